From an optimization exercise on the open Yosys and OpenROAD flow, aimed at small area and few clock cycles; shortcuts taken in it are not production practice.
Where RTL was checked, it was by simulation tests only, not by an equivalence proof against the original.
The runs stand in the order in which they began. Some may have run side by side, so a run need not build on the results above it, and the first need not be the original design.
Not every run is shown, and edits may drop behaviour that the tests do not exercise.
No functional check of the RTL was part of run 2.
Power and IR drop assume default switching activity.

==> design.v <==
package armDpPkg;
	typedef logic [32-1:0] dataT;
	typedef logic [4-1:0] regAddrT;
	typedef logic [12-1:0] operand2T;
	typedef enum logic [3:0] {
		AND = 4'd0,
		EOR = 4'd1,
		SUB = 4'd2,
		RSB = 4'd3,
		ADD = 4'd4,
		ADC = 4'd5,
		SBC = 4'd6,
		RSC = 4'd7,
		TST = 4'd8,
		TEQ = 4'd9,
		CMP = 4'd10,
		CMN = 4'd11,
		ORR = 4'd12,
		MOV = 4'd13,
		BIC = 4'd14,
		MVN = 4'd15
	} aluOpT;
	typedef enum logic [1:0] {
		LSL = 2'd0,
		LSR = 2'd1,
		ASR = 2'd2,
		ROR = 2'd3
	} shiftTypeT;
	typedef struct packed {
		logic n;  
		logic z;  
		logic c;  
		logic v;  
	} flagsT;
endpackage
`timescale 1ns/10ps
module regFile (
	input logic CLK,
	input logic CLR,
	input armDpPkg::regAddrT rdAddrA,
	input armDpPkg::regAddrT rdAddrB,
	output armDpPkg::dataT rdDataA,
	output armDpPkg::dataT rdDataB,
	input logic wrEn,
	input armDpPkg::regAddrT wrAddr,
	input armDpPkg::dataT wrData
);
	armDpPkg::dataT regs [0:16-1];
	always_ff @(posedge CLK or negedge CLR)
	begin
		if (!CLR)
		begin
			for (int i = 0; i < 16; i++)
				regs[i] <= '0;
		end
		else if (wrEn)
			regs[wrAddr] <= wrData;
	end
	assign rdDataA = (wrEn && (wrAddr == rdAddrA)) ? wrData : regs[rdAddrA];
	assign rdDataB = (wrEn && (wrAddr == rdAddrB)) ? wrData : regs[rdAddrB];
endmodule
`timescale 1ns/10ps
module shifterOperand (
	input logic imm,
	input armDpPkg::operand2T operand2,
	input armDpPkg::dataT rmValue,
	output armDpPkg::dataT value
);
	logic [4:0] amount;
	armDpPkg::shiftTypeT shiftType;
	armDpPkg::dataT immValue;
	armDpPkg::dataT regValue;
	function automatic logic [32-1:0] rotateRight(input logic [32-1:0] word,
		input logic [4:0] count);
		logic [2*32-1:0] doubled;
		doubled = {word, word} >> count;
		rotateRight = doubled[32-1:0];
	endfunction
	assign immValue = rotateRight({{(32-8){1'b0}}, operand2[7:0]},
		{operand2[11:8], 1'b0});
	assign amount = operand2[11:7];
	assign shiftType = armDpPkg::shiftTypeT'(operand2[6:5]);
	always_comb
	begin
		case (shiftType)
			armDpPkg::LSL: regValue = rmValue << amount;
			armDpPkg::LSR: regValue = rmValue >> amount;
			armDpPkg::ASR: regValue = armDpPkg::dataT'($signed(rmValue) >>> amount);
			armDpPkg::ROR: regValue = rotateRight(rmValue, amount);
		endcase
	end
	assign value = imm ? immValue : regValue;
endmodule
`timescale 1ns/10ps
module operandFetch (
	input logic CLK,
	input logic CLR,
	input logic cmdValid,
	output logic cmdReady,
	input armDpPkg::aluOpT cmdOp,
	input logic cmdSetFlags,
	input armDpPkg::regAddrT cmdRd,
	input armDpPkg::regAddrT cmdRn,
	input logic cmdImm,
	input armDpPkg::operand2T cmdOperand2,
	output armDpPkg::regAddrT rnAddr,
	output armDpPkg::regAddrT rmAddr,
	input armDpPkg::dataT rnData,
	input armDpPkg::dataT rmData,
	output logic opValid,
	input logic opReady,
	output armDpPkg::aluOpT opOp,
	output logic opSetFlags,
	output armDpPkg::regAddrT opRd,
	output armDpPkg::dataT opRnValue,
	output armDpPkg::dataT opOperand2Value  
);
	armDpPkg::dataT operand2Value;
	logic accept;
	assign rnAddr = cmdRn;
	assign rmAddr = cmdOperand2[4-1:0];  
	shifterOperand shifter (
		.imm(cmdImm),
		.operand2(cmdOperand2),
		.rmValue(rmData),
		.value(operand2Value)
	);
	assign cmdReady = !opValid || opReady;
	assign accept = cmdValid && cmdReady;
	always_ff @(posedge CLK or negedge CLR)
	begin
		if (!CLR)
			opValid <= 1'b0;
		else if (cmdReady)
			opValid <= cmdValid;
	end
	always_ff @(posedge CLK)
	begin
		if (accept)
		begin
			opOp <= cmdOp;
			opSetFlags <= cmdSetFlags;
			opRd <= cmdRd;
			opRnValue <= rnData;
			opOperand2Value <= operand2Value;
		end
	end
endmodule
`timescale 1ns/10ps
module aluCore (
	input armDpPkg::aluOpT op,
	input armDpPkg::dataT rnValue,
	input armDpPkg::dataT operand2Value,
	input armDpPkg::flagsT flagsIn,
	output armDpPkg::dataT result,
	output armDpPkg::flagsT flagsOut,
	output logic writesRd
);
	armDpPkg::dataT addA;
	armDpPkg::dataT addB;
	logic addCin;
	logic arith;
	logic [32:0] sum;
	logic overflow;
	always_comb
	begin
		addA = rnValue;
		addB = operand2Value;
		addCin = 1'b0;
		arith = 1'b1;
		case (op)
			armDpPkg::ADD, armDpPkg::CMN: addCin = 1'b0;
			armDpPkg::ADC: addCin = flagsIn.c;
			armDpPkg::SUB, armDpPkg::CMP:
			begin
				addB = ~operand2Value;
				addCin = 1'b1;
			end
			armDpPkg::SBC:
			begin
				addB = ~operand2Value;
				addCin = flagsIn.c;  
			end
			armDpPkg::RSB:
			begin
				addA = operand2Value;
				addB = ~rnValue;
				addCin = 1'b1;
			end
			armDpPkg::RSC:
			begin
				addA = operand2Value;
				addB = ~rnValue;
				addCin = flagsIn.c;
			end
			default: arith = 1'b0;
		endcase
	end
	assign sum = {1'b0, addA} + {1'b0, addB} + {{32{1'b0}}, addCin};
	assign overflow = (addA[32-1] == addB[32-1])
		&& (sum[32-1] != addA[32-1]);
	always_comb
	begin
		case (op)
			armDpPkg::AND, armDpPkg::TST: result = rnValue & operand2Value;
			armDpPkg::EOR, armDpPkg::TEQ: result = rnValue ^ operand2Value;
			armDpPkg::ORR: result = rnValue | operand2Value;
			armDpPkg::MOV: result = operand2Value;
			armDpPkg::BIC: result = rnValue & ~operand2Value;
			armDpPkg::MVN: result = ~operand2Value;
			default: result = sum[32-1:0];
		endcase
	end
	assign writesRd = !(op == armDpPkg::TST || op == armDpPkg::TEQ || op == armDpPkg::CMP || op == armDpPkg::CMN);
	assign flagsOut.n = result[32-1];
	assign flagsOut.z = (result == '0);
	assign flagsOut.c = arith ? sum[32] : flagsIn.c;  
	assign flagsOut.v = arith ? overflow : flagsIn.v;
endmodule
`timescale 1ns/10ps
module executeStage (
	input logic CLK,
	input logic CLR,
	input logic opValid,
	output logic opReady,
	input armDpPkg::aluOpT opOp,
	input logic opSetFlags,
	input armDpPkg::regAddrT opRd,
	input armDpPkg::dataT opRnValue,
	input armDpPkg::dataT opOperand2Value,
	output logic wrEn,
	output armDpPkg::regAddrT wrAddr,
	output armDpPkg::dataT wrData,
	output logic rspValid,
	input logic rspReady,
	output armDpPkg::dataT rspResult,
	output armDpPkg::flagsT rspFlags
);
	armDpPkg::flagsT flagsQ;
	armDpPkg::flagsT aluFlags;
	armDpPkg::dataT aluResult;
	logic writesRd;
	logic capture;
	aluCore alu (
		.op(opOp),
		.rnValue(opRnValue),
		.operand2Value(opOperand2Value),
		.flagsIn(flagsQ),
		.result(aluResult),
		.flagsOut(aluFlags),
		.writesRd(writesRd)
	);
	assign opReady = !rspValid || rspReady;
	assign capture = opValid && opReady;
	assign wrEn = capture && writesRd;
	assign wrAddr = opRd;
	assign wrData = aluResult;
	always_ff @(posedge CLK or negedge CLR)
	begin
		if (!CLR)
		begin
			rspValid <= 1'b0;
			flagsQ <= '0;
		end
		else
		begin
			if (capture)
				rspValid <= 1'b1;
			else if (rspReady)
				rspValid <= 1'b0;
			if (capture && (opSetFlags || !writesRd))
				flagsQ <= aluFlags;
		end
	end
	always_ff @(posedge CLK)
	begin
		if (capture)
			rspResult <= aluResult;
	end
	assign rspFlags = flagsQ;
endmodule
`timescale 1ns/10ps
module armDpTop (
	input logic CLK,
	input logic CLR,
	input logic cmdValid,
	output logic cmdReady,
	input armDpPkg::aluOpT cmdOp,
	input logic cmdSetFlags,
	input armDpPkg::regAddrT cmdRd,
	input armDpPkg::regAddrT cmdRn,
	input logic cmdImm,
	input armDpPkg::operand2T cmdOperand2,
	output logic rspValid,
	input logic rspReady,
	output armDpPkg::dataT rspResult,
	output armDpPkg::flagsT rspFlags
);
	armDpPkg::regAddrT rnAddr;
	armDpPkg::regAddrT rmAddr;
	armDpPkg::dataT rnData;
	armDpPkg::dataT rmData;
	logic wrEn;
	armDpPkg::regAddrT wrAddr;
	armDpPkg::dataT wrData;
	logic opValid;
	logic opReady;
	armDpPkg::aluOpT opOp;
	logic opSetFlags;
	armDpPkg::regAddrT opRd;
	armDpPkg::dataT opRnValue;
	armDpPkg::dataT opOperand2Value;
	operandFetch fetch (
		.CLK(CLK),
		.CLR(CLR),
		.cmdValid(cmdValid),
		.cmdReady(cmdReady),
		.cmdOp(cmdOp),
		.cmdSetFlags(cmdSetFlags),
		.cmdRd(cmdRd),
		.cmdRn(cmdRn),
		.cmdImm(cmdImm),
		.cmdOperand2(cmdOperand2),
		.rnAddr(rnAddr),
		.rmAddr(rmAddr),
		.rnData(rnData),
		.rmData(rmData),
		.opValid(opValid),
		.opReady(opReady),
		.opOp(opOp),
		.opSetFlags(opSetFlags),
		.opRd(opRd),
		.opRnValue(opRnValue),
		.opOperand2Value(opOperand2Value)
	);
	executeStage exec (
		.CLK(CLK),
		.CLR(CLR),
		.opValid(opValid),
		.opReady(opReady),
		.opOp(opOp),
		.opSetFlags(opSetFlags),
		.opRd(opRd),
		.opRnValue(opRnValue),
		.opOperand2Value(opOperand2Value),
		.wrEn(wrEn),
		.wrAddr(wrAddr),
		.wrData(wrData),
		.rspValid(rspValid),
		.rspReady(rspReady),
		.rspResult(rspResult),
		.rspFlags(rspFlags)
	);
	regFile regs (
		.CLK(CLK),
		.CLR(CLR),
		.rdAddrA(rnAddr),
		.rdAddrB(rmAddr),
		.rdDataA(rnData),
		.rdDataB(rmData),
		.wrEn(wrEn),
		.wrAddr(wrAddr),
		.wrData(wrData)
	);
endmodule
==> run.sh <==
#!/bin/bash
# synth_recipe.tcl (not shown) runs the flow's synth.tcl, then flattens the netlist and writes it again
# the make line also repeats each setting of config.mk as NAME=value (left out here)
make -C /OpenROAD-flow-scripts/flow DESIGN_CONFIG=/design/flow/config.mk WORK_HOME=/design/flow/orfs CLKGATE_MAP_FILE= SYNTH_SCRIPT=/design/flow/synth_recipe.tcl finish
==> config.mk <==
export PLATFORM = sky130hd
export DESIGN_NAME = armDpTop
export DESIGN_NICKNAME = armDpTop
export VERILOG_FILES = /design/flow/design.v
export SDC_FILE = /design/flow/constraint.sdc
export NUM_CORES = 4
export LEC_CHECK = 0
export CAP_MARGIN = 20
export CORE_MARGIN = 2
export CORE_UTILIZATION = 40
export SLEW_MARGIN = 20
==> constraint.sdc <==
create_clock -name core_clock -period 10.0 [get_ports {CLK}]
set_input_delay 2.0000 -clock core_clock [delete_from_list [all_inputs] [get_ports {CLK}]]
set_output_delay 2.0000 -clock core_clock [all_outputs]
set_load 0.01 [all_outputs]
==> summary.txt, run 1 <==
Synth Register Bits = 623
RR Startpoint = fetch.opOp[3]
crit path max fanout = 33
Worst Path Class, Setup = flip-flop to flip-flop
CTS Buffer Depth = 3
status = finished clean
post-synthesis compound-gate area fraction = 28.82%
fmax = 134.6 MHz
# rows = 118
grt total ovfl = 0
Fillers = 10,270
final WL = 212,800 um
clock latency (worst-skew pair) = 0.67 ns
EDFF count, synth = 105
worst reg2reg path depth = 21
Setup violations, final = 0
max-cap violations = 0
CP required = 10.41 ns
Leak = 18.76 nW
Synth area leaders = dfrtp_1, o21ai_0, edfxtp_1
post-synthesis xor/xnor area fraction = 0.6740%
vias per cell = 6.984
cts bufs inserted = 76
CTS sink count = 623
Post-synth ARST share = 83.15%
Synth cell types = 110
Worst EP arrival = 7.84 ns
DRC = 0
pre-CTS setup slack = 2.548 ns
vias in the first global route = 39,850
Final HPWL DP = 139,500 um
CTS clk-pin slew, worst paths = 0.06 ns
Reg2Reg Setup Slack = 2.57 ns
placer congestion estimate = 1.044
core area = 103,300 um^2
final worst path period need = 7.428 ns
Slew @ Worst Pin = 1.374 ns
CTS HTree Levels = 3
worst setup margin = 2.572 ns
vias = 43,190
largest family of logic cells by synthesized area = compound AO/OA/AOI/OAI gates
die area = 106,600 um^2
commonest register cell after synthesis = dfrtp_1
Final Skew = 0.03242 ns
final hold viol count = 0
Worst Setup SP = fetch.opOp[3]
Starting DRT DRC Count = 7,640
post-synthesis mux area share = 7.595%
Seq/Total Area, Yosys = 38.76%
Power Density = 226.2 nW/um^2
IO Pins = 68
setup bufs post-CTS = 0
CTS tree = done
most numerous cell in the Yosys netlist = nand2_1
Synth top area share = 31.17%
Critical Path Sink Type = flip-flop
first-pass GRT wire length = 300,200 um
iteration count of the initial detailed-routing pass = 7
Worst VDD drop = 144.8 uV
Syn. warnings = 6
Startpoint Class = flip-flop
share of cells above drive strength 1 = 11.02%
crit path to = fetch.opOperand2Value[26]
Initial Util = 40.23%
root buf cell = clkbuf_16
Slew headroom = 7.631%
Routed Antenna Nets = 0
Slew Limit Fails = 0
die span in y = 326.4 um
Area Overhead vs Synth = 10.91%
Syn Inst Count = 4,893
largest net degree at the start of global routing = 149
PostCTS Resize Cnt = 0
fin nets = 4,836
Total Neg Setup Slack = 0 ns
wire length per cell = 34.41 um
initial antenna violation count = 9
Avg Inst Size Synth = 8.498 um^2
leading area contributor after synthesis = dfrtp_1
total track usage = 38.69%
Tcrit/Tclk final = 74.28%
Port Buf Inserts = 67
area share of fa/ha/maj cells after synthesis = 1.992%
worst hold path type = flip-flop to flip-flop
Syn Nets = 4,988
Die Wd = 326.4 um
cell area after synthesis = 41,580 um^2
cts hold-fix bufs = 0
RSZ-0062 raised after global routing = no
Synth top cells by count = nand2_1, o21ai_0, dfrtp_1
worst reg2reg endpoint = fetch.opOperand2Value[26]
post-synthesis simple-gate area fraction = 16.57%
==> per-layer routing <==
metal  vias up  global-route usage, %  routed length, um
met4         8                  23.40              16030
met2      3494                  55.52              87440
met1     20900                  50.78              80640
met3       830                  12.24              28650
met5         -                 0.3993                 53
li1      17960                      -                  -
==> cell families after synthesis <==
family                   count (synthesis)
XOR/XNOR                                32
flip-flops                             623
adder cells (fa/ha/maj)                 65
AND/OR/NAND/NOR                       1522
multiplexers                           270
buffers and inverters                  569
AO/OA/AOI/OAI                         1812
==> critical path, cell delays in order, from the launching register on <==
cell and delay (ns):
edfxtp_1 0.82, nand2_1 0.14, and3_1 0.21, buf_4 0.24, inv_1 0.09, nand2_1 0.33
o21ai_0 0.38, fa_1 0.26, inv_1 0.07, fa_1 0.47, nand2b_1 0.21, a21o_1 0.21
nand2_1 0.26, o211a_1 0.77, inv_1 0.21, a22oi_1 0.97, mux4_2 0.50, inv_1 0.06
o32ai_1 0.25, a211oi_1 0.08, a221o_1 0.35, o31a_1 0.28
==> power by group <==
part	switching [mW]	internal, mW
Clock	1.21	1.68
Sequential	0.786	3.41
Combinational	2.22	1.13
Total	4.22	6.22
==> cell usage in the layout (no fill, tap or decap), types with 70 or more instances in the layout <==
master	Yosys	final
a221oi_1	70	70
dfrtp_1	518	518
mux2_2	109	109
clkbuf_16	0	77
nand2_1	768	756
inv_1	115	112
mux2i_1	131	131
buf_4	16	148
o21ai_0	631	631
a22oi_1	222	222
nor2_1	254	239
edfxtp_1	105	105
nand3_1	122	118
o22ai_1	80	79
a21oi_1	214	212
==> worst min-delay path by stage <==
stage	from	to	slack, ns	cells after the start
CTS	fetch.opValid	exec.rspValid	0.50	1
finish	fetch.opValid	exec.rspValid	0.50	1
floorplan	regs.regs[4][28]	regs.regs[4][28]	0.46	2
global placement	fetch.opValid	exec.rspValid	0.48	1
detailed placement	fetch.opValid	exec.rspValid	0.48	1
global route	fetch.opValid	exec.rspValid	0.52	1
==> flip-flops by register name, indices dropped and copies added (netlist names) <==
| register | flops |
|---|---|
| fetch.opOp | 4 |
| fetch.opOperand2Value | 32 |
| fetch.opSetFlags | 1 |
| regs.regs | 512 |
| exec.flagsQ | 4 |
| fetch.opRd | 4 |
| exec.rspResult | 32 |
| exec.rspValid | 1 |
| fetch.opValid | 1 |
| fetch.opRnValue | 32 |
==> area by class of cell <==
cell class                 count  area [um^2]  area share (%)
antenna                        4        10.01         0.02170
clock buffer                 109         2167           4.699
clock inverter                29        392.9          0.8519
inverter                     123        461.7           1.001
multi-input combinational   3701        23440           50.82
sequential                   623        16120           34.94
tap                         1380         1727           3.744
timing repair buffer         216         1805           3.915
==> per-stage QoR <==
step           total power [mW]  cell area, um^2  std cells  util, %  hold WS [ns]
4_1_cts                   10.27            46090       6180    44.60        0.5013
6_report                  10.43            46120       6185    44.62        0.4999
2_1_floorplan             5.926            41580       4893        -        0.4592
3_5_place_dp              7.394            43530       6042    42.12        0.4805
5_1_grt                   10.84            46110       6181    44.61        0.5181
3_3_place_gp              7.339            43520       6042    42.11        0.4759
Testbench counts, summed over its fixed seeds: cycles 12,016.
==> inputs of run 2 (changes only) <==
==> design.v (replaced) <==
package armDpPkg;
	typedef logic [32-1:0] dataT;
	typedef logic [4-1:0] regAddrT;
	typedef logic [12-1:0] operand2T;
	typedef enum logic [3:0] {
		AND = 4'd0,
		EOR = 4'd1,
		SUB = 4'd2,
		RSB = 4'd3,
		ADD = 4'd4,
		ADC = 4'd5,
		SBC = 4'd6,
		RSC = 4'd7,
		TST = 4'd8,
		TEQ = 4'd9,
		CMP = 4'd10,
		CMN = 4'd11,
		ORR = 4'd12,
		MOV = 4'd13,
		BIC = 4'd14,
		MVN = 4'd15
	} aluOpT;
	typedef enum logic [1:0] {
		LSL = 2'd0,
		LSR = 2'd1,
		ASR = 2'd2,
		ROR = 2'd3
	} shiftTypeT;
	typedef struct packed {
		logic n;  
		logic z;  
		logic c;  
		logic v;  
	} flagsT;
endpackage
`timescale 1ns/10ps
module regFile (
	input logic CLK,
	input logic CLR,
	input armDpPkg::regAddrT rdAddrA,
	input armDpPkg::regAddrT rdAddrB,
	output armDpPkg::dataT rdDataA,
	output armDpPkg::dataT rdDataB,
	input logic wrEn,
	input armDpPkg::regAddrT wrAddr,
	input armDpPkg::dataT wrData
);
	armDpPkg::dataT regs [0:16-1];
	logic [16-1:0] written;
	always_ff @(posedge CLK or negedge CLR)
	begin
		if (!CLR)
			written <= '0;
		else if (wrEn)
			written[wrAddr] <= 1'b1;
	end
	always_ff @(posedge CLK)
	begin
		if (wrEn)
			regs[wrAddr] <= wrData;
	end
	always_comb
	begin
		rdDataA = '0;
		rdDataB = '0;
		for (int i = 0; i < 16; i++)
		begin
			if (written[i] && rdAddrA == i)
				rdDataA = rdDataA | regs[i];
			if (written[i] && rdAddrB == i)
				rdDataB = rdDataB | regs[i];
		end
	end
endmodule
`timescale 1ns/10ps
module shifterOperand (
	input logic imm,
	input armDpPkg::operand2T operand2,
	input armDpPkg::dataT rmValue,
	output armDpPkg::dataT value
);
	logic [4:0] amount;
	logic [4:0] rotAmount;
	armDpPkg::dataT rotIn;
	armDpPkg::dataT rotated;
	armDpPkg::dataT lowMask;   
	armDpPkg::dataT keep;
	logic isLsl;
	logic isRor;
	logic fill;
	assign amount = operand2[11:7];
	assign isLsl = !imm && operand2[6:5] == 2'd0;
	assign isRor = imm || operand2[6:5] == 2'd3;
	assign fill = !imm && operand2[6:5] == 2'd2 && rmValue[32-1];
	assign rotIn = imm ? {{(32-8){1'b0}}, operand2[7:0]} : rmValue;
	assign rotAmount = imm ? {operand2[11:8], 1'b0} : (isLsl ? 5'd0 - amount : amount);
	assign rotated = ({rotIn, rotIn} >> rotAmount);
	always_comb
	begin
		for (int i = 0; i < 32; i++)
			lowMask[i] = (i >= amount);
		for (int i = 0; i < 32; i++)
			keep[i] = isRor || (isLsl ? lowMask[i] : lowMask[32-1-i]);
	end
	assign value = (rotated & keep) | ({32{fill}} & ~keep);
endmodule
`timescale 1ns/10ps
module operandFetch (
	input logic CLK,
	input logic CLR,
	input logic cmdValid,
	output logic cmdReady,
	input armDpPkg::aluOpT cmdOp,
	input logic cmdSetFlags,
	input armDpPkg::regAddrT cmdRd,
	input armDpPkg::regAddrT cmdRn,
	input logic cmdImm,
	input armDpPkg::operand2T cmdOperand2,
	input logic rspReady,
	output logic opValid,
	output armDpPkg::aluOpT opOp,
	output logic opSetFlags,
	output armDpPkg::regAddrT opRd,
	output armDpPkg::regAddrT opRn,
	output logic opImm,
	output armDpPkg::operand2T opOperand2
);
	assign cmdReady = !opValid || rspReady;
	always_ff @(posedge CLK or negedge CLR)
	begin
		if (!CLR)
			opValid <= 1'b0;
		else if (cmdReady)
			opValid <= cmdValid;
	end
	always_ff @(posedge CLK)
	begin
		if (cmdReady)
		begin
			opOp <= cmdOp;
			opSetFlags <= cmdSetFlags;
			opRd <= cmdRd;
			opRn <= cmdRn;
			opImm <= cmdImm;
			opOperand2 <= cmdOperand2;
		end
	end
endmodule
`timescale 1ns/10ps
module aluCore (
	input armDpPkg::aluOpT op,
	input armDpPkg::dataT rnValue,
	input armDpPkg::dataT operand2Value,
	input armDpPkg::flagsT flagsIn,
	output armDpPkg::dataT result,
	output armDpPkg::flagsT flagsOut,
	output logic writesRd
);
	logic invA;
	logic invB;
	logic cin;
	logic arith;
	armDpPkg::dataT x;
	armDpPkg::dataT y;
	logic [32:0] sum;
	logic overflow;
	always_comb
	begin
		invA = 1'b0;
		invB = 1'b0;
		cin = 1'b0;
		arith = 1'b1;
		case (op)
			armDpPkg::ADD, armDpPkg::CMN: cin = 1'b0;
			armDpPkg::ADC: cin = flagsIn.c;
			armDpPkg::SUB, armDpPkg::CMP:
			begin
				invB = 1'b1;
				cin = 1'b1;
			end
			armDpPkg::SBC:
			begin
				invB = 1'b1;
				cin = flagsIn.c;
			end
			armDpPkg::RSB:
			begin
				invA = 1'b1;
				cin = 1'b1;
			end
			armDpPkg::RSC:
			begin
				invA = 1'b1;
				cin = flagsIn.c;
			end
			armDpPkg::BIC, armDpPkg::MVN:
			begin
				invB = 1'b1;
				arith = 1'b0;
			end
			default: arith = 1'b0;
		endcase
	end
	assign x = rnValue ^ {32{invA}};
	assign y = operand2Value ^ {32{invB}};
	assign sum = {1'b0, x} + {1'b0, y} + {{32{1'b0}}, cin};
	assign overflow = (x[32-1] == y[32-1])
		&& (sum[32-1] != x[32-1]);
	always_comb
	begin
		case (op)
			armDpPkg::AND, armDpPkg::TST, armDpPkg::BIC: result = x & y;
			armDpPkg::EOR, armDpPkg::TEQ: result = x ^ y;
			armDpPkg::ORR: result = x | y;
			armDpPkg::MOV, armDpPkg::MVN: result = y;
			default: result = sum[32-1:0];
		endcase
	end
	assign writesRd = !(op == armDpPkg::TST || op == armDpPkg::TEQ || op == armDpPkg::CMP || op == armDpPkg::CMN);
	assign flagsOut.n = result[32-1];
	assign flagsOut.z = (result == '0);
	assign flagsOut.c = arith ? sum[32] : flagsIn.c;
	assign flagsOut.v = arith ? overflow : flagsIn.v;
endmodule
`timescale 1ns/10ps
module executeStage (
	input logic CLK,
	input logic CLR,
	input logic take,
	input logic updateFlags,
	input armDpPkg::flagsT aluFlags,
	output armDpPkg::flagsT flagsQ,
	output armDpPkg::flagsT rspFlags
);
	always_ff @(posedge CLK or negedge CLR)
	begin
		if (!CLR)
			flagsQ <= '0;
		else if (take && updateFlags)
			flagsQ <= aluFlags;
	end
	assign rspFlags = updateFlags ? aluFlags : flagsQ;
endmodule
`timescale 1ns/10ps
module armDpTop (
	input logic CLK,
	input logic CLR,
	input logic cmdValid,
	output logic cmdReady,
	input armDpPkg::aluOpT cmdOp,
	input logic cmdSetFlags,
	input armDpPkg::regAddrT cmdRd,
	input armDpPkg::regAddrT cmdRn,
	input logic cmdImm,
	input armDpPkg::operand2T cmdOperand2,
	output logic rspValid,
	input logic rspReady,
	output armDpPkg::dataT rspResult,
	output armDpPkg::flagsT rspFlags
);
	armDpPkg::aluOpT opQ;
	logic setFlagsQ;
	armDpPkg::regAddrT rdQ;
	armDpPkg::regAddrT rnQ;
	logic immQ;
	armDpPkg::operand2T operand2Q;
	armDpPkg::dataT rnData;
	armDpPkg::dataT rmData;
	armDpPkg::dataT operand2Value;
	armDpPkg::dataT aluResult;
	armDpPkg::flagsT flagsQ;
	armDpPkg::flagsT aluFlags;
	logic writesRd;
	logic take;
	operandFetch fetch (
		.CLK(CLK),
		.CLR(CLR),
		.cmdValid(cmdValid),
		.cmdReady(cmdReady),
		.cmdOp(cmdOp),
		.cmdSetFlags(cmdSetFlags),
		.cmdRd(cmdRd),
		.cmdRn(cmdRn),
		.cmdImm(cmdImm),
		.cmdOperand2(cmdOperand2),
		.rspReady(rspReady),
		.opValid(rspValid),
		.opOp(opQ),
		.opSetFlags(setFlagsQ),
		.opRd(rdQ),
		.opRn(rnQ),
		.opImm(immQ),
		.opOperand2(operand2Q)
	);
	regFile regs (
		.CLK(CLK),
		.CLR(CLR),
		.rdAddrA(rnQ),
		.rdAddrB(operand2Q[4-1:0]),
		.rdDataA(rnData),
		.rdDataB(rmData),
		.wrEn(take && writesRd),
		.wrAddr(rdQ),
		.wrData(aluResult)
	);
	shifterOperand shifter (
		.imm(immQ),
		.operand2(operand2Q),
		.rmValue(rmData),
		.value(operand2Value)
	);
	aluCore alu (
		.op(opQ),
		.rnValue(rnData),
		.operand2Value(operand2Value),
		.flagsIn(flagsQ),
		.result(aluResult),
		.flagsOut(aluFlags),
		.writesRd(writesRd)
	);
	executeStage exec (
		.CLK(CLK),
		.CLR(CLR),
		.take(take),
		.updateFlags(setFlagsQ || !writesRd),
		.aluFlags(aluFlags),
		.flagsQ(flagsQ),
		.rspFlags(rspFlags)
	);
	assign take = rspValid && rspReady;
	assign rspResult = aluResult;
endmodule
==> summary.txt, run 2 <==
status = complete, but fails checks
Blocking Checks = negative setup slack
wire length per cell = 36.73 um (+6.7%)
worst reg2reg path depth = 36 (+71%)
Critical Path Sink Type = output port
Synth Register Bits = 559 (-10%)
cell family with most CP delay = simple AND/OR/NAND/NOR gates
commonest non-fill, non-tap cell in the layout = buf_4
GR Util met2 = 62.32% (+6.8 points)
Leak = 17.74 nW (-5.5%)
Final Skew = 0.06523 ns (+0.03280 ns)
largest net degree at the start of global routing = 39 (-74%)
leading area contributor after synthesis = edfxtp_1
Post-synth ARST share = 3.757% (-79 points)
fin area = 43,970 um^2 (-4.6%)
Synth top area share = 48.77% (+18 points)
worst setup margin = -0.7767 ns (-3.348 ns)
dpl cell area = 40,050 um^2 (-8.0%)
Syn Inst Count = 3,030 (-38%)
Syn. warnings = 5 (-1)
Worst VDD drop = 157.0 uV (+8.4%)
Final HPWL DP = 124,600 um (-11%)
Hold Slack = 0.4893 ns (-0.01063 ns)
Startpoint Class = flip-flop
gr busiest metal = met2
worst reg2reg endpoint = exec.flagsQ[2]
# rows = 105 (-11%)
CTS tree = done
vias per cell = 6.848 (-1.9%)
final worst path period need = 10.78 ns (+3.348 ns)
Avg Inst Size Synth = 10.93 um^2 (+29%)
Port Buf Inserts = 67 (unchanged)
Synth top cells by count = edfxtp_1, and3_1, nor2_1
Setup violations, final = 5 (+5)
total track usage = 40.24% (+1.5 points)
fmax = 92.79 MHz (-31%)
final hold viol count = 0 (unchanged)
root buf cell = clkbuf_16
Reg2Reg Setup Slack = 1.62 ns (-0.95 ns)
vias in the first global route = 31,800 (-20%)
Die Wd = 291.8 um (-11%)
die area = 85,130 um^2 (-20%)
Area Overhead vs Synth = 32.76%
Power Density = 208.7 nW/um^2 (-7.7%)
Syn Nets = 3,135 (-37%)
Worst EP arrival = 8.78 ns (+0.94 ns)
fin nets = 3,797 (-21%)
grt total ovfl = 0 (unchanged)
hold_sp = exec.flagsQ[3]
IO Pins = 68 (unchanged)
initial antenna violation count = 8 (-1)
vias = 32,970 (-24%)
crit path max fanout = 9 (-73%)
critical path's largest stage delay = 0.56 ns (-0.41 ns)
Tcrit/Tclk final = 107.8% (+33 points)
most used cell, CP = buf_4
core area = 81,980 um^2 (-21%)
Synth area leaders = edfxtp_1, and3_1, a22oi_1
Slew @ Worst Pin = 1.132 ns (-0.2414 ns)
CTS clk-pin slew, worst paths = 0.07 ns (about the same)
clock latency (worst-skew pair) = 0.68 ns (about the same)
share of cells above drive strength 1 = 31.61% (+21 points)
placer congestion estimate = 1.035 (-0.82%)
Worst Path Class, Setup = flip-flop to output port
worst path bufs/invs = 11 (+6)
cell area after synthesis = 33,120 um^2 (-20%)
Worst path depth = 35 (+67%)
max-cap violations = 0 (unchanged)
Hold EP = exec.flagsQ[3]
Initial Util = 40.41% (+0.17 points)
Seq/Total Area, Yosys = 50.36% (+12 points)
most frequent cells in the layout = buf_4, edfxtp_1, and3_1, nand2_1, nor2_1
GR Layer Usage met3 = 10.70% (-1.5 points)
final WL = 176,800 um (-17%)
DRC = 0 (unchanged)
pre-CTS setup slack = -1.265 ns (-3.813 ns)
CTS Buffer Depth = 3 (unchanged)
Critical Path Slowest Stage Cell = nand4_1
RR Startpoint = fetch.opOperand2[3]
Routed Antenna Nets = 0 (unchanged)
max reg flops = 512 (unchanged)
CP required = 8.00 ns (-2.41 ns)
most flop-heavy register = regs.regs
worst hold path stage count = 2 (+1)
RSZ-0062 raised after global routing = yes
met1 usage = 50.06% (-0.71 points)
Slew headroom = 24.00% (+16 points)
iteration count of the initial detailed-routing pass = 9 (+2)
first-pass GRT wire length = 242,700 um (-19%)
cts bufs inserted = 59 (-22%)
most numerous cell in the Yosys netlist = edfxtp_1
CTS sink count = 559 (-10%)
Slew Limit Fails = 0 (unchanged)
commonest register cell after synthesis = edfxtp_1
top flop regs = regs.regs (512), regs.written (16), fetch.opOperand2 (12)
Synth cell types = 107 (-2.7%)
CTS HTree Levels = 2 (-1)
worst hold path type = flip-flop to flip-flop
Starting DRT DRC Count = 5,422 (-29%)
die span in y = 291.8 um (-11%)
EDFF count, synth = 538 (+410%)
## run 2: cell types whose count changed after synthesis, sizes merged, moves of 104 or more
cell	change
o21ai	-544
dfrtp	-497
a21oi	-104
edfxtp	+433
mux2i	-118
nand2	-607
and3	+328
clkbuf	-155
## run 2: layout make-up
cell class / instances / area (um^2)
fill: 7121 / 38000
sequential: 559 / 16680
multi-input combinational: 2131 / 16230
timing repair buffer: 855 / 7386
clock buffer: 70 / 1518
tap: 1070 / 1339
clock inverter: 41 / 490.5
inverter: 86 / 325.3
antenna: 2 / 5.005
## run 2: repair_timing
action | in CTS | in global routing
setup buffers | 48 | 32
pin swaps | 61 | 68
hold endpoints to repair | 0 | 0
cloned | 1 | 1
hold buffers | 0 | 0
gates resized for setup | 189 | 143
setup endpoints to repair | 25 | 25
## run 2: tightest hold or removal path, delay by kind of cell (launching register included)
family          cells  cell delay (ns)
flops               1             0.34
simple gates        1             0.05
compound gates      1             0.06
## run 2: worst max path at each step
stage,endpoint,slack (ns),startpoint
after floorplan,rspFlags[2],0.16,fetch.opOperand2[7]
after global placement,rspFlags[2],-1.33,fetch.opOperand2[0]
after detailed placement,rspFlags[2],-1.27,fetch.opOperand2[0]
after CTS,rspFlags[2],-0.54,fetch.opOperand2[2]
after global routing,rspFlags[2],-0.88,fetch.opOperand2[3]
final,rspFlags[2],-0.78,fetch.opOperand2[3]
## run 2: layer usage
layer,vias to the layer above,wire (um),part of all wire (%)
met1,16090,64310,36
met3,735,21390,12
met2,2735,77630,44
met5,-,23,0.013
li1,13410,-,-
met4,4,13440,7.6
## run 2: logic make-up after synthesis
kind of cell | Yosys count | synth area share [%]
adder cells (fa/ha/maj) | 75 | 2.878
AO/OA/AOI/OAI | 905 | 21.07
AND/OR/NAND/NOR | 1020 | 17.09
XOR/XNOR | 100 | 2.667
flip-flops | 559 | 50.36
multiplexers | 31 | 1.243
buffers and inverters | 340 | 4.695
## run 2: per-stage QoR
step / power [mW] / instances / util [%] / TNS (ns)
floorplan: 4.506 / 3030 / - / 0
global placement: 6.436 / 4624 / 48.86 / -5.258
detailed placement: 6.462 / 4624 / 48.86 / -4.831
CTS: 8.918 / 4783 / 52.63 / -0.7014
global route: 9.430 / 4812 / 53.64 / -3.080
finish: 9.178 / 4814 / 53.64 / -1.772
## run 2: where the power goes
part | switching (mW) | internal [mW]
clock | 1.01 | 1.28
sequential | 0.0637 | 2.94
combinational | 2.32 | 1.57
total | 3.39 | 5.79
==> inputs of run 3 (changes only) <==
--- a/design.v
+++ b/design.v
@@ -41,2 +41,3 @@
 	input armDpPkg::regAddrT rdAddrB,
+	input logic rdEnB,
 	output armDpPkg::dataT rdDataA,
@@ -49,2 +50,4 @@
 	logic [16-1:0] written;
+	logic [16-1:0] selA;
+	logic [16-1:0] selB;
 	always_ff @(posedge CLK or negedge CLR)
@@ -62,13 +65,50 @@
 	always_comb
-	begin
-		rdDataA = '0;
-		rdDataB = '0;
 		for (int i = 0; i < 16; i++)
 		begin
-			if (written[i] && rdAddrA == i)
-				rdDataA = rdDataA | regs[i];
-			if (written[i] && rdAddrB == i)
-				rdDataB = rdDataB | regs[i];
+			selA[i] = written[i] && rdAddrA == i;
+			selB[i] = written[i] && rdEnB && rdAddrB == i;
 		end
+	for (genvar b = 0; b < 32; b++)
+	begin : bitSlice
+		logic [16-1:0] column;
+		for (genvar i = 0; i < 16; i++)
+			assign column[i] = regs[i][b];
+		rfReadBit readA (.data(column), .sel(selA), .q(rdDataA[b]));
+		rfReadBit readB (.data(column), .sel(selB), .q(rdDataB[b]));
+	end
+endmodule
+module rfReadBit (
+	input logic [16-1:0] data,
+	input logic [16-1:0] sel,
+	output logic q
+);
+	logic [5:0] partN;
+	for (genvar k = 0; k < 5; k++)
+	begin : group
+		rfAoi222 aoi (
+			.a0(data[3*k]), .b0(sel[3*k]),
+			.a1(data[3*k+1]), .b1(sel[3*k+1]),
+			.a2(data[3*k+2]), .b2(sel[3*k+2]),
+			.y(partN[k])
+		);
 	end
+	assign partN[5] = !(data[15] && sel[15]);
+	rfNand6 combine (.a(partN), .y(q));
+endmodule
+module rfAoi222 (
+	input logic a0,
+	input logic b0,
+	input logic a1,
+	input logic b1,
+	input logic a2,
+	input logic b2,
+	output logic y
+);
+	assign y = !((a0 && b0) || (a1 && b1) || (a2 && b2));
+endmodule
+module rfNand6 (
+	input logic [5:0] a,
+	output logic y
+);
+	assign y = !(&a);
 endmodule
@@ -81,11 +121,11 @@
 );
+	localparam int W = 32;
 	logic [4:0] amount;
 	logic [4:0] rotAmount;
-	armDpPkg::dataT rotIn;
-	armDpPkg::dataT rotated;
-	armDpPkg::dataT lowMask;   
-	armDpPkg::dataT keep;
 	logic isLsl;
 	logic isRor;
-	logic fill;
+	logic fillN;
+	armDpPkg::dataT rotIn;
+	armDpPkg::dataT keep;
+	armDpPkg::dataT level [0:5];
 	assign amount = operand2[11:7];
@@ -93,14 +133,33 @@
 	assign isRor = imm || operand2[6:5] == 2'd3;
-	assign fill = !imm && operand2[6:5] == 2'd2 && rmValue[32-1];
-	assign rotIn = imm ? {{(32-8){1'b0}}, operand2[7:0]} : rmValue;
+	assign fillN = !(!imm && operand2[6:5] == 2'd2 && rmValue[W-1]);
+	assign rotIn = {rmValue[W-1:8], rmValue[7:0] | ({8{imm}} & operand2[7:0])};
 	assign rotAmount = imm ? {operand2[11:8], 1'b0} : (isLsl ? 5'd0 - amount : amount);
-	assign rotated = ({rotIn, rotIn} >> rotAmount);
+	assign level[0] = rotIn;
+	for (genvar l = 0; l < 5; l++)
+	begin : stage
+		for (genvar i = 0; i < W; i++)
+		begin : bitMux
+			shMux2i mux (
+				.a(level[l][i]),
+				.b(level[l][(i + (1 << l)) % W]),
+				.s(rotAmount[l]),
+				.y(level[l+1][i])
+			);
+		end
+	end
 	always_comb
-	begin
-		for (int i = 0; i < 32; i++)
-			lowMask[i] = (i >= amount);
-		for (int i = 0; i < 32; i++)
-			keep[i] = isRor || (isLsl ? lowMask[i] : lowMask[32-1-i]);
+		for (int i = 0; i < W; i++)
+			keep[i] = isRor || (isLsl ? (i >= amount) : (W - 1 - i >= amount));
+	for (genvar i = 0; i < W; i++)
+	begin : fillMux
+		shMux2i mux (.a(fillN), .b(level[5][i]), .s(keep[i]), .y(value[i]));
 	end
-	assign value = (rotated & keep) | ({32{fill}} & ~keep);
+endmodule
+module shMux2i (
+	input logic a,
+	input logic b,
+	input logic s,
+	output logic y
+);
+	assign y = !(s ? b : a);
 endmodule
@@ -153,7 +212,9 @@
 	input armDpPkg::dataT operand2Value,
+	input logic setFlags,
 	input armDpPkg::flagsT flagsIn,
 	output armDpPkg::dataT result,
-	output armDpPkg::flagsT flagsOut,
+	output armDpPkg::flagsT flagsOut,  
 	output logic writesRd
 );
+	localparam int W = 32;
 	logic invA;
@@ -162,6 +223,13 @@
 	logic arith;
+	logic selG;
+	logic selP;
+	logic selY;
 	armDpPkg::dataT x;
 	armDpPkg::dataT y;
-	logic [32:0] sum;
+	armDpPkg::dataT p;
+	armDpPkg::dataT g;
+	armDpPkg::dataT logicN;
+	logic [W:0] carry;
 	logic overflow;
+	logic update;
 	always_comb
@@ -203,22 +271,96 @@
 	end
-	assign x = rnValue ^ {32{invA}};
-	assign y = operand2Value ^ {32{invB}};
-	assign sum = {1'b0, x} + {1'b0, y} + {{32{1'b0}}, cin};
-	assign overflow = (x[32-1] == y[32-1])
-		&& (sum[32-1] != x[32-1]);
+	assign selG = op == armDpPkg::AND || op == armDpPkg::TST || op == armDpPkg::BIC
+		|| op == armDpPkg::ORR;
+	assign selP = op == armDpPkg::EOR || op == armDpPkg::TEQ || op == armDpPkg::ORR;
+	assign selY = op == armDpPkg::MOV || op == armDpPkg::MVN;
+	for (genvar i = 0; i < W; i++)
+	begin : front
+		aluFront bitFront (
+			.a(rnValue[i]),
+			.b(operand2Value[i]),
+			.invA(invA),
+			.invB(invB),
+			.x(x[i]),
+			.y(y[i]),
+			.p(p[i]),
+			.g(g[i])
+		);
+	end
+	aluCarry carries (.g(g), .p(p), .cin(cin), .carry(carry));
+	for (genvar i = 0; i < W; i++)
+	begin : back
+		aluResultBit bitResult (
+			.p(p[i]),
+			.g(g[i]),
+			.y(y[i]),
+			.c(carry[i]),
+			.arith(arith),
+			.selG(selG),
+			.selP(selP),
+			.selY(selY),
+			.logicN(logicN[i]),
+			.r(result[i])
+		);
+	end
+	assign overflow = carry[W] ^ carry[W-1];
+	assign writesRd = !(op == armDpPkg::TST || op == armDpPkg::TEQ || op == armDpPkg::CMP || op == armDpPkg::CMN);
+	assign update = setFlags || !writesRd;
+	assign flagsOut.n = update ? result[W-1] : flagsIn.n;
+	assign flagsOut.z = update ? (result == '0) : flagsIn.z;
+	assign flagsOut.c = (update && arith) ? carry[W] : flagsIn.c;
+	assign flagsOut.v = (update && arith) ? overflow : flagsIn.v;
+endmodule
+module aluFront (
+	input logic a,
+	input logic b,
+	input logic invA,
+	input logic invB,
+	output logic x,
+	output logic y,
+	output logic p,
+	output logic g
+);
+	assign x = a ^ invA;
+	assign y = b ^ invB;
+	assign p = x ^ y;
+	assign g = x & y;
+endmodule
+module aluCarry (
+	input armDpPkg::dataT g,
+	input armDpPkg::dataT p,
+	input logic cin,
+	output logic [32:0] carry
+);
+	localparam int W = 32;
+	armDpPkg::dataT gg;
+	armDpPkg::dataT pp;
 	always_comb
 	begin
-		case (op)
-			armDpPkg::AND, armDpPkg::TST, armDpPkg::BIC: result = x & y;
-			armDpPkg::EOR, armDpPkg::TEQ: result = x ^ y;
-			armDpPkg::ORR: result = x | y;
-			armDpPkg::MOV, armDpPkg::MVN: result = y;
-			default: result = sum[32-1:0];
-		endcase
+		gg = g;
+		pp = p;
+		gg[0] = g[0] | (p[0] & cin);
+		for (int l = 0; l < 5; l++)
+			for (int i = 0; i < W; i++)
+				if ((i >> l) % 2 == 1)
+				begin
+					gg[i] = gg[i] | (pp[i] & gg[((i >> l) << l) - 1]);
+					pp[i] = pp[i] & pp[((i >> l) << l) - 1];
+				end
 	end
-	assign writesRd = !(op == armDpPkg::TST || op == armDpPkg::TEQ || op == armDpPkg::CMP || op == armDpPkg::CMN);
-	assign flagsOut.n = result[32-1];
-	assign flagsOut.z = (result == '0);
-	assign flagsOut.c = arith ? sum[32] : flagsIn.c;
-	assign flagsOut.v = arith ? overflow : flagsIn.v;
+	assign carry = {gg, cin};
+endmodule
+module aluResultBit (
+	input logic p,
+	input logic g,
+	input logic y,
+	input logic c,
+	input logic arith,
+	input logic selG,
+	input logic selP,
+	input logic selY,
+	output logic logicN,
+	output logic r
+);
+	assign logicN = !((selG && g) || (selP && p) || (selY && y));
+	assign r = !logicN || (arith && (p ^ c));
 endmodule
@@ -229,3 +371,2 @@
 	input logic take,
-	input logic updateFlags,
 	input armDpPkg::flagsT aluFlags,
@@ -238,6 +379,6 @@
 			flagsQ <= '0;
-		else if (take && updateFlags)
+		else if (take)
 			flagsQ <= aluFlags;
 	end
-	assign rspFlags = updateFlags ? aluFlags : flagsQ;
+	assign rspFlags = aluFlags;
 endmodule
@@ -299,2 +440,3 @@
 		.rdAddrB(operand2Q[4-1:0]),
+		.rdEnB(!immQ),
 		.rdDataA(rnData),
@@ -315,2 +457,3 @@
 		.operand2Value(operand2Value),
+		.setFlags(setFlagsQ),
 		.flagsIn(flagsQ),
@@ -324,3 +467,2 @@
 		.take(take),
-		.updateFlags(setFlagsQ || !writesRd),
 		.aluFlags(aluFlags),
--- a/config.mk
+++ b/config.mk
@@ -9,3 +9,9 @@
 export CORE_MARGIN = 2
-export CORE_UTILIZATION = 40
+export CORE_UTILIZATION = 65
+export CTS_BUF_LIST = sky130_fd_sc_hd__clkbuf_8
+export CTS_CLUSTER_DIAMETER = 100
+export CTS_CLUSTER_SIZE = 16
+export PLACE_DENSITY = 0.72
+export SETUP_SLACK_MARGIN = 0.3
 export SLEW_MARGIN = 20
+export SYNTH_HIERARCHICAL = 1
==> summary.txt, run 3 <==
Seq/Total Area, Yosys = 60.70% (+10 points)
root buf cell = clkbuf_8
Seq pwr share = 48.5% (+16 points)
wire length per cell = 33.90 um (-7.7%)
CTS HTree Levels = 2 (unchanged)
Port Buf Inserts = 67 (unchanged)
share of cells above drive strength 1 = 14.50% (-17 points)
core area = 41,850 um^2 (-49%)
Slew headroom = 16.24% (-7.8 points)
fmax = 104.7 MHz (+13%)
first-pass GRT wire length = 132,100 um (-46%)
total track usage = 40.73% (+0.49 points)
initial antenna violation count = 1 (-7)
Synth area leaders = edfxtp_1, a222oi_1, mux2i_1
cell area after synthesis = 27,480 um^2 (-17%)
CP required = 8.00 ns (about the same)
iteration count of the initial detailed-routing pass = 14 (+5)
Psw = 2.122 mW (-37%)
Synth top cells by count = edfxtp_1, a222oi_1, mux2i_1
placer congestion estimate = 1.008 (-2.6%)
final WL = 90,750 um (-49%)
worst setup margin = 0.4453 ns (+1.222 ns)
largest net degree at the start of global routing = 34 (-13%)
top sig layer = met4
n_diodes = 0 (-2)
grt total ovfl = 0 (unchanged)
internal power = 4.115 mW (-29%)
fin nets = 2,191 (-42%)
vias per cell = 8.216 (+20%)
Comb power frac = 33.7% (-8.7 points)
Synth cell types = 82 (-23%)
die span in y = 209.6 um (-28%)
vias in the first global route = 20,500 (-36%)
commonest non-fill, non-tap cell in the layout = edfxtp_1
# rows = 75 (-29%)
die area = 43,940 um^2 (-48%)
Starting DRT DRC Count = 6,169 (+14%)
most frequent cells in the layout = edfxtp_1, a222oi_1, mux2i_1, buf_4, nand2_1
Power Density = 201.1 nW/um^2 (-3.7%)
Critical Path Sink Type = output port
Leak = 10.95 nW (-38%)
CTS tree = done
Die Wd = 209.6 um (-28%)
IO Pins = 68 (unchanged)
Area Overhead vs Synth = 12.89%
cts bufs inserted = 41 (-31%)
clock latency (worst-skew pair) = 0.66 ns (-0.02 ns)
RSZ-0062 raised after global routing = no
leading area contributor after synthesis = edfxtp_1
Total Neg Setup Slack = 0 ns (+1.772 ns)
DRC = 0 (unchanged)
wl on met1 = 32,250 um (-50%)
Synth Register Bits = 559 (unchanged)
pre-CTS setup slack = 0.3012 ns (+1.567 ns)
top flop regs = regs.regs (512), regs.written (16), fetch.opOperand2 (12)
Final HPWL DP = 60,070 um (-52%)
Startpoint Class = flip-flop
Routed Antenna Nets = 0 (unchanged)
Avg Inst Size Synth = 14.37 um^2 (+31%)
max-cap violations = 0 (unchanged)
EDFF count, synth = 538 (unchanged)
crit path max fanout = 32 (+23)
Hold Slack = 0.5167 ns (+0.02740 ns)
Tcrit/Tclk final = 95.55% (-12 points)
Post-synth ARST share = 3.757% (unchanged)
most flop-heavy register = regs.regs
most numerous cell in the Yosys netlist = edfxtp_1
CTS Buffer Depth = 3 (unchanged)
met2 WL = 39,890 um (-49%)
final hold viol count = 0 (unchanged)
CTS sink count = 559 (unchanged)
Setup violations, final = 0 (-5)
Initial Util = 65.66% (+25 points)
cts hold-fix bufs = 0 (unchanged)
Slew @ Worst Pin = 1.256 ns (+0.1240 ns)
routed wl met3 = 14,810 um (-31%)
CTS clk-pin slew, worst paths = 0.11 ns (+0.04 ns)
max reg flops = 512 (unchanged)
Synth top area share = 58.79% (+10 points)
Worst EP arrival = 7.55 ns (-1.23 ns)
commonest register cell after synthesis = edfxtp_1
Final Skew = 0.03768 ns (-0.02755 ns)
Worst Path Class, Setup = flip-flop to output port
vias = 21,990 (-33%)
Syn Nets = 1,982 (-37%)
worst hold path type = flip-flop to flip-flop
status = finished clean
Slew Limit Fails = 0 (unchanged)
final worst path period need = 9.555 ns (-1.222 ns)
clock power share = 17.8% (-7.1 points)
Syn. warnings = 14 (+9)
Reg2Reg Setup Slack = 3.02 ns (+1.40 ns)
Worst VDD drop = 167.6 uV (+6.8%)
Switching Share = 34.02% (-2.9 points)
Syn Inst Count = 1,912 (-37%)
run 3: worst max-delay path, cell delays in order, from the launching register on:
cell	delay [ns]
edfxtp_1	0.46
buf_4	0.16
nor3b_1	0.07
and3_1	0.21
buf_12	0.19
a222oi_1	0.76
nand3_1	0.16
a21o_1	0.27
mux2i_4	0.28
mux2i_1	0.17
mux2i_1	0.29
mux2i_1	0.17
mux2i_1	0.25
mux2i_1	0.15
xor2_1	0.23
ha_1	0.39
nand4_1	0.19
nor4_4	0.30
inv_2	0.07
o31ai_4	0.36
o21bai_2	0.16
a31oi_1	0.21
xnor2_1	0.13
o21ai_1	0.13
nor4_2	0.26
nand4_1	0.34
o31ai_2	0.35
buf_2	0.18
run 3: per-module statistics from Yosys, one instance, submodules excluded:
module	area, um^2	times used
shifterOperand	865.8	1
operandFetch	828.3	1
aluFront	30.03	32
executeStage	175.2	1
aluCore	257.7	1
shMux2i	10.01	192
rfAoi222	10.01	320
regFile	16540	1
aluCarry	713.2	1
aluResultBit	27.53	32
rfReadBit	3.754	64
rfNand6	13.76	64
armDpTop	16.27	1
run 3: kinds of logic (layout without fill, tap and decap cells):
logic type               Yosys count  in the layout  share of synthesized area [%]
adder cells (fa/ha/maj)           40             40                          1.821
AND/OR/NAND/NOR                  401            401                          8.205
buffers and inverters             76            302                          1.193
multiplexers                     201            201                          7.385
AO/OA/AOI/OAI                    536            536                          17.54
flip-flops                       559            559                          60.70
XOR/XNOR                          99             99                          3.155
run 3: repair_timing:
| item | in CTS | in global routing |
|---|---|---|
| pin swaps | 13 | 40 |
| setup buffers | 8 | 12 |
| setup endpoints to repair | 4 | 4 |
| resized for setup | 25 | 76 |
| hold endpoints to repair | 0 | 0 |
run 3: final cells by class:
type / count / area [um^2]
fill: 2682 / 10830
multi-input combinational: 1277 / 10960
timing repair buffer: 192 / 1844
tap: 539 / 674.4
inverter: 50 / 187.7
sequential: 559 / 16680
clock buffer: 41 / 564.3
clock inverter: 19 / 108.9
run 3: per-stage QoR:
stage	utilization (%)	total power, mW	cells	area, um^2
4_1_cts	73.23	6.101	2665	30650
2_1_floorplan	-	4.181	1912	27480
5_1_grt	74.12	6.434	2677	31020
3_3_place_gp	71.08	4.961	2593	29750
6_report	74.12	6.237	2677	31020
3_5_place_dp	71.31	5.008	2597	29840
run 3: power groups by stage:
| stage | combinational [mW] | sequential [mW] | clock (mW) |
|---|---|---|---|
| finish | 2.10 | 3.02 | 1.11 |
| global route | 2.21 | 3.03 | 1.19 |
| CTS | 1.96 | 3.02 | 1.12 |
| detailed placement | 1.94 | 3.07 | 0 |
| global placement | 1.89 | 3.07 | 0 |
| floorplan | 1.12 | 3.06 | 0 |
run 3: routing by layer:
metal  up-vias  track usage (%)
met4         0            15.58
met5         -                0
met3       296            12.45
met1     10660            56.53
li1       8905                -
met2      2133            61.03
run 3: path summary, 6_finish.rpt:
| path | startpoint | cells after the start | to |
|---|---|---|---|
| worst min-delay path | exec.flagsQ[3] | 1 | exec.flagsQ[3] |
| max in group asynchronous | CLR | 1 | regs.written[0] |
| worst min register to register | exec.flagsQ[3] | 1 | exec.flagsQ[3] |
| worst max register to register | fetch.opOperand2[3] | 27 | exec.flagsQ[2] |
| worst max-delay path | fetch.opOperand2[3] | 27 | rspFlags[2] |
| min in group asynchronous | CLR | 1 | regs.written[10] |
Testbench counts for the RTL of run 3, summed over its fixed seeds: cycles 12,008.
==> inputs of run 4 (changes only) <==
--- a/design.v
+++ b/design.v
@@ -45,2 +45,3 @@
 	input logic wrEn,
+	input logic clear,
 	input armDpPkg::regAddrT wrAddr,
@@ -49,16 +50,13 @@
 	armDpPkg::dataT regs [0:16-1];
-	logic [16-1:0] written;
+	logic [16-1:0] regWrite;
 	logic [16-1:0] selA;
 	logic [16-1:0] selB;
-	always_ff @(posedge CLK or negedge CLR)
-	begin
-		if (!CLR)
-			written <= '0;
-		else if (wrEn)
-			written[wrAddr] <= 1'b1;
-	end
+	always_comb
+		for (int i = 0; i < 16; i++)
+			regWrite[i] = clear || (wrEn && wrAddr == i);
 	always_ff @(posedge CLK)
 	begin
-		if (wrEn)
-			regs[wrAddr] <= wrData;
+		for (int i = 0; i < 16; i++)
+			if (regWrite[i])
+				regs[i] <= wrData;
 	end
@@ -67,4 +65,4 @@
 		begin
-			selA[i] = written[i] && rdAddrA == i;
-			selB[i] = written[i] && rdEnB && rdAddrB == i;
+			selA[i] = rdAddrA == i;
+			selB[i] = rdEnB && rdAddrB == i;
 		end
@@ -178,2 +176,3 @@
 	input logic rspReady,
+	output logic clearing,
 	output logic opValid,
@@ -186,3 +185,10 @@
 );
-	assign cmdReady = !opValid || rspReady;
+	always_ff @(posedge CLK or negedge CLR)
+	begin
+		if (!CLR)
+			clearing <= 1'b1;
+		else
+			clearing <= 1'b0;
+	end
+	assign cmdReady = !clearing && (!opValid || rspReady);
 	always_ff @(posedge CLK or negedge CLR)
@@ -213,2 +219,3 @@
 	input logic setFlags,
+	input logic clear,  
 	input armDpPkg::flagsT flagsIn,
@@ -270,7 +277,9 @@
 		endcase
+		if (clear)
+			arith = 1'b0;
 	end
-	assign selG = op == armDpPkg::AND || op == armDpPkg::TST || op == armDpPkg::BIC
-		|| op == armDpPkg::ORR;
-	assign selP = op == armDpPkg::EOR || op == armDpPkg::TEQ || op == armDpPkg::ORR;
-	assign selY = op == armDpPkg::MOV || op == armDpPkg::MVN;
+	assign selG = !clear && (op == armDpPkg::AND || op == armDpPkg::TST || op == armDpPkg::BIC
+		|| op == armDpPkg::ORR);
+	assign selP = !clear && (op == armDpPkg::EOR || op == armDpPkg::TEQ || op == armDpPkg::ORR);
+	assign selY = !clear && (op == armDpPkg::MOV || op == armDpPkg::MVN);
 	for (genvar i = 0; i < W; i++)
@@ -415,2 +424,3 @@
 	logic take;
+	logic clearing;
 	operandFetch fetch (
@@ -427,2 +437,3 @@
 		.rspReady(rspReady),
+		.clearing(clearing),
 		.opValid(rspValid),
@@ -444,2 +455,3 @@
 		.wrEn(take && writesRd),
+		.clear(clearing),
 		.wrAddr(rdQ),
@@ -458,2 +470,3 @@
 		.setFlags(setFlagsQ),
+		.clear(clearing),
 		.flagsIn(flagsQ),
==> summary.txt, run 4 <==
CP required = 8.00 ns (about the same)
Avg Inst Size Synth = 14.29 um^2 (-0.58%)
cell area after synthesis = 26,810 um^2 (-2.4%)
wire length per cell = 36.60 um (+8.0%)
Starting DRT DRC Count = 6,114 (-0.89%)
total track usage = 44.13% (+3.4 points)
EDFF count, synth = 538 (unchanged)
Synth area leaders = edfxtp_1, a222oi_1, mux2i_1
most frequent cells in the layout = edfxtp_1, a222oi_1, mux2i_1, buf_4, nand2_1
max reg flops = 512 (unchanged)
Slew headroom = 26.30% (+10 points)
Port Buf Inserts = 67 (unchanged)
# rows = 74 (-1.3%)
Critical Path Sink Type = output port
status = finished clean
top flop regs = regs.regs (512), fetch.opOperand2 (12)
worst hold path type = flip-flop to flip-flop
Register Area = 16,310 um^2 (-2.2%)
hold_sp = exec.flagsQ[2]
crit path max fanout = 17 (-47%)
CTS HTree Levels = 2 (unchanged)
Power Density = 249.6 nW/um^2 (+24%)
core area = 40,740 um^2 (-2.7%)
vias per cell = 8.310 (+1.1%)
fin nets = 2,198 (+0.32%)
Worst EP arrival = 7.57 ns (+0.02 ns)
Multi-input gate area = 10,830 um^2 (-1.2%)
share of cells above drive strength 1 = 17.35% (+2.9 points)
Total Neg Setup Slack = 0 ns (unchanged)
Post-synth ARST share = 1.103% (-2.7 points)
Routed Antenna Nets = 0 (unchanged)
cts bufs inserted = 40 (-2.4%)
Tcrit/Tclk final = 95.74% (+0.19 points)
root buf cell = clkbuf_8
commonest non-fill, non-tap cell in the layout = edfxtp_1
most flop-heavy register = regs.regs
Synth top cells by count = edfxtp_1, a222oi_1, mux2i_1
Synth Register Bits = 544 (-2.7%)
Startpoint Class = flip-flop
largest net degree at the start of global routing = 33 (-2.9%)
CTS clk-pin slew, worst paths = 0.11 ns (about the same)
Worst Setup SP = fetch.opImm
fmax = 104.4 MHz (-0.20%)
vias in the first global route = 21,110 (+3.0%)
first-pass GRT wire length = 139,000 um (+5.2%)
final worst path period need = 9.574 ns (+0.01947 ns)
most numerous cell in the Yosys netlist = edfxtp_1
vias = 22,200 (+0.92%)
IO Pins = 68 (unchanged)
Area Overhead vs Synth = 14.45%
Setup violations, final = 0 (unchanged)
iteration count of the initial detailed-routing pass = 14 (unchanged)
commonest register cell after synthesis = edfxtp_1
Layout Cells excl Fill = 2,671 (-0.22%)
Final Skew = 0.05375 ns (+0.01607 ns)
final WL = 97,750 um (+7.7%)
Worst Path Class, Setup = flip-flop to output port
placer congestion estimate = 0.9929 (-1.5%)
Die Wd = 207.1 um (-1.2%)
max-cap violations = 0 (unchanged)
die area = 42,880 um^2 (-2.4%)
CTS tree = done
Syn Inst Count = 1,876 (-1.9%)
Synth top area share = 60.27% (+1.5 points)
Syn Nets = 1,942 (-2.0%)
leading area contributor after synthesis = edfxtp_1
Initial Util = 65.80% (+0.14 points)
Synth cell types = 69 (-16%)
RSZ-0062 raised after global routing = no
Slew @ Worst Pin = 1.104 ns (-0.1521 ns)
clock latency (worst-skew pair) = 0.70 ns (+0.04 ns)
Slew Limit Fails = 0 (unchanged)
Placed Cells = 2,579 (-0.69%)
DRC = 0 (unchanged)
final hold viol count = 0 (unchanged)
Syn. warnings = 15 (+1)
initial antenna violation count = 1 (unchanged)
Final HPWL DP = 61,650 um (+2.6%)
cts hold-fix bufs = 0 (unchanged)
Worst VDD drop = 238.7 uV (+42%)
Seq/Total Area, Yosys = 60.83% (+0.13 points)
RR Startpoint = fetch.opImm
grt total ovfl = 0 (unchanged)
Fillers = 2,591 (-3.4%)
Leak = 11.09 nW (+1.3%)
CTS Buffer Depth = 3 (unchanged)
CTS sink count = 544 (-2.7%)
die span in y = 207.1 um (-1.2%)
[run 4: layout make-up]
cell class,instances,area share [%]
Tap cell,532,2.169
Timing Repair Buffer,240,6.729
Multi-Input combinational cell,1253,35.29
Clock buffer,40,1.794
Inverter,53,0.6484
Clock inverter,8,0.2161
Antenna cell,1,0.008156
Sequential cell,544,53.15
[run 4: cells by family (layout without fill, tap and decap cells)]
family          count (synthesis)  count (layout)  synth area share [%]
flops                         544             544                 60.83
buf+inv                        79             341                 1.312
compound gates                534             534                 17.54
simple gates                  382             382                 7.855
mux                           200             200                 7.505
other cells                     1               2               0.01399
fa+ha+maj                      36              36                 1.680
xor+xnor                      100             100                 3.267
[run 4: power by group]
part | internal [mW] | switching, mW | total (mW)
combinational | 0.982 | 1.62 | 2.60
sequential | 3.55 | 0.414 | 3.97
clock | 0.374 | 0.713 | 1.09
total | 4.91 | 2.75 | 7.66
[run 4: what timing repair did]
item	CTS	global route
gates resized for setup	31	50
endpoints found under the hold margin	0	0
setup buffers	22	20
endpoints found under the setup margin	3	9
gates cloned	0	1
pin swaps	17	29
[run 4: worst paths after layout]
check | to | slack [ns] | cells past startpoint
setup / recovery | rspFlags[2] | 0.43 | 26
hold / removal | exec.flagsQ[2] | 0.52 | 1
setup reg to reg | exec.flagsQ[2] | 3.14 | 26
hold reg to reg | exec.flagsQ[2] | 0.52 | 1
max in group asynchronous | fetch.clearing | 8.17 | 1
min in group asynchronous | exec.flagsQ[0] | 1.56 | 1
[run 4: modules after synthesis, one instance, submodules excluded]
module / cells / flip-flops and latches / copies in the design / area, um^2
aluCore: 37 / 0 / 1 / 270.3
aluCarry: 112 / 0 / 1 / 713.2
operandFetch: 34 / 28 / 1 / 863.3
regFile: 586 / 512 / 1 / 15770
armDpTop: 3 / 0 / 1 / 16.27
executeStage: 12 / 4 / 1 / 175.2
rfAoi222: 1 / 0 / 320 / 10.01
rfNand6: 2 / 0 / 64 / 13.76
rfReadBit: 1 / 0 / 64 / 3.754
shifterOperand: 164 / 0 / 1 / 908.4
shMux2i: 1 / 0 / 192 / 10.01
aluResultBit: 4 / 0 / 32 / 27.53
aluFront: 3 / 0 / 32 / 30.03
[run 4: metal layers]
metal	GRT usage, %	part of all wire [%]
met3	13.86	17
met4	26.21	6.7
met1	58.20	33
met5	0	0.013
met2	64.71	43
[run 4: through the flow]
stage / instance area, um^2 / hold slack [ns] / power [mW] / worst slack, ns / util [%]
6_report: 30680 / 0.5231 / 7.659 / 0.4258 / 75.31
5_1_grt: 30680 / 0.5469 / 7.905 / 0.2229 / 75.31
4_1_cts: 30300 / 0.5156 / 7.420 / 0.4684 / 74.39
3_5_place_dp: 29400 / 0.4944 / 6.332 / 0.4000 / 72.17
3_3_place_gp: 29390 / 0.4856 / 6.211 / 0.4179 / 72.15
2_1_floorplan: 26810 / 0.4749 / 5.298 / 0.6551 / -
[run 4: critical path, cell delays in order, from the launching register on]
cell,delay (ns)
edfxtp_1,0.44
inv_1,0.17
or3b_4,0.47
nor2_2,0.15
buf_6,0.26
buf_4,0.31
a222oi_1,0.15
nand3_1,0.23
mux2i_1,0.15
mux2i_1,0.32
mux2i_2,0.19
mux2i_1,0.24
mux2i_1,0.11
mux2i_1,0.30
xor2_1,0.30
ha_1,0.35
a21oi_1,0.17
o21ai_0,0.18
o21bai_2,0.29
a21o_1,0.24
a31o_2,0.26
xnor2_1,0.17
o21ai_1,0.12
nor4_1,0.41
nand4_1,0.27
o31ai_4,0.32
dlygate4sd2_1,0.30
Testbench counts for the RTL of run 4, summed over its fixed seeds: cycles 12,008.
==> inputs of run 5 (changes only) <==
--- a/design.v
+++ b/design.v
@@ -110,2 +110,16 @@
 );
+	logic low3;
+	rfAnd3 first (.a(a[2:0]), .y(low3));
+	rfNand4 second (.a({a[5:3], low3}), .y(y));
+endmodule
+module rfAnd3 (
+	input logic [2:0] a,
+	output logic y
+);
+	assign y = &a;
+endmodule
+module rfNand4 (
+	input logic [3:0] a,
+	output logic y
+);
 	assign y = !(&a);
@@ -147,5 +161,29 @@
 	end
+	logic [3:0] gtHi;   
+	logic [3:0] eqHi;   
+	logic [7:0] geLo;   
+	logic [3:0] gtSel;
+	logic [3:0] eqSel;
+	logic [7:0] geSel;
 	always_comb
-		for (int i = 0; i < W; i++)
-			keep[i] = isRor || (isLsl ? (i >= amount) : (W - 1 - i >= amount));
+	begin
+		for (int v = 0; v < 4; v++)
+		begin
+			gtHi[v] = v > amount[4:3];
+			eqHi[v] = v == amount[4:3];
+		end
+		for (int w = 0; w < 8; w++)
+			geLo[w] = w >= amount[2:0];
+		for (int v = 0; v < 4; v++)
+		begin
+			gtSel[v] = isRor || (isLsl ? gtHi[v] : gtHi[3-v]);
+			eqSel[v] = isLsl ? eqHi[v] : eqHi[3-v];
+		end
+		for (int w = 0; w < 8; w++)
+			geSel[w] = isLsl ? geLo[w] : geLo[7-w];
+	end
+	for (genvar i = 0; i < W; i++)
+	begin : keepBit
+		shAo21 keepGate (.a(gtSel[i/8]), .b(eqSel[i/8]), .c(geSel[i%8]), .y(keep[i]));
+	end
 	for (genvar i = 0; i < W; i++)
@@ -163,2 +201,10 @@
 endmodule
+module shAo21 (
+	input logic a,
+	input logic b,
+	input logic c,
+	output logic y
+);
+	assign y = a || (b && c);
+endmodule
 `timescale 1ns/10ps
@@ -351,8 +397,13 @@
 		for (int l = 0; l < 5; l++)
-			for (int i = 0; i < W; i++)
-				if ((i >> l) % 2 == 1)
-				begin
-					gg[i] = gg[i] | (pp[i] & gg[((i >> l) << l) - 1]);
-					pp[i] = pp[i] & pp[((i >> l) << l) - 1];
-				end
+			for (int i = (2 << l) - 1; i < W; i += (2 << l))
+			begin
+				gg[i] = gg[i] | (pp[i] & gg[i - (1 << l)]);
+				pp[i] = pp[i] & pp[i - (1 << l)];
+			end
+		for (int l = 3; l >= 0; l--)
+			for (int i = 3 * (1 << l) - 1; i < W; i += (2 << l))
+			begin
+				gg[i] = gg[i] | (pp[i] & gg[i - (1 << l)]);
+				pp[i] = pp[i] & pp[i - (1 << l)];
+			end
 	end
==> flow/run.sh (new file) <==
#!/bin/bash
# The standard layout (standard.sh, all steps from synthesis to finish),
# with one change: the buffers that ORFS puts on every input and output port
# are sky130_fd_sc_hd__buf_2 instead of the default choice of buffer_ports.
# The full output of the run goes to standard.log; ORFS's per-step logs are
# under orfs/logs/.
set -euo pipefail
export BUFFER_PORTS_ARGS="-buffer_cell sky130_fd_sc_hd__buf_2"
bash standard.sh > standard.log 2>&1
==> standard.sh (new file) <==
#!/bin/bash
# synth_recipe.tcl (not shown) runs the flow's synth.tcl, then flattens the netlist and writes it again
# the make line also repeats each setting of config.mk as NAME=value (left out here)
make -C /OpenROAD-flow-scripts/flow DESIGN_CONFIG=/design/flow/config.mk WORK_HOME=/design/flow/orfs CLKGATE_MAP_FILE= SYNTH_SCRIPT=/design/flow/synth_recipe.tcl "${@:-finish}"
--- a/config.mk
+++ b/config.mk
@@ -14,3 +14,3 @@
 export PLACE_DENSITY = 0.72
-export SETUP_SLACK_MARGIN = 0.3
+export SETUP_SLACK_MARGIN = 0.2
 export SLEW_MARGIN = 20
removed: run.sh
==> summary.txt, run 5 <==
Tcrit/Tclk final = 98.00% (+2.3 points)
iteration count of the initial detailed-routing pass = 14 (unchanged)
Worst Path Class, Setup = flip-flop to output port
Slew @ Worst Pin = 1.039 ns (-0.06572 ns)
Final Skew = 0.03939 ns (-0.01435 ns)
CTS tree = done
largest net degree at the start of global routing = 33 (unchanged)
EDFF count, synth = 538 (unchanged)
Worst EP arrival = 7.80 ns (+0.23 ns)
die area = 42,130 um^2 (-1.8%)
share of cells above drive strength 1 = 18.23% (+0.88 points)
CTS Buffer Depth = 3 (unchanged)
wire length per cell = 35.87 um (-2.0%)
Psw = 2.632 mW (-4.3%)
core area = 39,820 um^2 (-2.2%)
top flop regs = regs.regs (512), fetch.opOperand2 (12)
placer congestion estimate = 0.9387 (-5.5%)
initial antenna violation count = 1 (unchanged)
CP required = 8.00 ns (about the same)
pre-CTS setup slack = 0.3397 ns (-0.06031 ns)
top sig layer = met4
final WL = 91,540 um (-6.4%)
Leak = 11.00 nW (-0.85%)
Critical Path Sink Type = output port
most frequent cells in the layout = edfxtp_1, a222oi_1, mux2i_1, buf_4, nand2_1
Synth top cells by count = edfxtp_1, a222oi_1, mux2i_1
dpl cell area = 28,420 um^2 (-3.3%)
most numerous cell in the Yosys netlist = edfxtp_1
status = finished clean
Synth top area share = 61.37% (+1.1 points)
Syn. warnings = 15 (unchanged)
RSZ-0062 raised after global routing = yes
cts bufs inserted = 40 (unchanged)
commonest non-fill, non-tap cell in the layout = edfxtp_1
Port Buf Inserts = 67 (unchanged)
CTS sink count = 544 (unchanged)
Startpoint Class = flip-flop
Reg2Reg Setup Slack = 2.70 ns (-0.44 ns)
commonest register cell after synthesis = edfxtp_1
IO Pins = 68 (unchanged)
Critical Path Slowest Stage Cell = a221o_1
Routed Antenna Nets = 0 (unchanged)
DRC = 0 (unchanged)
Synth area leaders = edfxtp_1, a222oi_1, mux2i_1
cts hold-fix bufs = 0 (unchanged)
final worst path period need = 9.800 ns (+0.2262 ns)
Comb power frac = 32.4% (-1.6 points)
crit path max fanout = 9 (-8)
max reg flops = 512 (unchanged)
vias per cell = 8.276 (-0.41%)
most flop-heavy register = regs.regs
Starting DRT DRC Count = 4,982 (-19%)
fmax = 102.0 MHz (-2.3%)
Seq pwr share = 53.0% (+1.2 points)
fin nets = 2,082 (-5.3%)
Area Overhead vs Synth = 12.58%
CTS HTree Levels = 2 (unchanged)
Avg Inst Size Synth = 14.72 um^2 (+3.0%)
grt total ovfl = 0 (unchanged)
Slew Limit Fails = 0 (unchanged)
Die Wd = 205.3 um (-0.88%)
critical path's largest stage delay = 0.43 ns (-0.04 ns)
Synth cell types = 57 (-17%)
Initial Util = 66.11% (+0.31 points)
Layout Cells excl Fill = 2,552 (-4.5%)
Power Density = 249.5 nW/um^2 (about the same)
total track usage = 42.35% (-1.8 points)
Syn Nets = 1,854 (-4.5%)
cell area after synthesis = 26,330 um^2 (-1.8%)
Setup violations, final = 0 (unchanged)
wl on met1 = 31,210 um (-4.2%)
max-cap violations = 0 (unchanged)
Total Neg Setup Slack = 0 ns (unchanged)
Synth Register Bits = 544 (unchanged)
final hold viol count = 0 (unchanged)
met2 WL = 40,450 um (-4.2%)
Syn Inst Count = 1,789 (-4.6%)
CTS clk-pin slew, worst paths = 0.10 ns (about the same)
clock power share = 14.6% (+0.4 points)
# rows = 73 (-1.4%)
leading area contributor after synthesis = edfxtp_1
vias = 21,120 (-4.8%)
most used cell, CP = mux2i_1
Fillers = 2,543 (-1.9%)
Switching Share = 35.59% (-0.32 points)
first-pass GRT wire length = 128,500 um (-7.5%)
die span in y = 205.3 um (-0.88%)
Seq/Total Area, Yosys = 61.94% (+1.1 points)
internal power = 4.764 mW (-3.0%)
Slew headroom = 30.03% (+3.7 points)
Worst VDD drop = 205.1 uV (-14%)
clock latency (worst-skew pair) = 0.66 ns (-0.04 ns)
vias in the first global route = 20,130 (-4.6%)
routed wl met3 = 14,880 um (-9.0%)
Post-synth ARST share = 1.103% (unchanged)
worst setup margin = 0.1996 ns (-0.2262 ns)
root buf cell = clkbuf_8
Final HPWL DP = 55,540 um (-9.9%)
fin area = 29,640 um^2 (-3.4%)
worst hold path type = flip-flop to flip-flop
Placed Cells = 2,470 (-4.2%)
run 5: power by group through the flow:
| stage | logic [mW] | clock network (mW) | registers [mW] |
|---|---|---|---|
| 3_5_place_dp | 2.20 | 0 | 3.94 |
| 2_1_floorplan | 1.37 | 0 | 3.84 |
| 4_1_cts | 2.22 | 1.08 | 3.89 |
| 5_1_grt | 2.52 | 1.15 | 3.98 |
| 3_3_place_gp | 2.14 | 0 | 3.88 |
| 6_report | 2.40 | 1.08 | 3.92 |
run 5: layer usage:
| metal | up-vias | track usage, % |
|---|---|---|
| met5 | - | 0 |
| met4 | 0 | 19.76 |
| li1 | 8444 | - |
| met3 | 401 | 11.74 |
| met1 | 10270 | 57.62 |
| met2 | 2003 | 63.88 |
run 5: logic make-up (layout without fill, tap and decap cells):
logic type | after synthesis | count (layout) | share of synthesized area [%]
AOI/OAI and AO/OA | 528 | 528 | 17.87
xor gates and xnor gates | 100 | 100 | 3.327
adders and majority gates | 35 | 35 | 1.663
buffers and inverters | 62 | 297 | 1.012
DFF | 544 | 544 | 61.94
muxes | 200 | 200 | 7.642
other | 1 | 4 | 0.01424
and+or+nand+nor | 319 | 319 | 6.530
run 5: per-module statistics from Yosys (local to each module, per instance), excerpt:
module          cells  flip-flops and latches
aluFront            3                       0
operandFetch       34                      28
armDpTop            3                       0
rfNand4             1                       0
shAo21              1                       0
rfAoi222            1                       0
shifterOperand     75                       0
executeStage       12                       4
regFile           586                     512
run 5: path summary, 6_finish.rpt:
| path | from | endpoint | cells after the start |
|---|---|---|---|
| worst min register to register | exec.flagsQ[3] | exec.flagsQ[3] | 1 |
| min in group asynchronous | CLR | exec.flagsQ[0] | 1 |
| worst max-delay path | fetch.opImm | rspFlags[2] | 29 |
| max in group asynchronous | CLR | fetch.clearing | 1 |
| worst max register to register | fetch.opImm | exec.flagsQ[2] | 30 |
| worst min-delay path | exec.flagsQ[3] | exec.flagsQ[3] | 1 |
run 5: area by class of cell:
cell class	count	area [um^2]	area share, %
sequential	544	16310	55.02
multi-input combinational	1183	10310	34.79
timing repair buffer	201	1550	5.231
tap	525	656.9	2.216
clock buffer	41	564.3	1.904
inverter	47	176.4	0.5952
clock inverter	8	63.81	0.2153
antenna	3	7.507	0.02533
run 5: worst max-delay path: cells and delay by family (launching register included):
kind / cells / cell delay (ns)
AO/OA/AOI/OAI: 9 / 2.22
buffers and inverters: 5 / 0.69
flip-flops: 1 / 0.38
AND/OR/NAND/NOR: 6 / 1.55
adder cells (fa/ha/maj): 1 / 0.36
XOR/XNOR: 2 / 0.45
multiplexers: 6 / 1.46
run 5: per-stage QoR:
step	util (%)	total power [mW]	hold slack [ns]
final	74.43	7.396	0.5129
after global routing	74.41	7.654	0.5450
after detailed placement	71.36	6.141	0.4928
after global placement	71.34	6.021	0.4835
after CTS	73.16	7.190	0.5169
after floorplan	-	5.215	0.4749
run 5: repair_timing:
action,4_1_cts,5_1_grt
gates cloned,0,6
setup buffers,4,20
endpoints found under the setup margin,3,3
pin swaps,4,33
gates resized for setup,14,58
Testbench counts for the RTL of run 5, summed over its fixed seeds: cycles 12,008.
==> inputs of run 6 (changes only) <==
--- a/design.v
+++ b/design.v
@@ -40,2 +40,3 @@
 	input armDpPkg::regAddrT rdAddrA,
+	input logic rdEnA,
 	input armDpPkg::regAddrT rdAddrB,
@@ -65,3 +66,3 @@
 		begin
-			selA[i] = rdAddrA == i;
+			selA[i] = rdEnA && rdAddrA == i;
 			selB[i] = rdEnB && rdAddrB == i;
@@ -278,5 +279,2 @@
 	logic selP;
-	logic selY;
-	armDpPkg::dataT x;
-	armDpPkg::dataT y;
 	armDpPkg::dataT p;
@@ -328,4 +326,4 @@
 		|| op == armDpPkg::ORR);
-	assign selP = !clear && (op == armDpPkg::EOR || op == armDpPkg::TEQ || op == armDpPkg::ORR);
-	assign selY = !clear && (op == armDpPkg::MOV || op == armDpPkg::MVN);
+	assign selP = !clear && (op == armDpPkg::EOR || op == armDpPkg::TEQ || op == armDpPkg::ORR
+		|| op == armDpPkg::MOV || op == armDpPkg::MVN);
 	for (genvar i = 0; i < W; i++)
@@ -337,4 +335,2 @@
 			.invB(invB),
-			.x(x[i]),
-			.y(y[i]),
 			.p(p[i]),
@@ -349,3 +345,2 @@
 			.g(g[i]),
-			.y(y[i]),
 			.c(carry[i]),
@@ -354,3 +349,2 @@
 			.selP(selP),
-			.selY(selY),
 			.logicN(logicN[i]),
@@ -372,4 +366,2 @@
 	input logic invB,
-	output logic x,
-	output logic y,
 	output logic p,
@@ -377,2 +369,4 @@
 );
+	logic x;
+	logic y;
 	assign x = a ^ invA;
@@ -414,3 +408,2 @@
 	input logic g,
-	input logic y,
 	input logic c,
@@ -419,3 +412,2 @@
 	input logic selP,
-	input logic selY,
 	output logic logicN,
@@ -423,3 +415,3 @@
 );
-	assign logicN = !((selG && g) || (selP && p) || (selY && y));
+	assign logicN = !((selG && g) || (selP && p));
 	assign r = !logicN || (arith && (p ^ c));
@@ -501,2 +493,3 @@
 		.rdAddrA(rnQ),
+		.rdEnA(!(opQ == armDpPkg::MOV || opQ == armDpPkg::MVN)),
 		.rdAddrB(operand2Q[4-1:0]),
==> flow/run.sh (replaced) <==
#!/bin/bash
# The standard layout (standard.sh, all steps from synthesis to finish),
# with one change: the buffers that ORFS puts on every input and output port
# are sky130_fd_sc_hd__buf_1 instead of the default choice of buffer_ports.
# The full output of the run goes to standard.log; ORFS's per-step logs are
# under orfs/logs/.
set -euo pipefail
export BUFFER_PORTS_ARGS="-buffer_cell sky130_fd_sc_hd__buf_1"
bash standard.sh > standard.log 2>&1
--- a/config.mk
+++ b/config.mk
@@ -14,3 +14,3 @@
 export PLACE_DENSITY = 0.72
-export SETUP_SLACK_MARGIN = 0.2
+export SETUP_SLACK_MARGIN = 0.12
 export SLEW_MARGIN = 20
==> summary.txt, run 6 <==
IO Pins = 68 (unchanged)
most flop-heavy register = regs.regs
Layout Cells excl Fill = 2,554 (+0.078%)
total track usage = 43.47% (+1.1 points)
Die Wd = 205.0 um (-0.10%)
max-cap violations = 0 (unchanged)
status = finished clean
largest net degree at the start of global routing = 33 (unchanged)
most numerous cell in the Yosys netlist = edfxtp_1
Final Skew = 0.03583 ns (-0.003565 ns)
Seq/Total Area, Yosys = 62.07% (+0.13 points)
most frequent cells in the layout = edfxtp_1, a222oi_1, mux2i_1, buf_4, nand2_1
Area Overhead vs Synth = 11.59%
worst path bufs/invs = 5 (unchanged)
Total Neg Setup Slack = 0 ns (unchanged)
internal power = 4.702 mW (-1.3%)
clock latency (worst-skew pair) = 0.66 ns (about the same)
dpl cell area = 28,380 um^2 (-0.14%)
worst hold path type = flip-flop to flip-flop
core area = 39,820 um^2 (unchanged)
fin nets = 2,087 (+0.24%)
Syn. warnings = 15 (unchanged)
cell family with most CP delay = compound AO/OA/AOI/OAI gates
Initial Util = 65.97% (-0.14 points)
vias = 21,120 (+0.0047%)
Critical Path Slowest Stage Cell = or3b_4
DRC = 0 (unchanged)
Synth Register Bits = 544 (unchanged)
commonest register cell after synthesis = edfxtp_1
max reg flops = 512 (unchanged)
final hold viol count = 0 (unchanged)
Post-synth ARST share = 1.103% (unchanged)
Psw = 2.484 mW (-5.6%)
die area = 42,040 um^2 (-0.20%)
clock power share = 14.6% (about the same)
critical path's largest stage delay = 0.46 ns (+0.03 ns)
Synth cell types = 57 (unchanged)
Critical Path Sink Type = output port
most used cell, CP = a21o_1
Synth top area share = 61.49% (+0.13 points)
Starting DRT DRC Count = 5,316 (+6.7%)
EDFF count, synth = 538 (unchanged)
fmax = 101.9 MHz (-0.13%)
Setup violations, final = 0 (unchanged)
Syn Inst Count = 1,794 (+0.28%)
commonest non-fill, non-tap cell in the layout = edfxtp_1
final WL = 92,970 um (+1.6%)
Seq pwr share = 54.8% (+1.8 points)
vias in the first global route = 20,650 (+2.6%)
cts hold-fix bufs = 0 (unchanged)
Comb power frac = 30.6% (-1.8 points)
Synth top cells by count = edfxtp_1, a222oi_1, mux2i_1
CTS HTree Levels = 2 (unchanged)
CP required = 8.00 ns (about the same)
Synth area leaders = edfxtp_1, a222oi_1, mux2i_1
iteration count of the initial detailed-routing pass = 14 (unchanged)
Final HPWL DP = 56,110 um (+1.0%)
Slew Limit Fails = 0 (unchanged)
CTS sink count = 544 (unchanged)
# rows = 73 (unchanged)
leading area contributor after synthesis = edfxtp_1
grt total ovfl = 0 (unchanged)
root buf cell = clkbuf_8
CTS clk-pin slew, worst paths = 0.11 ns (about the same)
Switching Share = 34.57% (-1.0 points)
wire length per cell = 36.40 um (+1.5%)
worst setup margin = 0.1873 ns (-0.01229 ns)
cts bufs inserted = 39 (-2.5%)
Worst VDD drop = 189.1 uV (-7.8%)
final worst path period need = 9.813 ns (+0.01229 ns)
Port Buf Inserts = 67 (unchanged)
crit path max fanout = 18 (+9)
fin area = 29,320 um^2 (-1.1%)
share of cells above drive strength 1 = 13.80% (-4.4 points)
first-pass GRT wire length = 130,700 um (+1.7%)
pre-CTS setup slack = 0.5641 ns (+0.2244 ns)
Routed Antenna Nets = 0 (unchanged)
top flop regs = regs.regs (512), fetch.opOperand2 (12)
Worst EP arrival = 7.81 ns (about the same)
Avg Inst Size Synth = 14.64 um^2 (-0.49%)
Leak = 10.74 nW (-2.4%)
vias per cell = 8.270 (about the same)
Slew @ Worst Pin = 1.099 ns (+0.06032 ns)
n_diodes = 0 (-3)
Startpoint Class = flip-flop
die span in y = 205.0 um (-0.10%)
Syn Nets = 1,859 (+0.27%)
CTS tree = done
CTS Buffer Depth = 3 (unchanged)
Placed Cells = 2,488 (+0.73%)
cell area after synthesis = 26,270 um^2 (-0.21%)
initial antenna violation count = 1 (unchanged)
Tcrit/Tclk final = 98.13% (+0.12 points)
Worst Path Class, Setup = flip-flop to output port
placer congestion estimate = 1.013 (+7.9%)
Power Density = 245.1 nW/um^2 (-1.8%)
Slew headroom = 26.46% (-3.6 points)
[run 6: changes by cell type after synthesis, sizes merged, moves of 2 or more]
cell	previous run	this run
nand3b	4	6
nand3	8	11
a22oi	2	34
buf	12	14
a222oi	352	320
nor2	32	29
[run 6: timing repair]
| action | 4_1_cts | 5_1_grt |
|---|---|---|
| gates resized for setup | 4 | 34 |
| hold endpoints to repair | 0 | 0 |
| endpoints found under the setup margin | 1 | 1 |
| setup buffers | 4 | 13 |
| pin swaps | 1 | 16 |
| gates cloned | 0 | 1 |
[run 6: metrics by stage]
stage | power [mW] | hold WS [ns] | util (%)
final | 7.186 | 0.5326 | 73.61
after floorplan | 5.189 | 0.4749 | -
after global placement | 5.927 | 0.4884 | 71.20
after CTS | 7.044 | 0.5318 | 72.87
after global routing | 7.452 | 0.5469 | 73.61
after detailed placement | 6.034 | 0.5051 | 71.26
[run 6: power by group through the flow]
stage / Clock (mW) / Combinational, mW / Sequential (mW)
detailed placement: 0 / 2.08 / 3.96
floorplan: 0 / 1.34 / 3.85
CTS: 1.05 / 2.09 / 3.91
global route: 1.12 / 2.34 / 3.99
finish: 1.05 / 2.20 / 3.94
global placement: 0 / 2.04 / 3.89
[run 6: area by class of cell]
type | instances | area, um^2
fill | 2605 | 10510
inverter | 46 | 172.7
tap | 525 | 656.9
timing repair buffer | 204 | 1359
clock inverter | 8 | 38.79
multi-input combinational | 1187 | 10230
clock buffer | 40 | 550.5
sequential | 544 | 16310
[run 6: final timing paths]
path                                  endpoint  slack (ns)            from  depth (start not counted)
worst max-delay path               rspFlags[2]        0.19     fetch.opImm                         31
worst min register to register  exec.flagsQ[0]        0.53  exec.flagsQ[0]                          1
worst max register to register  exec.flagsQ[2]        2.76     fetch.opImm                         31
worst min-delay path            exec.flagsQ[0]        0.53  exec.flagsQ[0]                          1
min in group asynchronous       exec.flagsQ[2]        1.22             CLR                          1
max in group asynchronous       fetch.clearing        8.49             CLR                          1
[run 6: kinds of logic (layout without fill, tap and decap cells)]
group / count (synthesis) / count (layout) / share of synthesized area [%]
adder cells (fa/ha/maj): 35 / 35 / 1.667
buffers and inverters: 63 / 298 / 1.038
other: 1 / 1 / 0.01427
AND/OR/NAND/NOR: 322 / 322 / 6.610
multiplexers: 199 / 199 / 7.615
flip-flops: 544 / 544 / 62.07
AO/OA/AOI/OAI: 530 / 530 / 17.65
XOR/XNOR: 100 / 100 / 3.334
[run 6: layer usage]
metal / vias to the layer above / global-route usage (%) / share of wire, %
met1: 10100 / 55.75 / 34
li1: 8389 / - / -
met2: 2183 / 63.95 / 43
met4: 0 / 29.52 / 7.5
met3: 452 / 13.25 / 16
met5: - / 0 / 0
[run 6: modules after synthesis (local to each module, per instance), excerpt]
module | cell area (um^2) | flops+latches | copies in the design | cells inside
shMux2i | 10.01 | 0 | 192 | 1
armDpTop | 21.27 | 0 | 1 | 4
aluFront | 30.03 | 0 | 32 | 3
regFile | 15810 | 512 | 1 | 591
operandFetch | 863.3 | 28 | 1 | 34
executeStage | 175.2 | 4 | 1 | 12
rfAoi222 | 10.01 | 0 | 320 | 1
shAo21 | 7.507 | 0 | 32 | 1
Testbench counts for the RTL of run 6, summed over its fixed seeds: cycles 12,008.
==> inputs of run 7 (changes only) <==
==> flow/run.sh (replaced) <==
#!/bin/bash
# The standard layout (standard.sh, all steps from synthesis to finish),
# with one change: the buffers that ORFS puts on every input and output port
# are sky130_fd_sc_hd__buf_2 instead of the default choice of buffer_ports.
# The full output of the run goes to standard.log; ORFS's per-step logs are
# under orfs/logs/.
set -euo pipefail
export BUFFER_PORTS_ARGS="-buffer_cell sky130_fd_sc_hd__buf_2"
bash standard.sh > standard.log 2>&1
--- a/config.mk
+++ b/config.mk
@@ -12,5 +12,5 @@
 export CTS_CLUSTER_DIAMETER = 100
-export CTS_CLUSTER_SIZE = 16
+export CTS_CLUSTER_SIZE = 14
 export PLACE_DENSITY = 0.72
-export SETUP_SLACK_MARGIN = 0.12
+export SETUP_SLACK_MARGIN = 0.3
 export SLEW_MARGIN = 20
==> summary.txt, run 7 <==
status = finished clean
Avg Inst Size Synth = 14.64 um^2 (unchanged)
Slew headroom = 19.17% (-7.3 points)
CTS Buffer Depth = 3 (unchanged)
final hold viol count = 0 (unchanged)
IO Pins = 68 (unchanged)
Synth Register Bits = 544 (unchanged)
first-pass GRT wire length = 128,200 um (-1.9%)
Worst VDD drop = 191.8 uV (+1.4%)
Placed Cells = 2,474 (-0.56%)
fin area = 29,880 um^2 (+1.9%)
Worst EP arrival = 7.71 ns (-0.10 ns)
Routed Antenna Nets = 0 (unchanged)
largest net degree at the start of global routing = 33 (unchanged)
vias per cell = 8.183 (-1.1%)
EDFF count, synth = 538 (unchanged)
final worst path period need = 9.715 ns (-0.09780 ns)
Die Wd = 205.0 um (unchanged)
placer congestion estimate = 1.020 (+0.69%)
# rows = 73 (unchanged)
Port Buf Inserts = 67 (unchanged)
Hold Slack = 0.5236 ns (-0.008914 ns)
Power Density = 246.2 nW/um^2 (+0.43%)
Total Neg Setup Slack = 0 ns (unchanged)
wire length per cell = 36.42 um (about the same)
worst path bufs/invs = 7 (+2)
fin nets = 2,106 (+0.91%)
commonest non-fill, non-tap cell in the layout = edfxtp_1
vias in the first global route = 20,020 (-3.0%)
Tcrit/Tclk final = 97.15% (-0.98 points)
Layout Utilization = 75.04% (+1.4 points)
iteration count of the initial detailed-routing pass = 12 (-2)
Final HPWL DP = 53,260 um (-5.1%)
CTS sink count = 544 (unchanged)
Worst Path Class, Setup = flip-flop to output port
initial antenna violation count = 1 (unchanged)
Post-synth ARST share = 1.103% (unchanged)
share of cells above drive strength 1 = 18.89% (+5.1 points)
most numerous cell in the Yosys netlist = edfxtp_1
CTS clk-pin slew, worst paths = 0.11 ns (about the same)
dpl cell area = 28,370 um^2 (about the same)
cts bufs inserted = 44 (+13%)
max reg flops = 512 (unchanged)
die span in y = 205.0 um (unchanged)
root buf cell = clkbuf_8
cell family with most CP delay = simple AND/OR/NAND/NOR gates
most flop-heavy register = regs.regs
vias = 21,070 (-0.24%)
Slew @ Worst Pin = 1.211 ns (+0.1122 ns)
Final Skew = 0.05120 ns (+0.01537 ns)
Critical Path Slowest Stage Cell = or3b_4
die area = 42,040 um^2 (unchanged)
fmax = 102.9 MHz (+1.0%)
critical path's largest stage delay = 0.49 ns (+0.03 ns)
commonest register cell after synthesis = edfxtp_1
final WL = 93,790 um (+0.87%)
Syn Nets = 1,859 (unchanged)
CTS tree = done
Synth top cells by count = edfxtp_1, a222oi_1, mux2i_1
most frequent cells in the layout = edfxtp_1, a222oi_1, mux2i_1, buf_4, nand2_1
CP required = 8.00 ns (about the same)
Synth top area share = 61.49% (unchanged)
Starting DRT DRC Count = 5,674 (+6.7%)
core area = 39,820 um^2 (unchanged)
Leak = 11.12 nW (+3.6%)
crit path max fanout = 7 (-11)
Syn. warnings = 15 (unchanged)
Synth area leaders = edfxtp_1, a222oi_1, mux2i_1
Synth cell types = 57 (unchanged)
worst hold path type = flip-flop to flip-flop
RSZ-0062 raised after global routing = yes
most used cell, CP = mux2i_1
total track usage = 42.61% (-0.87 points)
Setup violations, final = 0 (unchanged)
top flop regs = regs.regs (512), fetch.opOperand2 (12)
Startpoint Class = flip-flop
Initial Util = 65.97% (unchanged)
Area Overhead vs Synth = 13.75%
Critical Path Sink Type = output port
Syn Inst Count = 1,794 (unchanged)
grt total ovfl = 0 (unchanged)
clock latency (worst-skew pair) = 0.68 ns (+0.02 ns)
Slew Limit Fails = 0 (unchanged)
leading area contributor after synthesis = edfxtp_1
cell area after synthesis = 26,270 um^2 (unchanged)
Seq/Total Area, Yosys = 62.07% (unchanged)
DRC = 0 (unchanged)
CTS HTree Levels = 2 (unchanged)
max-cap violations = 0 (unchanged)
Layout Cells excl Fill = 2,575 (+0.82%)
[run 7: Yosys stat by module (local to each module, per instance), excerpt]
| module | times used | cells | flip-flops and latches |
|---|---|---|---|
| regFile | 1 | 591 | 512 |
| aluCarry | 1 | 82 | 0 |
| aluCore | 1 | 36 | 0 |
| executeStage | 1 | 12 | 4 |
| aluFront | 32 | 3 | 0 |
| aluResultBit | 32 | 4 | 0 |
| armDpTop | 1 | 4 | 0 |
| shAo21 | 32 | 1 | 0 |
| rfNand4 | 64 | 1 | 0 |
| rfAnd3 | 64 | 1 | 0 |
| rfReadBit | 64 | 1 | 0 |
[run 7: area by class of cell]
cell class / instances / area (um^2)
well taps: 525 / 656.9
fillers: 2523 / 9940
multi-input cells: 1187 / 10380
inverters: 46 / 172.7
diodes: 1 / 2.502
clock inverters: 9 / 33.78
flip-flops and latches: 544 / 16310
repair buffers: 218 / 1712
clock buffers: 45 / 619.3
[run 7: what timing repair did]
item,4_1_cts,5_1_grt
pin swaps,1,48
hold buffers,0,0
setup endpoints to repair,1,5
resized for setup,17,64
cloned,0,4
setup buffers,4,36
[run 7: where the power goes]
group / internal [mW] / switching (mW) / total, mW
logic: 0.865 / 1.45 / 2.32
clock network: 0.407 / 0.703 / 1.11
registers: 3.55 / 0.382 / 3.93
[run 7: final timing paths]
check,startpoint,slack (ns),to,cells after the start
max,fetch.opOperand2[3],0.29,rspFlags[2],32
min,exec.flagsQ[3],0.52,exec.flagsQ[3],1
max reg2reg,fetch.opOperand2[3],2.79,exec.flagsQ[2],33
min reg2reg,exec.flagsQ[3],0.52,exec.flagsQ[3],1
max in group asynchronous,CLR,8.63,fetch.clearing,1
min in group asynchronous,CLR,1.14,exec.flagsQ[0],1
[run 7: logic make-up after synthesis]
logic type	share of synthesized area (%)
compound gates	17.65
xor+xnor	3.334
fa+ha+maj	1.667
buf+inv	1.038
flops	62.07
mux	7.615
other cells	0.01427
simple gates	6.610
[run 7: metrics by stage]
step / power, mW / setup slack [ns]
CTS: 7.104 / 0.3139
floorplan: 5.189 / 0.3316
detailed placement: 6.031 / 0.5783
global placement: 5.933 / 0.6419
finish: 7.356 / 0.2851
global route: 7.610 / 0.1602
[run 7: routing by layer]
metal  GRT usage (%)  wire length [um]  vias to the layer above
met5               0                 0                        -
met4           23.33              6260                        0
met3           13.73             15090                      391
met2           64.04             41220                     2077
met1           55.30             31220                    10150
li1                -                 -                     8453

## static timing again, ports no longer ideal
No port has a modelled driver above. Below, the same layouts with a new extraction and two added sets of constraints. Step 1 assumes that a clkbuf_16 drives the clock port and a buf_2 every other input. Step 2 moves the port delays by t, midway between the first and last clock arrival at a register: inputs arrive t later, outputs are due t later. That takes back most of the time a late clock gives input paths. a / b / c = ideal ports / drivers / drivers and shift; a / b = the first two.
| run | t (ns) | setup WS [ns] | hold WS [ns] | clock arrival spread, ns |
|---|---|---|---|---|
| run 1 | 0.728 | 2.572 / 2.572 / 2.022 | 0.500 / 0.500 / 0.500 | 0.032 / 0.033 |
| run 2 | 0.720 | -0.777 / -0.849 / -0.129 | 0.489 / 0.489 / 0.489 | 0.065 / 0.065 |
| run 3 | 0.697 | 0.445 / 0.391 / 1.088 | 0.517 / 0.517 / 0.517 | 0.037 / 0.038 |
| run 4 | 0.732 | 0.426 / 0.372 / 1.104 | 0.523 / 0.523 / 0.523 | 0.054 / 0.054 |
| run 5 | 0.700 | 0.200 / 0.145 / 0.845 | 0.513 / 0.513 / 0.513 | 0.040 / 0.040 |
| run 6 | 0.691 | 0.187 / 0.134 / 0.825 | 0.533 / 0.533 / 0.533 | 0.036 / 0.036 |
| run 7 | 0.707 | 0.285 / 0.231 / 0.937 | 0.524 / 0.524 / 0.524 | 0.052 / 0.051 |
The setup slack of run 1, which loses most, moves by 0.000 ns with the drivers and by -0.550 ns with both steps.
